From an optimization exercise on the open Yosys and OpenROAD flow, aimed at small area and few clock cycles per item; shortcuts taken in it are not production practice.
RTL that was checked went through simulation tests only; none was proved equivalent to the original.
Runs are listed by start time; runs that overlapped did not see each other's results, and the first one shown may already differ from the original design.
Some runs may be left out. An edit can pass the tests and still lose a function that they never use.
The RTL of runs 2 to 5 was laid out without a check of its function.

==> design.v <==
`timescale 1ns / 1ps
package d2d_pkg;
  localparam int unsigned RAW_W   = 16;
  localparam int unsigned D80_W   = 20;
  localparam int unsigned MDISP_W = 16;
  localparam int unsigned OFS_W   = 20;
  localparam int unsigned BIAS_W  = 21;
  localparam int unsigned DEN_W   = 21;
  localparam int unsigned FB_W    = 32;
  localparam int unsigned MD_W    = 32;
  localparam int unsigned NUM_W   = 39;
  localparam int unsigned DIVD_W  = 49;
  localparam int unsigned PROD_W  = MD_W + DEN_W;
  localparam int unsigned Q_W     = 32;
  localparam int unsigned VAL_W   = 32;
  localparam int unsigned CDATA_W = 32;
  localparam logic [MDISP_W-1:0] DISP_HIGH_MAX = 16'd950;
  localparam logic [D80_W-1:0]   UNITS_8BIT    = 20'd80;
  localparam logic [D80_W-1:0]   UNITS_8BIT_HI = 20'd8;
  localparam logic [D80_W-1:0]   UNITS_16BIT   = 20'd10;
  localparam logic [NUM_W-1:0]   UNITS_NUM     = 39'd80;
  localparam logic [DIVD_W-1:0]  UNITS_MM      = 49'd80000;
  localparam logic [VAL_W-1:0]   MM_SAT        = 32'h0000_FFFF;
  localparam logic [MDISP_W-1:0] RST_MAX_DISP  = 16'd95;
  localparam logic [MD_W-1:0]    RST_MAX_DEPTH = 32'hFFFF_FFFF;
  typedef enum logic [2:0] {
    REG_DISP_FMT   = 3'd0,
    REG_MAX_DISP   = 3'd1,
    REG_DRV_OFS    = 3'd2,
    REG_BIAS       = 3'd3,
    REG_FOCAL_BL   = 3'd4,
    REG_MAX_DEPTH  = 3'd5,
    REG_IGN_ZERO   = 3'd6,
    REG_DEPTH_FMT  = 3'd7
  } reg_idx_t;
  typedef struct packed {
    logic               disp_fmt;
    logic [MDISP_W-1:0] max_disp;
    logic [OFS_W-1:0]   drv_ofs;
    logic [BIAS_W-1:0]  bias;
    logic [FB_W-1:0]    focal_bl;
    logic [MD_W-1:0]    max_depth;
    logic               ign_zero;
    logic               depth_fmt;
  } cfg_t;
  localparam cfg_t CFG_RST = {1'b0, RST_MAX_DISP, {OFS_W{1'b0}}, {BIAS_W{1'b0}},
                              {FB_W{1'b0}}, RST_MAX_DEPTH, 1'b0, 1'b0};
  typedef struct packed {
    logic             ok;
    logic             ovf;
    logic [DEN_W-1:0] uden;
    logic [DEN_W-1:0] rem;
    logic [Q_W-1:0]   dq;
  } div_item_t;
endpackage
`timescale 1ns / 1ps
module d2d_cfg_regs (
  input  logic                         clk,
  input  logic                         rst_n,
  input  logic                         cfg_valid,
  output logic                         cfg_ready,
  input  logic [2:0]                   cfg_index,
  input  logic [d2d_pkg::CDATA_W-1:0]  cfg_data,
  output d2d_pkg::cfg_t                cfg
);
  d2d_pkg::cfg_t cfg_r;
  d2d_pkg::cfg_t cfg_nxt;
  assign cfg_ready = 1'b1;
  assign cfg       = cfg_r;
  always_comb begin
    cfg_nxt = cfg_r;
    if (cfg_valid) begin
      unique case (cfg_index)
        d2d_pkg::REG_DISP_FMT:  cfg_nxt.disp_fmt  = cfg_data[0];
        d2d_pkg::REG_MAX_DISP:  cfg_nxt.max_disp  = cfg_data[d2d_pkg::MDISP_W-1:0];
        d2d_pkg::REG_DRV_OFS:   cfg_nxt.drv_ofs   = cfg_data[d2d_pkg::OFS_W-1:0];
        d2d_pkg::REG_BIAS:      cfg_nxt.bias      = cfg_data[d2d_pkg::BIAS_W-1:0];
        d2d_pkg::REG_FOCAL_BL:  cfg_nxt.focal_bl  = cfg_data[d2d_pkg::FB_W-1:0];
        d2d_pkg::REG_MAX_DEPTH: cfg_nxt.max_depth = cfg_data[d2d_pkg::MD_W-1:0];
        d2d_pkg::REG_IGN_ZERO:  cfg_nxt.ign_zero  = cfg_data[0];
        d2d_pkg::REG_DEPTH_FMT: cfg_nxt.depth_fmt = cfg_data[0];
        default:                cfg_nxt = cfg_r;
      endcase
    end
  end
  always_ff @(posedge clk) begin
    if (!rst_n) begin
      cfg_r <= d2d_pkg::CFG_RST;
    end else begin
      cfg_r <= cfg_nxt;
    end
  end
endmodule
`timescale 1ns / 1ps
module d2d_front (
  input  logic                        clk,
  input  logic                        rst_n,
  input  logic                        ce,
  input  d2d_pkg::cfg_t               cfg,
  input  logic                        in_valid,
  input  logic [d2d_pkg::RAW_W-1:0]   in_raw,
  output logic                        div_valid,
  output d2d_pkg::div_item_t          div_item
);
  logic                        a_v_r;
  logic [d2d_pkg::D80_W-1:0]   a_d80_r;
  logic [d2d_pkg::D80_W-1:0]   a_d80_nxt;
  logic                        b_v_r;
  logic                        b_ok_r;
  logic                        b_ok_nxt;
  logic [d2d_pkg::DEN_W-1:0]   b_uden_r;
  logic [d2d_pkg::NUM_W-1:0]   b_num_r;
  logic [d2d_pkg::DIVD_W-1:0]  b_divd_r;
  logic [d2d_pkg::D80_W-1:0]   d_clamp;
  logic signed [d2d_pkg::DEN_W:0] den;
  logic                        c_v_r;
  logic                        c_ok_r;
  logic [d2d_pkg::DEN_W-1:0]   c_uden_r;
  logic [d2d_pkg::NUM_W-1:0]   c_num_r;
  logic [d2d_pkg::DIVD_W-1:0]  c_divd_r;
  logic [d2d_pkg::PROD_W-1:0]  c_prod_r;
  logic                        d_v_r;
  d2d_pkg::div_item_t          d_item_r;
  d2d_pkg::div_item_t          d_item_nxt;
  logic                        big;
  assign big = cfg.max_disp > d2d_pkg::DISP_HIGH_MAX;
  always_comb begin
    unique case ({cfg.disp_fmt, big})
      2'b00:   a_d80_nxt = d2d_pkg::D80_W'(in_raw[7:0]) * d2d_pkg::UNITS_8BIT;
      2'b01:   a_d80_nxt = d2d_pkg::D80_W'(in_raw[7:0]) * d2d_pkg::UNITS_8BIT_HI;
      2'b10:   a_d80_nxt = d2d_pkg::D80_W'(in_raw) * d2d_pkg::UNITS_16BIT;
      default: a_d80_nxt = d2d_pkg::D80_W'(in_raw);
    endcase
  end
  always_comb begin
    d_clamp  = (a_d80_r < cfg.drv_ofs) ? '0 : a_d80_r - cfg.drv_ofs;
    den      = $signed({2'b00, d_clamp}) + $signed({cfg.bias[d2d_pkg::BIAS_W-1], cfg.bias});
    b_ok_nxt = !den[d2d_pkg::DEN_W] && (den != '0) && !(cfg.ign_zero && (d_clamp == '0));
  end
  always_comb begin
    d_item_nxt.ok   = c_ok_r && !({{(d2d_pkg::PROD_W-d2d_pkg::NUM_W){1'b0}}, c_num_r} > c_prod_r);
    d_item_nxt.ovf  = {4'b0000, c_divd_r[d2d_pkg::DIVD_W-1:d2d_pkg::Q_W]} >= c_uden_r;
    d_item_nxt.uden = c_uden_r;
    d_item_nxt.rem  = {4'b0000, c_divd_r[d2d_pkg::DIVD_W-1:d2d_pkg::Q_W]};
    d_item_nxt.dq   = c_divd_r[d2d_pkg::Q_W-1:0];
  end
  always_ff @(posedge clk) begin
    if (!rst_n) begin
      a_v_r <= 1'b0;
      b_v_r <= 1'b0;
      c_v_r <= 1'b0;
      d_v_r <= 1'b0;
    end else if (ce) begin
      a_v_r <= in_valid;
      b_v_r <= a_v_r;
      c_v_r <= b_v_r;
      d_v_r <= c_v_r;
    end
  end
  always_ff @(posedge clk) begin
    if (ce) begin
      a_d80_r  <= a_d80_nxt;
      b_ok_r   <= b_ok_nxt;
      b_uden_r <= den[d2d_pkg::DEN_W-1:0];
      b_num_r  <= d2d_pkg::NUM_W'(cfg.focal_bl) * d2d_pkg::UNITS_NUM;
      b_divd_r <= cfg.depth_fmt ? {10'b0, d2d_pkg::NUM_W'(cfg.focal_bl) * d2d_pkg::UNITS_NUM}
                                : d2d_pkg::DIVD_W'(cfg.focal_bl) * d2d_pkg::UNITS_MM;
      c_ok_r   <= b_ok_r;
      c_uden_r <= b_uden_r;
      c_num_r  <= b_num_r;
      c_divd_r <= b_divd_r;
      c_prod_r <= d2d_pkg::PROD_W'(cfg.max_depth) * d2d_pkg::PROD_W'(b_uden_r);
      d_item_r <= d_item_nxt;
    end
  end
  assign div_valid = d_v_r;
  assign div_item  = d_item_r;
endmodule
`timescale 1ns / 1ps
module d2d_div (
  input  logic                clk,
  input  logic                rst_n,
  input  logic                ce,
  input  logic                src_valid,
  input  d2d_pkg::div_item_t  src_item,
  output logic                res_valid,
  output d2d_pkg::div_item_t  res_item
);
  localparam int unsigned NSTG = d2d_pkg::Q_W;
  localparam int unsigned IW   = 2 + 2*d2d_pkg::DEN_W + d2d_pkg::Q_W;
  logic [NSTG-1:0]         v_r;
  logic [NSTG*IW-1:0]      item_r;
  for (genvar g = 0; g < NSTG; g++) begin : g_stg
    logic                    v_in;
    d2d_pkg::div_item_t      i_in;
    logic [d2d_pkg::DEN_W:0] r2;
    logic                    ge;
    d2d_pkg::div_item_t      item_nxt;
    if (g == 0) begin : g_first
      assign v_in = src_valid;
      assign i_in = src_item;
    end else begin : g_link
      assign v_in = v_r[g-1];
      assign i_in = item_r[(g-1)*IW +: IW];
    end
    always_comb begin
      r2            = {i_in.rem, i_in.dq[d2d_pkg::Q_W-1]};
      ge            = r2 >= {1'b0, i_in.uden};
      item_nxt      = i_in;
      item_nxt.rem  = ge ? d2d_pkg::DEN_W'(r2 - {1'b0, i_in.uden})
                         : r2[d2d_pkg::DEN_W-1:0];
      item_nxt.dq   = {i_in.dq[d2d_pkg::Q_W-2:0], ge};
    end
    always_ff @(posedge clk) begin
      if (!rst_n) begin
        v_r[g] <= 1'b0;
      end else if (ce) begin
        v_r[g] <= v_in;
      end
    end
    always_ff @(posedge clk) begin
      if (ce) begin
        item_r[g*IW +: IW] <= item_nxt;
      end
    end
  end
  assign res_valid = v_r[NSTG-1];
  assign res_item  = item_r[(NSTG-1)*IW +: IW];
endmodule
`timescale 1ns / 1ps
module d2d_out (
  input  logic                        clk,
  input  logic                        rst_n,
  input  logic                        depth_fmt,
  input  logic                        up_valid,
  input  d2d_pkg::div_item_t          up_item,
  output logic                        up_ready,
  output logic                        out_tvalid,
  input  logic                        out_tready,
  output logic [d2d_pkg::VAL_W-1:0]   out_tdata,
  output logic                        out_tuser
);
  logic                        o_v_r;
  logic [d2d_pkg::VAL_W-1:0]   o_val_r;
  logic                        o_ok_r;
  logic                        s_v_r;
  logic [d2d_pkg::VAL_W-1:0]   s_val_r;
  logic                        s_ok_r;
  logic [d2d_pkg::VAL_W-1:0]   fmt_val;
  logic                        take;
  always_comb begin
    if (!up_item.ok) begin
      fmt_val = '0;
    end else if (depth_fmt) begin
      fmt_val = up_item.dq;
    end else if (up_item.ovf) begin
      fmt_val = d2d_pkg::MM_SAT;
    end else begin
      fmt_val = {16'b0, up_item.dq[d2d_pkg::Q_W-1:16]};
    end
  end
  assign up_ready = !s_v_r;
  assign take     = !o_v_r || out_tready;
  always_ff @(posedge clk) begin
    if (!rst_n) begin
      o_v_r <= 1'b0;
      s_v_r <= 1'b0;
    end else if (take) begin
      o_v_r <= s_v_r || up_valid;
      s_v_r <= 1'b0;
    end else if (up_valid && !s_v_r) begin
      s_v_r <= 1'b1;
    end
  end
  always_ff @(posedge clk) begin
    if (take) begin
      o_val_r <= s_v_r ? s_val_r : fmt_val;
      o_ok_r  <= s_v_r ? s_ok_r : up_item.ok;
    end else if (up_valid && !s_v_r) begin
      s_val_r <= fmt_val;
      s_ok_r  <= up_item.ok;
    end
  end
  assign out_tvalid = o_v_r;
  assign out_tdata  = o_val_r;
  assign out_tuser  = o_ok_r;
endmodule
`timescale 1ns / 1ps
module disparity_to_depth_pixel_core (
  input  logic                         clk,
  input  logic                         rst_n,
  input  logic                         in_tvalid,
  output logic                         in_tready,
  input  logic [15:0]                  in_tdata,    
  output logic                         out_tvalid,
  input  logic                         out_tready,
  output logic [31:0]                  out_tdata,   
  output logic                         out_tuser,   
  input  logic                         cfg_valid,
  output logic                         cfg_ready,
  input  logic [2:0]                   cfg_index,
  input  logic [31:0]                  cfg_data
);
  d2d_pkg::cfg_t      cfg;
  logic               ce;
  logic               front_v;
  d2d_pkg::div_item_t front_item;
  logic               div_v;
  d2d_pkg::div_item_t div_item;
  assign in_tready = ce;
  d2d_cfg_regs u_cfg (
    .clk       (clk),
    .rst_n     (rst_n),
    .cfg_valid (cfg_valid),
    .cfg_ready (cfg_ready),
    .cfg_index (cfg_index),
    .cfg_data  (cfg_data),
    .cfg       (cfg)
  );
  d2d_front u_front (
    .clk       (clk),
    .rst_n     (rst_n),
    .ce        (ce),
    .cfg       (cfg),
    .in_valid  (in_tvalid),
    .in_raw    (in_tdata),
    .div_valid (front_v),
    .div_item  (front_item)
  );
  d2d_div u_div (
    .clk       (clk),
    .rst_n     (rst_n),
    .ce        (ce),
    .src_valid (front_v),
    .src_item  (front_item),
    .res_valid (div_v),
    .res_item  (div_item)
  );
  d2d_out u_out (
    .clk        (clk),
    .rst_n      (rst_n),
    .depth_fmt  (cfg.depth_fmt),
    .up_valid   (div_v),
    .up_item    (div_item),
    .up_ready   (ce),
    .out_tvalid (out_tvalid),
    .out_tready (out_tready),
    .out_tdata  (out_tdata),
    .out_tuser  (out_tuser)
  );
endmodule
==> run.sh <==
#!/bin/bash
# synth_recipe.tcl (not shown) runs the flow's synth.tcl, then flattens the netlist and writes it again
# the make line also repeats each setting of config.mk as NAME=value (left out here)
make -C /OpenROAD-flow-scripts/flow DESIGN_CONFIG=/design/flow/config.mk WORK_HOME=/design/flow/orfs CLKGATE_MAP_FILE= SYNTH_SCRIPT=/design/flow/synth_recipe.tcl finish
==> config.mk <==
export PLATFORM = sky130hd
export DESIGN_NAME = disparity_to_depth_pixel_core
export DESIGN_NICKNAME = disparity_to_depth_pixel_core
export VERILOG_FILES = /design/flow/design.v
export SDC_FILE = /design/flow/constraint.sdc
export NUM_CORES = 4
export LEC_CHECK = 0
export CAP_MARGIN = 20
export CORE_MARGIN = 2
export CORE_UTILIZATION = 40
export SLEW_MARGIN = 20
==> constraint.sdc <==
create_clock -name core_clock -period 12.0 [get_ports {clk}]
set_input_delay 2.4000 -clock core_clock [delete_from_list [all_inputs] [get_ports {clk}]]
set_output_delay 2.4000 -clock core_clock [all_outputs]
set_load 0.01 [all_outputs]
==> impl_metrics.xml, run 1 <==
<?xml version="1.0" encoding="UTF-8"?>
<metrics>
  <group name="status">
    <metric name="run_status" unit="">complete, no violations</metric>
  </group>
  <group name="timing">
    <metric name="fmaxAchievable" unit="MHz">105</metric>
    <metric name="max_slew_margin" unit="">0.234</metric>
    <metric name="period_share" unit="">0.793</metric>
    <metric name="rsz0062_at_grt" unit="">false</metric>
    <metric name="worstMarginPinSlew" unit="ps">1150</metric>
    <metric name="period_needed" unit="ps">9520</metric>
    <metric name="final-max-slew-violation-count" unit="">0</metric>
    <metric name="setup-violations-final" unit="">0</metric>
    <metric name="final.setup.tns" unit="ps">0</metric>
    <metric name="finalClockSkew" unit="ps">86.9</metric>
    <metric name="hold_violations" unit="">0</metric>
  </group>
  <group name="placed_design">
    <metric name="place.gp.congestion" unit="">0.844</metric>
    <metric name="dp_hpwl" unit="µm">241000</metric>
    <metric name="buffer_ports.inserted" unit="">90</metric>
  </group>
  <group name="detailed_routing">
    <metric name="drtAntennaViolNets" unit="">0</metric>
    <metric name="routed_wire_length_per_instance" unit="µm">17.4</metric>
    <metric name="vias" unit="">95400</metric>
    <metric name="routed_wl" unit="µm">331000</metric>
    <metric name="avgViaCountPerCell" unit="">5.02</metric>
    <metric name="detail_route.drc_violations" unit="">0</metric>
    <metric name="firstDrtPassIters" unit="">5</metric>
    <metric name="1st_iter_drt_viols" unit="">6299</metric>
  </group>
  <group name="hold_path">
    <metric name="hold_path_depth" unit="">0</metric>
    <metric name="timing.hold.worst_endpoint" unit="">u_front.d_item_r[15]$_DFFE_PN_</metric>
    <metric name="worst_hold_path_type" unit="">reg2reg</metric>
    <metric name="timing.hold.worst.start" unit="">u_front.c_divd_r[15]$_DFFE_PN_</metric>
  </group>
  <group name="clocking">
    <metric name="cts_resized" unit="">0</metric>
    <metric name="clock_sink_count" unit="">2845</metric>
    <metric name="worst_skew_late_latency" unit="ps">930</metric>
    <metric name="clk_pin_slew_worst_paths" unit="ps">60</metric>
    <metric name="cts_max_path_buffers" unit="">4</metric>
    <metric name="post_cts_hold_buffer_count" unit="">0</metric>
    <metric name="cts-htree-levels" unit="">5</metric>
    <metric name="post_cts_setup_buffer_count" unit="">0</metric>
    <metric name="total_clock_buffers_created_by_cts" unit="">319</metric>
    <metric name="clock_tree.root_cell" unit="">clkbuf_16</metric>
    <metric name="cts_tree" unit="">done</metric>
  </group>
  <group name="floorplan">
    <metric name="die_x" unit="µm">635</metric>
    <metric name="initial_utilization" unit="">0.402</metric>
    <metric name="dieArea" unit="µm²">403000</metric>
    <metric name="ioPinCount" unit="">92</metric>
    <metric name="core_area" unit="µm²">396000</metric>
    <metric name="row_count" unit="">231</metric>
    <metric name="floorplan.die.height" unit="µm">635</metric>
  </group>
  <group name="setup_path">
    <metric name="critPathRequiredTime" unit="ps">12630</metric>
    <metric name="timing.rr.start" unit="">u_cfg.cfg_r[19]$_SDFFE_PN1P_</metric>
    <metric name="timing.critical_path.buf_inv" unit="">4</metric>
    <metric name="crit_slowest_cell" unit="">dfxtp_1</metric>
    <metric name="arrival" unit="ps">10150</metric>
    <metric name="worstRegToRegCells" unit="">24</metric>
    <metric name="crit-reg2reg-capture" unit="">u_front.c_prod_r[52]$_DFFE_PN_</metric>
    <metric name="worst-r2r-setup-slack" unit="ps">2480</metric>
    <metric name="worst_setup_path_start_kind" unit="">flop</metric>
    <metric name="worst_path_largest_cell_delay" unit="ps">970</metric>
    <metric name="critPathKind" unit="">reg2reg</metric>
    <metric name="crit_chain" unit="">and2_1 -&gt; fa_1 -&gt; fa_1 -&gt; inv_1 -&gt; fa_1 -&gt; inv_1 -&gt; fa_1 -&gt; fa_1 -&gt; fa_1 -&gt; inv_1 -&gt; fa_1 -&gt; inv_1 -&gt; ha_1 -&gt; nand4_1 -&gt; nor4_1 -&gt; o21ai_0 -&gt; a31oi_1 -&gt; o311ai_1 -&gt; a21oi_1 -&gt; o211ai_1 -&gt; o2111a_1 -&gt; nor3_1 -&gt; mux2i_1 -&gt; nand4_1</metric>
    <metric name="crit_family" unit="">adder cells</metric>
    <metric name="cp-end-kind" unit="">flop</metric>
    <metric name="cpMostUsedCell" unit="">fa_1</metric>
    <metric name="crit_path_max_fanout" unit="">22</metric>
  </group>
  <group name="yosys">
    <metric name="synth_fp_nets" unit="">15100</metric>
    <metric name="synth.most_common_cell" unit="">edfxtp_1</metric>
    <metric name="synth_top_area_cell" unit="">edfxtp_1</metric>
    <metric name="synth_enable_flop_cells" unit="">2683</metric>
    <metric name="synth.ff_latch_count" unit="">2845</metric>
    <metric name="netlist_area" unit="µm²">159000</metric>
    <metric name="postSynthAreaPerCell" unit="µm²">12.0</metric>
    <metric name="post_synth_most_frequent_cells" unit="">2683 x edfxtp_1, 1887 x inv_1, 1130 x ha_1</metric>
    <metric name="ys_warnings" unit="">4</metric>
    <metric name="synth.area.top_cells" unit="">edfxtp_1 51%, ha_1 8.9%, fa_1 8.6%</metric>
    <metric name="synth_top_area_share" unit="">0.506</metric>
    <metric name="synth-async-reset-ratio" unit="">0</metric>
    <metric name="syn_inst" unit="">13300</metric>
    <metric name="synth_seq_area_share" unit="">0.527</metric>
    <metric name="post_synth_top_flop" unit="">edfxtp_1</metric>
    <metric name="number_of_distinct_standard_cells_referenced_by_the_synthesized_netlist" unit="">94</metric>
  </group>
  <group name="global_routing">
    <metric name="gr-usage-all-layers" unit="">0.161</metric>
    <metric name="initial_antenna_violation_count" unit="">8</metric>
    <metric name="grt.overflow.total" unit="">0</metric>
    <metric name="grt_pass1_wl" unit="µm">526000</metric>
    <metric name="first_global_vias" unit="">95100</metric>
    <metric name="grt_start_max_net_pins" unit="">198</metric>
  </group>
  <group name="cells_and_area">
    <metric name="number_of_nets_in_the_layout" unit="">15400</metric>
    <metric name="final_layout_size_suffix_gt1_frac" unit="">0.0661</metric>
    <metric name="area_growth_syn_to_layout" unit="%">11.1</metric>
  </group>
  <group name="job">
    <metric name="max_cap_violations" unit="">0</metric>
  </group>
</metrics>
[per-stage QoR]
step	instances	utilization	area [µm²]	setup slack (ps)	hold slack, ps
2_1_floorplan	13300	-	159000	2840	400
3_3_place_gp	18400	0.420	166000	2560	400
3_5_place_dp	18400	0.420	166000	2550	405
4_1_cts	19000	0.446	177000	2490	344
5_1_grt	19000	0.447	177000	1990	340
6_report	19000	0.447	177000	2480	364
[kinds of logic (layout without fill, tap and decap cells)]
kind of cell / after synthesis / count (layout) / synth area share
flip-flops: 2845 / 2845 / 0.527
buffers and inverters: 2214 / 2678 / 0.0536
XOR/XNOR: 662 / 662 / 0.0364
multiplexers: 329 / 329 / 0.0228
AO/OA/AOI/OAI: 2314 / 2314 / 0.0923
other: 1 / 4 / 0.0000236
adder cells (fa/ha/maj): 1815 / 1815 / 0.175
AND/OR/NAND/NOR: 3095 / 3095 / 0.0932
[placed cells by master (no fill, tap or decap), types with 322 or more instances in the layout]
cell type	Yosys	layout
a21o_1	322	322
edfxtp_1	2683	2683
nor2_1	627	626
inv_1	1887	1887
ha_1	1130	1130
xnor2_1	399	399
and2_1	405	404
a21oi_1	741	739
nand2_1	1069	1069
clkbuf_16	0	323
o21ai_0	469	469
fa_1	685	685
[final cells by class]
type | count | area [µm²]
fill | 36400 | 219000
sequential | 2845 | 83800
multi-input combinational | 8216 | 66900
clock buffer | 391 | 8360
inverter | 1892 | 7110
tap | 5242 | 6560
clock inverter | 190 | 2260
timing repair buffer | 205 | 1820
antenna | 3 | 7.51
[how the worst max path moves through the flow]
| stage | start | endpoint | slack [ps] | cells past startpoint |
|---|---|---|---|---|
| after detailed placement | u_cfg.cfg_r[10]$_SDFFE_PN1P_ | u_front.c_prod_r[52]$_DFFE_PN_ | 2550 | 23 |
| after global routing | u_cfg.cfg_r[11]$_SDFFE_PN1P_ | u_front.c_prod_r[52]$_DFFE_PN_ | 1990 | 23 |
| after global placement | u_cfg.cfg_r[10]$_SDFFE_PN1P_ | u_front.c_prod_r[52]$_DFFE_PN_ | 2560 | 23 |
| after CTS | u_cfg.cfg_r[10]$_SDFFE_PN1P_ | u_front.c_prod_r[52]$_DFFE_PN_ | 2490 | 23 |
| final | u_cfg.cfg_r[19]$_SDFFE_PN1P_ | u_front.c_prod_r[52]$_DFFE_PN_ | 2480 | 24 |
| after floorplan | u_out.s_v_r$_SDFFE_PP0P_ | in_tready | 2840 | 3 |
[state kept, by name (all words and copies together) (netlist names), 20 cells and up]
register          count
u_div.v_r            32
u_front.b_uden_r     21
u_div.item_r       2272
u_front.c_prod_r     53
u_front.c_num_r      35
u_front.b_num_r      35
u_front.b_divd_r     45
u_front.d_item_r     68
u_front.c_divd_r     45
u_cfg.cfg_r         124
u_out.o_val_r        32
u_front.c_uden_r     21
u_front.a_d80_r      20
u_out.s_val_r        32
[metal layers]
| metal | vias to the layer above | track usage | wire length [µm] |
|---|---|---|---|
| met1 | 46600 | 0.212 | 146000 |
| met3 | 521 | 0.0177 | 12400 |
| met5 | - | 0 | 13 |
| met2 | 1639 | 0.279 | 162000 |
| met4 | 2 | 0.0508 | 10100 |
| li1 | 46600 | - | - |
Testbench counts, summed over its fixed seeds: cycles 49,776, items 48,000.
Power of run 1 is not shown: default switching activity piles up to over one toggle a cycle in this logic, so the estimate is an artifact.
==> inputs of run 2 (changes only) <==
==> design.v (replaced) <==
`timescale 1ns / 1ps
package d2d_pkg;
  localparam int unsigned RAW_W   = 16;
  localparam int unsigned D80_W   = 20;
  localparam int unsigned OFS_W   = 20;
  localparam int unsigned BIAS_W  = 21;
  localparam int unsigned DEN_W   = 21;    
  localparam int unsigned Y_W     = 35;    
  localparam int unsigned NP_W    = 33;    
  localparam int unsigned XS_W    = 53;    
  localparam int unsigned RW      = 23;    
  localparam int unsigned QT_W    = 21;    
  localparam int unsigned CDATA_W = 32;
  localparam logic [15:0] DISP_HIGH_MAX = 16'd950;
endpackage
`timescale 1ns / 1ps
module d2d_cfg_regs (
  input  logic                        clk,
  input  logic                        rst_n,
  input  logic                        cfg_valid,
  output logic                        cfg_ready,
  input  logic [2:0]                  cfg_index,
  input  logic [d2d_pkg::CDATA_W-1:0] cfg_data,
  output logic                        disp_fmt,
  output logic                        big,         
  output logic [d2d_pkg::OFS_W-1:0]   drv_ofs,
  output logic [d2d_pkg::BIAS_W-1:0]  bias,
  output logic                        ign_zero,
  output logic                        depth_fmt,
  output logic [d2d_pkg::Y_W-1:0]     fb5,         
  output logic [d2d_pkg::NP_W-1:0]    nmm,         
  output logic                        lim_sat,     
  output logic                        lim_any,     
  output logic [d2d_pkg::QT_W-1:0]    lim_q,       
  output logic                        lim_nz,      
  output logic                        busy
);
  logic [31:0]               md_r;
  logic [d2d_pkg::Y_W-1:0]   fb5_r;
  logic [d2d_pkg::NP_W-1:0]  nmm_r;
  logic                      wr;
  assign cfg_ready = 1'b1;
  assign wr        = cfg_valid;
  always_ff @(posedge clk) begin
    if (!rst_n) begin
      disp_fmt  <= 1'b0;
      big       <= 1'b0;
      drv_ofs   <= '0;
      bias      <= '0;
      fb5_r     <= '0;
      md_r      <= 32'hFFFF_FFFF;
      ign_zero  <= 1'b0;
      depth_fmt <= 1'b0;
    end else if (wr) begin
      case (cfg_index)
        3'd0: disp_fmt  <= cfg_data[0];
        3'd1: big       <= cfg_data[15:0] > d2d_pkg::DISP_HIGH_MAX;
        3'd2: drv_ofs   <= cfg_data[d2d_pkg::OFS_W-1:0];
        3'd3: bias      <= cfg_data[d2d_pkg::BIAS_W-1:0];
        3'd4: fb5_r     <= {3'b000, cfg_data} + {1'b0, cfg_data, 2'b00};
        3'd5: md_r      <= cfg_data;
        3'd6: ign_zero  <= cfg_data[0];
        default: depth_fmt <= cfg_data[0];
      endcase
    end
  end
  always_ff @(posedge clk) begin
    nmm_r <= d2d_pkg::NP_W'((({fb5_r, 7'd0}) - ({fb5_r, 2'd0}) + {7'd0, fb5_r}) >> 9);
  end
  assign fb5 = fb5_r;
  assign nmm = nmm_r;
  logic [31:0] rem_r;
  logic [20:0] qd_r;
  logic        sat_r;
  logic        any_r;
  logic [4:0]  cnt_r;
  logic        busy_r;
  logic [32:0] r2;
  logic [32:0] diff;
  logic        ge;
  assign r2   = {rem_r, qd_r[20]};
  assign diff = r2 - {1'b0, md_r};
  assign ge   = !diff[32];
  always_ff @(posedge clk) begin
    if (!rst_n) begin
      busy_r <= 1'b0;
      cnt_r  <= '0;
      rem_r  <= '0;
      qd_r   <= '0;
      sat_r  <= 1'b0;
      any_r  <= 1'b1;
    end else if (wr && (cfg_index == 3'd4 || cfg_index == 3'd5)) begin
      busy_r <= 1'b1;
      cnt_r  <= '0;
    end else if (busy_r) begin
      cnt_r <= cnt_r + 5'd1;
      if (cnt_r == 5'd0) begin
        rem_r <= {14'd0, fb5_r[34:17]};
        qd_r  <= {fb5_r[16:0], 4'b0000};
        sat_r <= {14'd0, fb5_r[34:17]} >= md_r;
        any_r <= fb5_r == '0;
      end else begin
        rem_r <= ge ? diff[31:0] : r2[31:0];
        qd_r  <= {qd_r[19:0], ge};
        if (cnt_r == 5'd21) busy_r <= 1'b0;
      end
    end
  end
  assign lim_sat = sat_r;
  assign lim_any = any_r;
  assign lim_q   = qd_r;
  assign lim_nz  = rem_r != '0;
  assign busy    = busy_r;
endmodule
`timescale 1ns / 1ps
module d2d_front (
  input  logic                        clk,
  input  logic                        rst_n,
  input  logic                        ce,
  input  logic                        disp_fmt,
  input  logic                        big,
  input  logic [d2d_pkg::OFS_W-1:0]   drv_ofs,
  input  logic [d2d_pkg::BIAS_W-1:0]  bias,
  input  logic                        ign_zero,
  input  logic                        depth_fmt,
  input  logic [d2d_pkg::Y_W-1:0]     fb5,
  input  logic [d2d_pkg::NP_W-1:0]    nmm,
  input  logic                        lim_sat,
  input  logic                        lim_any,
  input  logic [d2d_pkg::QT_W-1:0]    lim_q,
  input  logic                        lim_nz,
  input  logic                        in_valid,
  input  logic [d2d_pkg::RAW_W-1:0]   in_raw,
  output logic                        n_v,
  output logic                        n_ok,
  output logic                        n_ovf,
  output logic [20:0]                 n_dv,
  output logic [20:0]                 n_r0,
  output logic [31:0]                 n_xp
);
  logic                       v0_r;
  logic [d2d_pkg::RAW_W-1:0]  raw_r;
  always_ff @(posedge clk) begin
    if (!rst_n)  v0_r <= 1'b0;
    else if (ce) v0_r <= in_valid;
  end
  always_ff @(posedge clk) begin
    if (ce) raw_r <= in_raw;
  end
  logic [15:0]               m;
  logic [18:0]               m5;
  logic [d2d_pkg::D80_W-1:0] d80;
  logic                      ge;
  logic [21:0]               den_nxt;
  logic                      v1_r;
  logic [21:0]               den_r;
  logic                      dz_r;
  assign m  = disp_fmt ? raw_r : {8'd0, raw_r[7:0]};
  assign m5 = {3'b000, m} + {1'b0, m, 2'b00};
  always_comb begin
    unique case ({disp_fmt, big})
      2'b00:   d80 = {m5[15:0], 4'd0};             
      2'b01:   d80 = {9'd0, m[7:0], 3'd0};        
      2'b10:   d80 = {1'b0, m5, 1'b0};           
      default: d80 = {4'd0, m};                  
    endcase
  end
  assign ge      = d80 > drv_ofs;
  assign den_nxt = ge ? ({2'b00, d80} - {2'b00, drv_ofs} + {bias[20], bias})
                      : {bias[20], bias};
  always_ff @(posedge clk) begin
    if (!rst_n)  v1_r <= 1'b0;
    else if (ce) v1_r <= v0_r;
  end
  always_ff @(posedge clk) begin
    if (ce) begin
      den_r <= den_nxt;
      dz_r  <= !ge;
    end
  end
  logic [20:0] den;
  logic        pos;
  logic        lim_ok;
  logic [48:0] x;
  logic [5:0][20:0] t;
  logic [5:0][52:0] xs;
  assign den    = den_r[20:0];
  assign pos    = !den_r[21] && (den != '0);
  assign lim_ok = lim_any || (!lim_sat && ({den, 1'b1} > {lim_q, lim_nz}));
  assign x      = depth_fmt ? {10'd0, fb5, 4'd0} : {nmm, 16'd0};
  assign t[0]  = den;
  assign xs[0] = {4'd0, x};
  for (genvar l = 0; l < 5; l++) begin : g_norm
    localparam int unsigned SH = 16 >> l;
    logic z;
    assign z         = t[l][20 -: SH] == '0;
    assign t[l+1]    = z ? {t[l][20-SH:0], {SH{1'b0}}} : t[l];
    assign xs[l+1]   = z ? {xs[l][52-SH:0], {SH{1'b0}}} : xs[l];
  end
  assign n_v   = v1_r;
  assign n_ok  = pos && !(ign_zero && dz_r) && lim_ok;
  assign n_ovf = x[48:32] >= {4'd0, den};
  assign n_dv  = t[5];
  assign n_r0  = xs[5][52:32];
  assign n_xp  = xs[5][31:0];
endmodule
`timescale 1ns / 1ps
module d2d_srt_step (
  input  logic [22:0] ws,       
  input  logic [22:1] wc,       
  input  logic [20:0] dv,       
  input  logic        b,        
  output logic [22:0] ws_n,
  output logic [22:1] wc_n,
  output logic        qp,
  output logic        qn
);
  logic [3:0]  est;
  logic [22:0] a;
  logic [22:0] c;
  logic [22:0] op;
  assign est = ws[22:19] + wc[22:19];
  assign qp  = !est[3];
  assign qn  = est[3] && !(&est[2:0]);
  always_comb begin
    a[0] = b;
    c[0] = qp;
    a[1] = ws[0];
    c[1] = 1'b0;
    for (int i = 2; i < 23; i++) begin
      a[i] = ws[i-1];
      c[i] = wc[i-1];
    end
    for (int i = 0; i < 21; i++) op[i] = dv[i] ? qn : qp;
    op[21] = qp;
    op[22] = qp;
  end
  always_comb begin
    for (int i = 0; i < 23; i++) begin
      ws_n[i] = a[i] ^ c[i] ^ op[i];
      if (i < 22) wc_n[i+1] = (a[i] & c[i]) | (op[i] & (a[i] ^ c[i]));
    end
  end
endmodule
module d2d_srt_steps #(
  parameter int unsigned K = 5
) (
  input  logic [22:0] ws_in,
  input  logic [22:1] wc_in,
  input  logic [20:0] dv,
  input  logic [31:0] xp_in,    
  input  logic [31:0] qn_in,    
  output logic [22:0] ws_o,
  output logic [22:1] wc_o,
  output logic [31:0] xp_o,
  output logic [31:0] qn_o
);
  logic [K:0][22:0] ws;
  logic [K:0][22:1] wc;
  logic [K:0][31:0] xp;
  logic [K:0][31:0] qn;
  assign ws[0] = ws_in;
  assign wc[0] = wc_in;
  assign xp[0] = xp_in;
  assign qn[0] = qn_in;
  for (genvar g = 0; g < K; g++) begin : g_it
    logic p, n;
    d2d_srt_step u_step (
      .ws   (ws[g]),
      .wc   (wc[g]),
      .dv   (dv),
      .b    (xp[g][31]),
      .ws_n (ws[g+1]),
      .wc_n (wc[g+1]),
      .qp   (p),
      .qn   (n)
    );
    assign xp[g+1] = {xp[g][30:0], p};
    assign qn[g+1] = {qn[g][30:0], n};
  end
  assign ws_o = ws[K];
  assign wc_o = wc[K];
  assign xp_o = xp[K];
  assign qn_o = qn[K];
endmodule
module d2d_srt_stage #(
  parameter int unsigned J0 = 0,
  parameter int unsigned K  = 5
) (
  input  logic             clk,
  input  logic             rst_n,
  input  logic             ce,
  input  logic             v_in,
  input  logic             ok_in,
  input  logic             ovf_in,
  input  logic [22:0]      ws_in,
  input  logic [22:1]      wc_in,
  input  logic [20:0]      dv_in,
  input  logic [31:0]      xp_in,
  input  logic [31:0]      qn_in,    
  output logic             v_r,
  output logic             ok_r,
  output logic             ovf_r,
  output logic [22:0]      ws_r,
  output logic [22:1]      wc_r,
  output logic [20:0]      dv_r,
  output logic [31:0]      xp_r,
  output logic [31:0]      qn_r      
);
  localparam int unsigned J1 = J0 + K;
  logic [22:0] ws_o;
  logic [22:1] wc_o;
  logic [31:0] xp_o;
  logic [31:0] qn_o;
  logic [J1-1:0] qn_q;
  d2d_srt_steps #(.K(K)) u_steps (
    .ws_in (ws_in),
    .wc_in (wc_in),
    .dv    (dv_in),
    .xp_in (xp_in),
    .qn_in (qn_in),
    .ws_o  (ws_o),
    .wc_o  (wc_o),
    .xp_o  (xp_o),
    .qn_o  (qn_o)
  );
  if (J1 < 32) begin : g_qz
    assign qn_r = {{(32-J1){1'b0}}, qn_q};
  end else begin : g_qf
    assign qn_r = qn_q;
  end
  always_ff @(posedge clk) begin
    if (!rst_n)  v_r <= 1'b0;
    else if (ce) v_r <= v_in;
  end
  always_ff @(posedge clk) begin
    if (ce) begin
      ok_r  <= ok_in;
      ovf_r <= ovf_in;
      ws_r  <= ws_o;
      wc_r  <= wc_o;
      dv_r  <= dv_in;
      xp_r  <= xp_o;
      qn_q  <= qn_o[J1-1:0];
    end
  end
endmodule
`timescale 1ns / 1ps
module d2d_out #(
  parameter int unsigned K = 4
) (
  input  logic         clk,
  input  logic         rst_n,
  input  logic         ce,
  input  logic         depth_fmt,
  input  logic         up_v,
  input  logic         up_ok,
  input  logic         up_ovf,
  input  logic [22:0]  up_ws,
  input  logic [22:1]  up_wc,
  input  logic [20:0]  up_dv,
  input  logic [31:0]  up_xp,
  input  logic [31:0]  up_qn,
  output logic         out_tvalid,
  output logic [31:0]  out_tdata,
  output logic         out_tuser
);
  logic [22:0] ws;
  logic [22:1] wc;
  logic [31:0] qp;
  logic [31:0] qn;
  logic [22:0] r;
  logic [31:0] q;
  logic [31:0] val;
  d2d_srt_steps #(.K(K)) u_steps (
    .ws_in (up_ws),
    .wc_in (up_wc),
    .dv    (up_dv),
    .xp_in (up_xp),
    .qn_in (up_qn),
    .ws_o  (ws),
    .wc_o  (wc),
    .xp_o  (qp),
    .qn_o  (qn)
  );
  assign r = ws + {wc, 1'b0};
  assign q = qp - qn - {31'd0, r[22]};
  always_comb begin
    if (!up_ok)         val = '0;
    else if (depth_fmt) val = q;
    else if (up_ovf)    val = 32'h0000_FFFF;
    else                val = {16'd0, q[31:16]};
  end
  logic o_v_r;
  logic [31:0] o_val_r;
  logic o_ok_r;
  always_ff @(posedge clk) begin
    if (!rst_n)  o_v_r <= 1'b0;
    else if (ce) o_v_r <= up_v;
  end
  always_ff @(posedge clk) begin
    if (ce) begin
      o_val_r <= val;
      o_ok_r  <= up_ok;
    end
  end
  assign out_tvalid = o_v_r;
  assign out_tdata  = o_val_r;
  assign out_tuser  = o_ok_r;
endmodule
`timescale 1ns / 1ps
module disparity_to_depth_pixel_core (
  input  logic                         clk,
  input  logic                         rst_n,
  input  logic                         in_tvalid,
  output logic                         in_tready,
  input  logic [15:0]                  in_tdata,    
  output logic                         out_tvalid,
  input  logic                         out_tready,
  output logic [31:0]                  out_tdata,   
  output logic                         out_tuser,   
  input  logic                         cfg_valid,
  output logic                         cfg_ready,
  input  logic [2:0]                   cfg_index,
  input  logic [31:0]                  cfg_data
);
  localparam int unsigned K0 = 3;
  localparam int unsigned KM = 5;
  localparam int unsigned NM = 5;
  localparam int unsigned KL = 32 - K0 - KM * NM;
  logic                        disp_fmt, big, ign_zero, depth_fmt;
  logic [d2d_pkg::OFS_W-1:0]   drv_ofs;
  logic [d2d_pkg::BIAS_W-1:0]  bias;
  logic [d2d_pkg::Y_W-1:0]     fb5;
  logic [d2d_pkg::NP_W-1:0]    nmm;
  logic                        lim_sat, lim_any, lim_nz, busy;
  logic [d2d_pkg::QT_W-1:0]    lim_q;
  logic                        ce;
  assign ce        = !out_tvalid || out_tready;
  assign in_tready = ce && !busy;
  d2d_cfg_regs u_cfg (
    .clk       (clk),
    .rst_n     (rst_n),
    .cfg_valid (cfg_valid),
    .cfg_ready (cfg_ready),
    .cfg_index (cfg_index),
    .cfg_data  (cfg_data),
    .disp_fmt  (disp_fmt),
    .big       (big),
    .drv_ofs   (drv_ofs),
    .bias      (bias),
    .ign_zero  (ign_zero),
    .depth_fmt (depth_fmt),
    .fb5       (fb5),
    .nmm       (nmm),
    .lim_sat   (lim_sat),
    .lim_any   (lim_any),
    .lim_q     (lim_q),
    .lim_nz    (lim_nz),
    .busy      (busy)
  );
  logic        n_v, n_ok, n_ovf;
  logic [20:0] n_dv, n_r0;
  logic [31:0] n_xp;
  d2d_front u_front (
    .clk       (clk),
    .rst_n     (rst_n),
    .ce        (ce),
    .disp_fmt  (disp_fmt),
    .big       (big),
    .drv_ofs   (drv_ofs),
    .bias      (bias),
    .ign_zero  (ign_zero),
    .depth_fmt (depth_fmt),
    .fb5       (fb5),
    .nmm       (nmm),
    .lim_sat   (lim_sat),
    .lim_any   (lim_any),
    .lim_q     (lim_q),
    .lim_nz    (lim_nz),
    .in_valid  (in_tvalid && in_tready),
    .in_raw    (in_tdata),
    .n_v       (n_v),
    .n_ok      (n_ok),
    .n_ovf     (n_ovf),
    .n_dv      (n_dv),
    .n_r0      (n_r0),
    .n_xp      (n_xp)
  );
  logic [NM+1:0]        s_v, s_ok, s_ovf;
  logic [NM+1:0][22:0]  s_ws;
  logic [NM+1:0][22:1]  s_wc;
  logic [NM+1:0][20:0]  s_dv;
  logic [NM+1:0][31:0]  s_xp, s_qn;
  assign s_v[0]   = n_v;
  assign s_ok[0]  = n_ok;
  assign s_ovf[0] = n_ovf;
  assign s_ws[0]  = {2'b00, n_r0};
  assign s_wc[0]  = '0;
  assign s_dv[0]  = n_dv;
  assign s_xp[0]  = n_xp;
  assign s_qn[0]  = '0;
  for (genvar g = 0; g <= NM; g++) begin : g_stage
    d2d_srt_stage #(
      .J0 (g == 0 ? 0 : K0 + KM * (g - 1)),
      .K  (g == 0 ? K0 : KM)
    ) u_stage (
      .clk    (clk),
      .rst_n  (rst_n),
      .ce     (ce),
      .v_in   (s_v[g]),
      .ok_in  (s_ok[g]),
      .ovf_in (s_ovf[g]),
      .ws_in  (s_ws[g]),
      .wc_in  (s_wc[g]),
      .dv_in  (s_dv[g]),
      .xp_in  (s_xp[g]),
      .qn_in  (s_qn[g]),
      .v_r    (s_v[g+1]),
      .ok_r   (s_ok[g+1]),
      .ovf_r  (s_ovf[g+1]),
      .ws_r   (s_ws[g+1]),
      .wc_r   (s_wc[g+1]),
      .dv_r   (s_dv[g+1]),
      .xp_r   (s_xp[g+1]),
      .qn_r   (s_qn[g+1])
    );
  end
  d2d_out #(.K(KL)) u_out (
    .clk        (clk),
    .rst_n      (rst_n),
    .ce         (ce),
    .depth_fmt  (depth_fmt),
    .up_v       (s_v[NM+1]),
    .up_ok      (s_ok[NM+1]),
    .up_ovf     (s_ovf[NM+1]),
    .up_ws      (s_ws[NM+1]),
    .up_wc      (s_wc[NM+1]),
    .up_dv      (s_dv[NM+1]),
    .up_xp      (s_xp[NM+1]),
    .up_qn      (s_qn[NM+1]),
    .out_tvalid (out_tvalid),
    .out_tdata  (out_tdata),
    .out_tuser  (out_tuser)
  );
endmodule
==> run 2 against run 1 <==
Net effect: now fails the layout checks on setup timing; flip-flop and latch count down 1901; first-iteration DRC count shrank 46%; cell count fell by 46%; via count fell by 45%; non-clock buffer count up 128; worst setup slack lost 3000 ps; clock-buffer cell count shrank 261; cell area shrank 53%; clock skew fell by 26 ps; core utilization grew 0.66 points; fmax fell by 24%; register-to-register slack worse by 3000 ps; critical path type unchanged; critical endpoint is now u_out.o_val_r[15]$_SDFFCE_PN0N_.
==> impl_metrics.xml, run 2 <==
<?xml version="1.0" encoding="UTF-8"?>
<metrics>
  <group name="status">
    <metric name="run_status" unit="">finished with violations</metric>
    <metric name="so_faults" unit="">setup timing</metric>
  </group>
  <group name="setup_path">
    <metric name="crit_slowest_cell" unit="">fa_1</metric>
    <metric name="timing.critical_path.buf_inv" unit="">31</metric>
    <metric name="crit_path_max_fanout" unit="">5</metric>
    <metric name="critPathRequiredTime" unit="ps">12510</metric>
    <metric name="worst_setup_path_start_kind" unit="">flop</metric>
    <metric name="arrival" unit="ps">13040</metric>
    <metric name="cp-end-kind" unit="">flop</metric>
    <metric name="worst_path_largest_cell_delay" unit="ps">570</metric>
    <metric name="crit_family" unit="">adder cells</metric>
    <metric name="cpMostUsedCell" unit="">buf_4</metric>
    <metric name="critPathKind" unit="">reg2reg</metric>
  </group>
  <group name="detailed_routing">
    <metric name="firstDrtPassIters" unit="">6</metric>
    <metric name="1st_iter_drt_viols" unit="">3379</metric>
    <metric name="routed_wire_length_per_instance" unit="µm">18.2</metric>
    <metric name="avgViaCountPerCell" unit="">5.16</metric>
    <metric name="vias" unit="">52900</metric>
    <metric name="detail_route.drc_violations" unit="">0</metric>
    <metric name="drtAntennaViolNets" unit="">0</metric>
    <metric name="routed_wl" unit="µm">186000</metric>
  </group>
  <group name="cells_and_area">
    <metric name="number_of_nets_in_the_layout" unit="">8869</metric>
    <metric name="final_layout_size_suffix_gt1_frac" unit="">0.0846</metric>
    <metric name="final_cell_mix" unit="">1198 x inv_1, 729 x edfxtp_1, 698 x fa_1, 685 x a21oi_1, 631 x nand2_1</metric>
    <metric name="number_of_antenna_cells_inserted" unit="">0</metric>
    <metric name="top_flop_regs" unit="">g_stage.u_stage.xp_r: 162 flops, g_stage.u_stage.ws_r: 138 flops, g_stage.u_stage.wc_r: 132 flops</metric>
    <metric name="largest_reg_flops" unit="">162</metric>
    <metric name="layout.filler_cells" unit="">17400</metric>
    <metric name="post_layout_nonfiller_instances" unit="">10200</metric>
    <metric name="area_growth_syn_to_layout" unit="%">12.8</metric>
    <metric name="max_flop_register" unit="">g_stage.u_stage.xp_r</metric>
    <metric name="finalInstanceArea" unit="µm²">83900</metric>
    <metric name="layout.cells.most_common" unit="">inv_1</metric>
  </group>
  <group name="placed_design">
    <metric name="dpl_cell_area" unit="µm²">78800</metric>
    <metric name="place.detailed.instances" unit="">9952</metric>
    <metric name="pre_cts_slack" unit="ps">-737</metric>
    <metric name="place.gp.congestion" unit="">0.912</metric>
    <metric name="dp_hpwl" unit="µm">145000</metric>
    <metric name="buffer_ports.inserted" unit="">90</metric>
  </group>
  <group name="timing">
    <metric name="worstMarginPinSlew" unit="ps">1120</metric>
    <metric name="period_share" unit="">1.04</metric>
    <metric name="final-max-slew-violation-count" unit="">0</metric>
    <metric name="setup-violations-final" unit="">32</metric>
    <metric name="max_slew_margin" unit="">0.255</metric>
    <metric name="final.setup.tns" unit="ps">-11520</metric>
    <metric name="finalClockSkew" unit="ps">60.7</metric>
    <metric name="rsz0062_at_grt" unit="">true</metric>
    <metric name="period_needed" unit="ps">12540</metric>
    <metric name="fmaxAchievable" unit="MHz">79.8</metric>
    <metric name="layout_setup_ws" unit="ps">-536</metric>
    <metric name="hold_violations" unit="">0</metric>
  </group>
  <group name="global_routing">
    <metric name="grt_pass1_wl" unit="µm">299000</metric>
    <metric name="initial_antenna_violation_count" unit="">1</metric>
    <metric name="first_global_vias" unit="">54300</metric>
    <metric name="grt_start_max_net_pins" unit="">182</metric>
    <metric name="gr-usage-all-layers" unit="">0.195</metric>
    <metric name="grt.overflow.total" unit="">0</metric>
  </group>
  <group name="clocking">
    <metric name="clk_pin_slew_worst_paths" unit="ps">60</metric>
    <metric name="clock_sink_count" unit="">944</metric>
    <metric name="cts-htree-levels" unit="">3</metric>
    <metric name="clock_tree.root_cell" unit="">clkbuf_16</metric>
    <metric name="cts_max_path_buffers" unit="">3</metric>
    <metric name="cts_tree" unit="">done</metric>
    <metric name="total_clock_buffers_created_by_cts" unit="">109</metric>
    <metric name="worst_skew_late_latency" unit="ps">770</metric>
  </group>
  <group name="yosys">
    <metric name="synth.area.top_cells" unit="">edfxtp_1 29%, fa_1 19%, ha_1 7.5%</metric>
    <metric name="synth-async-reset-ratio" unit="">0</metric>
    <metric name="postSynthAreaPerCell" unit="µm²">9.77</metric>
    <metric name="synth_seq_area_share" unit="">0.352</metric>
    <metric name="number_of_distinct_standard_cells_referenced_by_the_synthesized_netlist" unit="">85</metric>
    <metric name="netlist_area" unit="µm²">74400</metric>
    <metric name="synth_fp_nets" unit="">8831</metric>
    <metric name="post_synth_most_frequent_cells" unit="">1210 x inv_1, 729 x edfxtp_1, 710 x fa_1</metric>
    <metric name="syn_inst" unit="">7619</metric>
    <metric name="ys_warnings" unit="">10</metric>
    <metric name="synth_top_area_share" unit="">0.294</metric>
    <metric name="synth_top_area_cell" unit="">edfxtp_1</metric>
    <metric name="synth_enable_flop_cells" unit="">729</metric>
    <metric name="post_synth_top_flop" unit="">edfxtp_1</metric>
    <metric name="synth.ff_latch_count" unit="">944</metric>
    <metric name="synth.most_common_cell" unit="">inv_1</metric>
  </group>
  <group name="floorplan">
    <metric name="floorplan.die.height" unit="µm">435</metric>
    <metric name="core_area" unit="µm²">185000</metric>
    <metric name="die_x" unit="µm">435</metric>
    <metric name="dieArea" unit="µm²">190000</metric>
    <metric name="row_count" unit="">158</metric>
    <metric name="initial_utilization" unit="">0.402</metric>
    <metric name="ioPinCount" unit="">92</metric>
  </group>
  <group name="job">
    <metric name="max_cap_violations" unit="">0</metric>
  </group>
  <group name="hold_path">
    <metric name="worst_hold_path_type" unit="">reg2reg</metric>
  </group>
</metrics>
[run 2: final timing paths]
check / start / end / slack (ps) / cells past startpoint
max reg2reg: g_stage[5].u_stage.ws_r[19]$_DFFE_PN_ / u_out.o_val_r[15]$_SDFFCE_PN0N_ / -540 / 73
min: g_stage[2].u_stage.xp_r[18]$_DFFE_PN_ / g_stage[3].u_stage.xp_r[23]$_DFFE_PN_ / 390 / 0
min reg2reg: g_stage[2].u_stage.xp_r[18]$_DFFE_PN_ / g_stage[3].u_stage.xp_r[23]$_DFFE_PN_ / 390 / 0
max: g_stage[5].u_stage.ws_r[19]$_DFFE_PN_ / u_out.o_val_r[15]$_SDFFCE_PN0N_ / -540 / 73
[run 2: final cells by class]
| type | instances | area [µm²] | area share |
|---|---|---|---|
| Clock buffer | 130 | 2840 | 0.0338 |
| Clock inverter | 77 | 831 | 0.00990 |
| Inverter | 1212 | 4570 | 0.0545 |
| Multi-Input combinational cell | 5057 | 43400 | 0.517 |
| Sequential cell | 944 | 26200 | 0.312 |
| Tap cell | 2480 | 3100 | 0.0370 |
| Timing Repair Buffer | 333 | 3010 | 0.0358 |
[run 2: routing by layer]
layer,wire (µm),track usage
met1,80800,0.251
met2,92200,0.340
met3,7050,0.0208
met4,6340,0.0642
met5,0,0
[run 2: logic make-up (layout without fill, tap and decap cells)]
logic type | Yosys count | in the layout | synth area share
mux | 200 | 200 | 0.0275
other cells | 1 | 1 | 0.0000504
compound gates | 1758 | 1758 | 0.142
xor+xnor | 279 | 280 | 0.0333
simple gates | 1662 | 1662 | 0.0967
buf+inv | 1619 | 1752 | 0.0822
fa+ha+maj | 1156 | 1156 | 0.266
flops | 944 | 944 | 0.352
[run 2: repair_timing]
item	in CTS	in global routing
endpoints found under the setup margin	67	243
setup buffers	43	28
gates resized for setup	63	128
gates cloned	0	5
hold buffers	0	0
pin swaps	55	63
[run 2: stage by stage]
stage | hold slack [ps] | utilization
floorplan | 400 | -
global placement | 401 | 0.425
detailed placement | 405 | 0.425
CTS | 380 | 0.449
global route | 385 | 0.453
finish | 392 | 0.453
Power of run 2 is left out for the same reason.
==> inputs of run 3 (changes only) <==
--- a/design.v
+++ b/design.v
@@ -14,6 +14,47 @@
   localparam logic [15:0] DISP_HIGH_MAX = 16'd950;
 endpackage
 `timescale 1ns / 1ps
+module d2d_add #(
+  parameter int unsigned W = 8,
+  parameter int unsigned L = W     
+) (
+  input  logic [W-1:0] a,
+  input  logic [W-1:0] b,
+  input  logic         ci,
+  output logic [W-1:0] s,
+  output logic         co
+);
+  logic [L:0]   c;
+  logic [L-1:0] sl;
+  always_comb begin
+    c[0] = ci;
+    for (int i = 0; i < L; i++) begin
+      sl[i]  = a[i] ^ b[i] ^ c[i];
+      c[i+1] = (a[i] & b[i]) | (a[i] & c[i]) | (b[i] & c[i]);
+    end
+  end
+  if (L < W) begin : g_sel
+    localparam int unsigned H = W - L;
+    logic [H:0]   c0, c1;
+    logic [H-1:0] s0, s1;
+    always_comb begin
+      c0[0] = 1'b0;
+      c1[0] = 1'b1;
+      for (int i = 0; i < H; i++) begin
+        s0[i]   = a[L+i] ^ b[L+i] ^ c0[i];
+        c0[i+1] = (a[L+i] & b[L+i]) | (a[L+i] & c0[i]) | (b[L+i] & c0[i]);
+        s1[i]   = a[L+i] ^ b[L+i] ^ c1[i];
+        c1[i+1] = (a[L+i] & b[L+i]) | (a[L+i] & c1[i]) | (b[L+i] & c1[i]);
+      end
+    end
+    assign s  = {c[L] ? s1 : s0, sl};
+    assign co       = c[L] ? c1[H] : c0[H];
+  end else begin : g_rip
+    assign s  = sl;
+    assign co = c[L];
+  end
+endmodule
+`timescale 1ns / 1ps
 module d2d_cfg_regs (
   input  logic                        clk,
   input  logic                        rst_n,
@@ -39,6 +80,16 @@
   logic [d2d_pkg::Y_W-1:0]   fb5_r;
   logic [d2d_pkg::NP_W-1:0]  nmm_r;
   logic                      wr;
+  logic [d2d_pkg::Y_W-1:0]   fb5_w;
+  logic                      fb5_co;
+  d2d_add #(.W(33), .L(17)) u_fb5 (
+    .a  ({1'b0, cfg_data}),
+    .b  ({3'b000, cfg_data[31:2]}),
+    .ci (1'b0),
+    .s  (fb5_w[34:2]),
+    .co (fb5_co)
+  );
+  assign fb5_w[1:0] = cfg_data[1:0];
   assign cfg_ready = 1'b1;
   assign wr        = cfg_valid;
   always_ff @(posedge clk) begin
@@ -57,37 +108,67 @@
         3'd1: big       <= cfg_data[15:0] > d2d_pkg::DISP_HIGH_MAX;
         3'd2: drv_ofs   <= cfg_data[d2d_pkg::OFS_W-1:0];
         3'd3: bias      <= cfg_data[d2d_pkg::BIAS_W-1:0];
-        3'd4: fb5_r     <= {3'b000, cfg_data} + {1'b0, cfg_data, 2'b00};
+        3'd4: fb5_r     <= fb5_w;
         3'd5: md_r      <= cfg_data;
         3'd6: ign_zero  <= cfg_data[0];
         default: depth_fmt <= cfg_data[0];
       endcase
     end
   end
+  logic [41:0] za, zb, zc, zs, zk, zsum;
+  logic [21:0] zcy;
+  logic [42:21] zchi;
+  logic        zc21_r;
+  assign za = {fb5_r, 7'd0};
+  assign zb = ~{6'd0, fb5_r, 1'b0};
+  assign zc = ~{7'd0, fb5_r};
+  always_comb begin
+    for (int i = 0; i < 42; i++) begin
+      zs[i] = za[i] ^ zb[i] ^ zc[i];
+      if (i == 0) zk[i] = 1'b1;
+      else        zk[i] = (za[i-1] & zb[i-1]) | (za[i-1] & zc[i-1]) | (zb[i-1] & zc[i-1]);
+    end
+    zcy[0] = 1'b1;
+    for (int i = 0; i < 21; i++) begin
+      zsum[i]  = zs[i] ^ zk[i] ^ zcy[i];
+      zcy[i+1] = (zs[i] & zk[i]) | (zs[i] & zcy[i]) | (zk[i] & zcy[i]);
+    end
+    zchi[21] = zc21_r;
+    for (int i = 21; i < 42; i++) begin
+      zsum[i]   = zs[i] ^ zk[i] ^ zchi[i];
+      zchi[i+1] = (zs[i] & zk[i]) | (zs[i] & zchi[i]) | (zk[i] & zchi[i]);
+    end
+  end
   always_ff @(posedge clk) begin
-    nmm_r <= d2d_pkg::NP_W'((({fb5_r, 7'd0}) - ({fb5_r, 2'd0}) + {7'd0, fb5_r}) >> 9);
+    zc21_r <= zcy[21];
+    nmm_r  <= zsum[41:9];
   end
   assign fb5 = fb5_r;
   assign nmm = nmm_r;
   logic [31:0] rem_r;
-  logic [20:0] qd_r;
-  logic        sat_r;
+  logic [21:0] qd_r;
   logic        any_r;
   logic [4:0]  cnt_r;
   logic        busy_r;
   logic [32:0] r2;
   logic [32:0] diff;
   logic        ge;
-  assign r2   = {rem_r, qd_r[20]};
-  assign diff = r2 - {1'b0, md_r};
-  assign ge   = !diff[32];
+  assign r2   = {rem_r, qd_r[21]};
+  logic        dco;
+  d2d_add #(.W(33), .L(16)) u_sub (
+    .a  (r2),
+    .b  (~{1'b0, md_r}),
+    .ci (1'b1),
+    .s  (diff),
+    .co (dco)
+  );
+  assign ge = dco;
   always_ff @(posedge clk) begin
     if (!rst_n) begin
       busy_r <= 1'b0;
       cnt_r  <= '0;
       rem_r  <= '0;
       qd_r   <= '0;
-      sat_r  <= 1'b0;
       any_r  <= 1'b1;
     end else if (wr && (cfg_index == 3'd4 || cfg_index == 3'd5)) begin
       busy_r <= 1'b1;
@@ -95,20 +176,19 @@
     end else if (busy_r) begin
       cnt_r <= cnt_r + 5'd1;
       if (cnt_r == 5'd0) begin
-        rem_r <= {14'd0, fb5_r[34:17]};
-        qd_r  <= {fb5_r[16:0], 4'b0000};
-        sat_r <= {14'd0, fb5_r[34:17]} >= md_r;
+        rem_r <= {15'd0, fb5_r[34:18]};
+        qd_r  <= {fb5_r[17:0], 4'b0000};
         any_r <= fb5_r == '0;
       end else begin
         rem_r <= ge ? diff[31:0] : r2[31:0];
-        qd_r  <= {qd_r[19:0], ge};
-        if (cnt_r == 5'd21) busy_r <= 1'b0;
+        qd_r  <= {qd_r[20:0], ge};
+        if (cnt_r == 5'd22) busy_r <= 1'b0;
       end
     end
   end
-  assign lim_sat = sat_r;
+  assign lim_sat = qd_r[21];
   assign lim_any = any_r;
-  assign lim_q   = qd_r;
+  assign lim_q   = qd_r[20:0];
   assign lim_nz  = rem_r != '0;
   assign busy    = busy_r;
 endmodule
@@ -135,28 +215,24 @@
   output logic                        n_ok,
   output logic                        n_ovf,
   output logic [20:0]                 n_dv,
-  output logic [20:0]                 n_r0,
-  output logic [31:0]                 n_xp
+  output logic [18:0]                 n_r0,
+  output logic [33:0]                 n_xp
 );
-  logic                       v0_r;
-  logic [d2d_pkg::RAW_W-1:0]  raw_r;
-  always_ff @(posedge clk) begin
-    if (!rst_n)  v0_r <= 1'b0;
-    else if (ce) v0_r <= in_valid;
-  end
-  always_ff @(posedge clk) begin
-    if (ce) raw_r <= in_raw;
-  end
   logic [15:0]               m;
   logic [18:0]               m5;
+  logic                      m5_co;
   logic [d2d_pkg::D80_W-1:0] d80;
-  logic                      ge;
-  logic [21:0]               den_nxt;
-  logic                      v1_r;
-  logic [21:0]               den_r;
-  logic                      dz_r;
-  assign m  = disp_fmt ? raw_r : {8'd0, raw_r[7:0]};
-  assign m5 = {3'b000, m} + {1'b0, m, 2'b00};
+  logic                      v0_r;
+  logic [d2d_pkg::D80_W-1:0] d80_r;
+  assign m = disp_fmt ? in_raw : {8'd0, in_raw[7:0]};
+  d2d_add #(.W(17), .L(9)) u_m5 (
+    .a  ({1'b0, m}),
+    .b  ({3'b000, m[15:2]}),
+    .ci (1'b0),
+    .s  (m5[18:2]),
+    .co (m5_co)
+  );
+  assign m5[1:0] = m[1:0];
   always_comb begin
     unique case ({disp_fmt, big})
       2'b00:   d80 = {m5[15:0], 4'd0};             
@@ -165,118 +241,186 @@
       default: d80 = {4'd0, m};                  
     endcase
   end
-  assign ge      = d80 > drv_ofs;
-  assign den_nxt = ge ? ({2'b00, d80} - {2'b00, drv_ofs} + {bias[20], bias})
-                      : {bias[20], bias};
+  always_ff @(posedge clk) begin
+    if (!rst_n)  v0_r <= 1'b0;
+    else if (ce) v0_r <= in_valid;
+  end
+  always_ff @(posedge clk) begin
+    if (ce) d80_r <= d80;
+  end
+  logic        ge;
+  logic [19:0] gsum;
+  logic [21:0] ta, tb, tk, tsum;
+  logic        t_co;
+  logic [21:0] den_nxt;
+  d2d_add #(.W(20), .L(10)) u_ge (
+    .a  (d80_r),
+    .b  (~drv_ofs),
+    .ci (1'b0),
+    .s  (gsum),
+    .co (ge)
+  );
+  assign ta = {2'b00, d80_r};
+  assign tb = ~{2'b00, drv_ofs};
+  always_comb begin
+    tk[0] = 1'b1;
+    for (int i = 0; i < 22; i++) begin
+      tsum[i] = ta[i] ^ tb[i] ^ bias_x[i];
+      if (i < 21) tk[i+1] = (ta[i] & tb[i]) | (ta[i] & bias_x[i]) | (tb[i] & bias_x[i]);
+    end
+  end
+  logic [21:0] bias_x;
+  logic [21:0] dsum;
+  assign bias_x = {bias[20], bias};
+  d2d_add #(.W(22), .L(11)) u_den (
+    .a  (tsum),
+    .b  (tk),
+    .ci (1'b0),
+    .s  (dsum),
+    .co (t_co)
+  );
+  assign den_nxt = ge ? dsum : bias_x;
+  logic [20:0]      den;
+  logic             pos;
+  logic             lim_ok;
+  logic [48:0]      x;
+  logic [5:0][20:0] t;
+  logic [4:0]       sh;
+  assign den    = den_nxt[20:0];
+  assign pos    = !den_nxt[21] && (den != '0);
+  assign lim_ok = lim_any || (!lim_sat && ({den, 1'b1} > {lim_q, lim_nz}));
+  assign x      = depth_fmt ? {10'd0, fb5, 4'd0} : {nmm, 16'd0};
+  assign t[0] = den;
+  for (genvar l = 0; l < 5; l++) begin : g_lz
+    localparam int unsigned SH = 16 >> l;
+    assign sh[4-l] = t[l][20 -: SH] == '0;
+    assign t[l+1]  = sh[4-l] ? {t[l][20-SH:0], {SH{1'b0}}} : t[l];
+  end
+  logic        v1_r;
+  logic        ok1_r;
+  logic        ovf1_r;
+  logic [19:0] dv1_r;
+  logic [4:0]  sh1_r;
   always_ff @(posedge clk) begin
     if (!rst_n)  v1_r <= 1'b0;
     else if (ce) v1_r <= v0_r;
   end
   always_ff @(posedge clk) begin
     if (ce) begin
-      den_r <= den_nxt;
-      dz_r  <= !ge;
+      ok1_r  <= pos && !(ign_zero && !ge) && lim_ok;
+      ovf1_r <= x[48:32] >= {4'd0, den};
+      dv1_r  <= t[5][19:0];
+      sh1_r  <= sh;
     end
   end
-  logic [20:0] den;
-  logic        pos;
-  logic        lim_ok;
-  logic [48:0] x;
-  logic [5:0][20:0] t;
   logic [5:0][52:0] xs;
-  assign den    = den_r[20:0];
-  assign pos    = !den_r[21] && (den != '0);
-  assign lim_ok = lim_any || (!lim_sat && ({den, 1'b1} > {lim_q, lim_nz}));
-  assign x      = depth_fmt ? {10'd0, fb5, 4'd0} : {nmm, 16'd0};
-  assign t[0]  = den;
   assign xs[0] = {4'd0, x};
-  for (genvar l = 0; l < 5; l++) begin : g_norm
+  for (genvar l = 0; l < 5; l++) begin : g_xs
     localparam int unsigned SH = 16 >> l;
-    logic z;
-    assign z         = t[l][20 -: SH] == '0;
-    assign t[l+1]    = z ? {t[l][20-SH:0], {SH{1'b0}}} : t[l];
-    assign xs[l+1]   = z ? {xs[l][52-SH:0], {SH{1'b0}}} : xs[l];
+    assign xs[l+1] = sh1_r[4-l] ? {xs[l][52-SH:0], {SH{1'b0}}} : xs[l];
   end
   assign n_v   = v1_r;
-  assign n_ok  = pos && !(ign_zero && dz_r) && lim_ok;
-  assign n_ovf = x[48:32] >= {4'd0, den};
-  assign n_dv  = t[5];
-  assign n_r0  = xs[5][52:32];
-  assign n_xp  = xs[5][31:0];
+  assign n_ok  = ok1_r;
+  assign n_ovf = ovf1_r;
+  assign n_dv  = {1'b1, dv1_r};    
+  assign n_r0  = xs[5][52:34];
+  assign n_xp  = xs[5][33:0];
 endmodule
 `timescale 1ns / 1ps
 module d2d_srt_step (
-  input  logic [22:0] ws,       
-  input  logic [22:1] wc,       
+  input  logic [21:0] ws,       
+  input  logic [21:1] wc,       
   input  logic [20:0] dv,       
-  input  logic        b,        
-  output logic [22:0] ws_n,
-  output logic [22:1] wc_n,
-  output logic        qp,
-  output logic        qn
+  input  logic [1:0]  b,        
+  output logic [21:0] ws_n,
+  output logic [21:1] wc_n,
+  output logic [1:0]  qp,       
+  output logic [1:0]  qn        
 );
-  logic [3:0]  est;
-  logic [22:0] a;
-  logic [22:0] c;
-  logic [22:0] op;
-  assign est = ws[22:19] + wc[22:19];
-  assign qp  = !est[3];
-  assign qn  = est[3] && !(&est[2:0]);
+  logic [7:0]  est;
+  logic signed [7:0] m2, m1, m0, mm1;
+  logic        p2, p1, n1, n2, pos, nz, two;
+  logic [21:0] a, c, op, mg;
+  assign mg = two ? {dv, 1'b0} : {1'b0, dv};
+  assign est = ws[21:14] + wc[21:14];
+  always_comb begin
+    unique case (dv[19:17])
+      3'd0:    begin m2 = 8'sd24; m1 = 8'sd7;  m0 = -8'sd9;  mm1 = -8'sd26; end
+      3'd1:    begin m2 = 8'sd27; m1 = 8'sd8;  m0 = -8'sd10; mm1 = -8'sd29; end
+      3'd2:    begin m2 = 8'sd31; m1 = 8'sd10; m0 = -8'sd11; mm1 = -8'sd32; end
+      3'd3:    begin m2 = 8'sd33; m1 = 8'sd10; m0 = -8'sd12; mm1 = -8'sd35; end
+      3'd4:    begin m2 = 8'sd36; m1 = 8'sd11; m0 = -8'sd13; mm1 = -8'sd38; end
+      3'd5:    begin m2 = 8'sd40; m1 = 8'sd13; m0 = -8'sd14; mm1 = -8'sd41; end
+      3'd6:    begin m2 = 8'sd42; m1 = 8'sd13; m0 = -8'sd15; mm1 = -8'sd44; end
+      default: begin m2 = 8'sd45; m1 = 8'sd14; m0 = -8'sd16; mm1 = -8'sd47; end
+    endcase
+  end
+  logic ge2, ge1, ge0, gem1;
+  assign ge2  = $signed(est) >= m2;
+  assign ge1  = $signed(est) >= m1;
+  assign ge0  = $signed(est) >= m0;
+  assign gem1 = $signed(est) >= mm1;
+  assign p2  = ge2;
+  assign p1  = ge1 && !ge2;
+  assign n1  = gem1 && !ge0;
+  assign n2  = !gem1;
+  assign pos = ge1;
+  assign nz  = ge1 || !ge0;
+  assign two = ge2 || !gem1;
+  assign qp  = {p2, p1};
+  assign qn  = {n2, n1};
   always_comb begin
-    a[0] = b;
-    c[0] = qp;
-    a[1] = ws[0];
+    a[0] = b[0];
+    a[1] = b[1];
+    c[0] = pos;
     c[1] = 1'b0;
-    for (int i = 2; i < 23; i++) begin
-      a[i] = ws[i-1];
-      c[i] = wc[i-1];
-    end
-    for (int i = 0; i < 21; i++) op[i] = dv[i] ? qn : qp;
-    op[21] = qp;
-    op[22] = qp;
+    c[2] = 1'b0;
+    for (int i = 2; i < 22; i++) a[i] = ws[i-2];
+    for (int i = 3; i < 22; i++) c[i] = wc[i-2];
+    for (int i = 0; i < 22; i++) op[i] = nz & (mg[i] ^ pos);
   end
   always_comb begin
-    for (int i = 0; i < 23; i++) begin
+    for (int i = 0; i < 22; i++) begin
       ws_n[i] = a[i] ^ c[i] ^ op[i];
-      if (i < 22) wc_n[i+1] = (a[i] & c[i]) | (op[i] & (a[i] ^ c[i]));
+      if (i < 21) wc_n[i+1] = (a[i] & c[i]) | (op[i] & a[i]) | (op[i] & c[i]);
     end
   end
 endmodule
 module d2d_srt_steps #(
   parameter int unsigned K = 5
 ) (
-  input  logic [22:0] ws_in,
-  input  logic [22:1] wc_in,
+  input  logic [21:0] ws_in,
+  input  logic [21:1] wc_in,
   input  logic [20:0] dv,
-  input  logic [31:0] xp_in,    
-  input  logic [31:0] qn_in,    
-  output logic [22:0] ws_o,
-  output logic [22:1] wc_o,
-  output logic [31:0] xp_o,
-  output logic [31:0] qn_o
+  input  logic [33:0] xp_in,    
+  input  logic [33:0] qn_in,    
+  output logic [21:0] ws_o,
+  output logic [21:1] wc_o,
+  output logic [33:0] xp_o,
+  output logic [33:0] qn_o
 );
   logic [K:0][22:0] ws;
   logic [K:0][22:1] wc;
-  logic [K:0][31:0] xp;
-  logic [K:0][31:0] qn;
+  logic [K:0][33:0] xp;
+  logic [K:0][33:0] qn;
   assign ws[0] = ws_in;
   assign wc[0] = wc_in;
   assign xp[0] = xp_in;
   assign qn[0] = qn_in;
   for (genvar g = 0; g < K; g++) begin : g_it
-    logic p, n;
+    logic [1:0] p, n;
     d2d_srt_step u_step (
       .ws   (ws[g]),
       .wc   (wc[g]),
       .dv   (dv),
-      .b    (xp[g][31]),
+      .b    (xp[g][33:32]),
       .ws_n (ws[g+1]),
       .wc_n (wc[g+1]),
       .qp   (p),
       .qn   (n)
     );
-    assign xp[g+1] = {xp[g][30:0], p};
-    assign qn[g+1] = {qn[g][30:0], n};
+    assign xp[g+1] = {xp[g][31:0], p};
+    assign qn[g+1] = {qn[g][31:0], n};
   end
   assign ws_o = ws[K];
   assign wc_o = wc[K];
@@ -293,26 +437,28 @@
   input  logic             v_in,
   input  logic             ok_in,
   input  logic             ovf_in,
-  input  logic [22:0]      ws_in,
-  input  logic [22:1]      wc_in,
+  input  logic [21:0]      ws_in,
+  input  logic [21:1]      wc_in,
   input  logic [20:0]      dv_in,
-  input  logic [31:0]      xp_in,
-  input  logic [31:0]      qn_in,    
+  input  logic [33:0]      xp_in,
+  input  logic [33:0]      qn_in,    
   output logic             v_r,
   output logic             ok_r,
   output logic             ovf_r,
-  output logic [22:0]      ws_r,
-  output logic [22:1]      wc_r,
+  output logic [21:0]      ws_r,
+  output logic [21:1]      wc_r,
   output logic [20:0]      dv_r,
-  output logic [31:0]      xp_r,
-  output logic [31:0]      qn_r      
+  output logic [33:0]      xp_r,
+  output logic [33:0]      qn_r      
 );
-  localparam int unsigned J1 = J0 + K;
-  logic [22:0] ws_o;
-  logic [22:1] wc_o;
-  logic [31:0] xp_o;
-  logic [31:0] qn_o;
+  localparam int unsigned J1 = 2 * (J0 + K);    
+  logic [21:0] ws_o;
+  logic [21:1] wc_o;
+  logic [33:0] xp_o;
+  logic [33:0] qn_o;
   logic [J1-1:0] qn_q;
+  logic [19:0]   dv_q;
+  assign dv_r = {1'b1, dv_q};
   d2d_srt_steps #(.K(K)) u_steps (
     .ws_in (ws_in),
     .wc_in (wc_in),
@@ -324,8 +470,8 @@
     .xp_o  (xp_o),
     .qn_o  (qn_o)
   );
-  if (J1 < 32) begin : g_qz
-    assign qn_r = {{(32-J1){1'b0}}, qn_q};
+  if (J1 < 34) begin : g_qz
+    assign qn_r = {{(34-J1){1'b0}}, qn_q};
   end else begin : g_qf
     assign qn_r = qn_q;
   end
@@ -339,7 +485,7 @@
       ovf_r <= ovf_in;
       ws_r  <= ws_o;
       wc_r  <= wc_o;
-      dv_r  <= dv_in;
+      dv_q  <= dv_in[19:0];
       xp_r  <= xp_o;
       qn_q  <= qn_o[J1-1:0];
     end
@@ -347,7 +493,7 @@
 endmodule
 `timescale 1ns / 1ps
 module d2d_out #(
-  parameter int unsigned K = 4
+  parameter int unsigned K = 3
 ) (
   input  logic         clk,
   input  logic         rst_n,
@@ -356,20 +502,20 @@
   input  logic         up_v,
   input  logic         up_ok,
   input  logic         up_ovf,
-  input  logic [22:0]  up_ws,
-  input  logic [22:1]  up_wc,
+  input  logic [21:0]  up_ws,
+  input  logic [21:1]  up_wc,
   input  logic [20:0]  up_dv,
-  input  logic [31:0]  up_xp,
-  input  logic [31:0]  up_qn,
+  input  logic [33:0]  up_xp,
+  input  logic [33:0]  up_qn,
   output logic         out_tvalid,
   output logic [31:0]  out_tdata,
   output logic         out_tuser
 );
-  logic [22:0] ws;
-  logic [22:1] wc;
-  logic [31:0] qp;
-  logic [31:0] qn;
-  logic [22:0] r;
+  logic [21:0] ws;
+  logic [21:1] wc;
+  logic [33:0] qp;
+  logic [33:0] qn;
+  logic [21:0] r;
   logic [31:0] q;
   logic [31:0] val;
   d2d_srt_steps #(.K(K)) u_steps (
@@ -383,8 +529,40 @@
     .xp_o  (qp),
     .qn_o  (qn)
   );
-  assign r = ws + {wc, 1'b0};
-  assign q = qp - qn - {31'd0, r[22]};
+  localparam int unsigned KB = 2 * K;       
+  localparam int unsigned JH = 32 - KB;     
+  logic [JH-1:0] sh, shm;
+  logic [KB:0]   e;
+  localparam int unsigned JL = JH / 2;
+  logic [JH-1:0] pa, nb;
+  logic [JL:0]   c0, c1;
+  logic [JH:JL]  h0, h1;
+  logic [JH-1:0] s0, s1;
+  assign pa = up_xp[JH-1:0];
+  assign nb = ~up_qn[JH-1:0];
+  always_comb begin
+    c0[0] = 1'b0;
+    c1[0] = 1'b1;
+    for (int i = 0; i < JL; i++) begin
+      s0[i]   = pa[i] ^ nb[i] ^ c0[i];
+      c0[i+1] = (pa[i] & nb[i]) | (pa[i] & c0[i]) | (nb[i] & c0[i]);
+      s1[i]   = pa[i] ^ nb[i] ^ c1[i];
+      c1[i+1] = (pa[i] & nb[i]) | (pa[i] & c1[i]) | (nb[i] & c1[i]);
+    end
+    h0[JL] = 1'b0;
+    h1[JL] = 1'b1;
+    for (int i = JL; i < JH; i++) begin
+      s0[i]   = pa[i] ^ nb[i] ^ h0[i];
+      h0[i+1] = (pa[i] & nb[i]) | (pa[i] & h0[i]) | (nb[i] & h0[i]);
+      s1[i]   = pa[i] ^ nb[i] ^ h1[i];
+      h1[i+1] = (pa[i] & nb[i]) | (pa[i] & h1[i]) | (nb[i] & h1[i]);
+    end
+  end
+  assign sh  = {c1[JL] ? s1[JH-1:JL] : s0[JH-1:JL], s1[JL-1:0]};
+  assign shm = {c0[JL] ? s1[JH-1:JL] : s0[JH-1:JL], s0[JL-1:0]};
+  assign r   = ws + {wc, 1'b0};
+  assign e   = {1'b0, qp[KB-1:0]} - {1'b0, qn[KB-1:0]} - {{KB{1'b0}}, r[21]};
+  assign q   = {e[KB] ? shm : sh, e[KB-1:0]};
   always_comb begin
     if (!up_ok)         val = '0;
     else if (depth_fmt) val = q;
@@ -424,10 +602,10 @@
   input  logic [2:0]                   cfg_index,
   input  logic [31:0]                  cfg_data
 );
-  localparam int unsigned K0 = 3;
-  localparam int unsigned KM = 5;
-  localparam int unsigned NM = 5;
-  localparam int unsigned KL = 32 - K0 - KM * NM;
+  localparam int unsigned K0 = 2;
+  localparam int unsigned KM = 3;
+  localparam int unsigned NM = 4;
+  localparam int unsigned KL = 17 - K0 - KM * NM;
   logic                        disp_fmt, big, ign_zero, depth_fmt;
   logic [d2d_pkg::OFS_W-1:0]   drv_ofs;
   logic [d2d_pkg::BIAS_W-1:0]  bias;
@@ -460,8 +638,9 @@
     .busy      (busy)
   );
   logic        n_v, n_ok, n_ovf;
-  logic [20:0] n_dv, n_r0;
-  logic [31:0] n_xp;
+  logic [20:0] n_dv;
+  logic [18:0] n_r0;
+  logic [33:0] n_xp;
   d2d_front u_front (
     .clk       (clk),
     .rst_n     (rst_n),
@@ -488,14 +667,14 @@
     .n_xp      (n_xp)
   );
   logic [NM+1:0]        s_v, s_ok, s_ovf;
-  logic [NM+1:0][22:0]  s_ws;
-  logic [NM+1:0][22:1]  s_wc;
+  logic [NM+1:0][21:0]  s_ws;
+  logic [NM+1:0][21:1]  s_wc;
   logic [NM+1:0][20:0]  s_dv;
-  logic [NM+1:0][31:0]  s_xp, s_qn;
+  logic [NM+1:0][33:0]  s_xp, s_qn;
   assign s_v[0]   = n_v;
   assign s_ok[0]  = n_ok;
   assign s_ovf[0] = n_ovf;
-  assign s_ws[0]  = {2'b00, n_r0};
+  assign s_ws[0]  = {3'b000, n_r0};
   assign s_wc[0]  = '0;
   assign s_dv[0]  = n_dv;
   assign s_xp[0]  = n_xp;
==> run 3 against run 2 <==
Net effect: the layout still fails its checks (setup timing); synthesized area decreased by 8.4%; die area decreased by 8.4%; worst setup slack got worse by 3300 ps; clock skew decreased by 31 ps; sequential share of layout area decreased by 1.9 points; register-to-register slack got worse by 3300 ps.
==> impl_metrics.xml, run 3 <==
<?xml version="1.0" encoding="UTF-8"?>
<metrics>
  <group name="timing">
    <metric name="final.setup.tns" unit="ps">-116570</metric>
    <metric name="period_needed" unit="ps">15840</metric>
    <metric name="hold_violations" unit="">0</metric>
    <metric name="max_slew_margin" unit="">0.262</metric>
    <metric name="setup-violations-final" unit="">32</metric>
    <metric name="finalClockSkew" unit="ps">29.3</metric>
    <metric name="layout_setup_ws" unit="ps">-3840</metric>
    <metric name="fmaxAchievable" unit="MHz">63.1</metric>
    <metric name="rsz0062_at_grt" unit="">true</metric>
    <metric name="worstMarginPinSlew" unit="ps">1080</metric>
    <metric name="period_share" unit="">1.32</metric>
    <metric name="final-max-slew-violation-count" unit="">0</metric>
  </group>
  <group name="cells_and_area">
    <metric name="top_flop_regs" unit="">g_stage.u_stage.xp_r: 140 flops, g_stage.u_stage.ws_r: 110 flops, g_stage.u_stage.wc_r: 105 flops</metric>
    <metric name="final_util" unit="">0.459</metric>
    <metric name="layout.filler_cells" unit="">15800</metric>
    <metric name="post_layout_nonfiller_instances" unit="">9117</metric>
    <metric name="largest_reg_flops" unit="">140</metric>
    <metric name="final_layout_size_suffix_gt1_frac" unit="">0.120</metric>
    <metric name="number_of_nets_in_the_layout" unit="">7978</metric>
    <metric name="max_flop_register" unit="">g_stage.u_stage.xp_r</metric>
    <metric name="number_of_antenna_cells_inserted" unit="">0</metric>
    <metric name="footprint_of_the_multi_input_gates" unit="µm²">42200</metric>
    <metric name="area_growth_syn_to_layout" unit="%">14.1</metric>
    <metric name="layout.cells.most_common" unit="">inv_1</metric>
    <metric name="seq_area" unit="µm²">22800</metric>
    <metric name="final_cell_mix" unit="">827 x inv_1, 650 x mux2i_1, 617 x ha_1, 615 x edfxtp_1, 537 x nand2_1</metric>
  </group>
  <group name="yosys">
    <metric name="synth_top_area_share" unit="">0.271</metric>
    <metric name="synth_fp_nets" unit="">7725</metric>
    <metric name="syn_inst" unit="">6567</metric>
    <metric name="synth-adder-area-share" unit="">0.256</metric>
    <metric name="netlist_area" unit="µm²">68100</metric>
    <metric name="synth.ff_latch_count" unit="">830</metric>
    <metric name="synth_compound_gate_area_share" unit="">0.111</metric>
    <metric name="ys_warnings" unit="">34</metric>
    <metric name="synth_enable_flop_cells" unit="">615</metric>
    <metric name="synth.area.top_cells" unit="">edfxtp_1 27%, fa_1 14%, ha_1 12%</metric>
    <metric name="largest_family_of_logic_cells_by_synthesized_area" unit="">adder cells</metric>
    <metric name="postSynthAreaPerCell" unit="µm²">10.4</metric>
    <metric name="synth-async-reset-ratio" unit="">0</metric>
    <metric name="post_synth_top_flop" unit="">edfxtp_1</metric>
    <metric name="post_synth_mux_area_share" unit="">0.115</metric>
    <metric name="synth_top_area_cell" unit="">edfxtp_1</metric>
    <metric name="post_synth_most_frequent_cells" unit="">832 x inv_1, 672 x mux2i_1, 631 x ha_1</metric>
    <metric name="synth_seq_area_share" unit="">0.334</metric>
    <metric name="synth_xor_area_frac" unit="">0.0268</metric>
    <metric name="simple_gate_portion_of_the_synthesized_area" unit="">0.0942</metric>
    <metric name="number_of_distinct_standard_cells_referenced_by_the_synthesized_netlist" unit="">109</metric>
    <metric name="synth.most_common_cell" unit="">inv_1</metric>
  </group>
  <group name="global_routing">
    <metric name="grt.overflow.total" unit="">0</metric>
    <metric name="first_global_vias" unit="">47400</metric>
    <metric name="groute.layer.met3.usage" unit="">0.0222</metric>
    <metric name="gr-usage-all-layers" unit="">0.191</metric>
    <metric name="grt_start_max_net_pins" unit="">188</metric>
    <metric name="grt_util_met1" unit="">0.259</metric>
    <metric name="groute.layer.met2.usage" unit="">0.324</metric>
    <metric name="grt_pass1_wl" unit="µm">267000</metric>
    <metric name="grt_most_used_layer" unit="">met2</metric>
    <metric name="initial_antenna_violation_count" unit="">3</metric>
  </group>
  <group name="clocking">
    <metric name="post_cts_hold_buffer_count" unit="">0</metric>
    <metric name="cts_tree" unit="">done</metric>
    <metric name="total_clock_buffers_created_by_cts" unit="">93</metric>
    <metric name="clock_tree.root_cell" unit="">clkbuf_16</metric>
    <metric name="cts-htree-levels" unit="">3</metric>
    <metric name="clock_sink_count" unit="">830</metric>
    <metric name="clk_pin_slew_worst_paths" unit="ps">70</metric>
    <metric name="cts_max_path_buffers" unit="">3</metric>
    <metric name="worst_skew_late_latency" unit="ps">720</metric>
  </group>
  <group name="floorplan">
    <metric name="ioPinCount" unit="">92</metric>
    <metric name="die_x" unit="µm">417</metric>
    <metric name="dieArea" unit="µm²">174000</metric>
    <metric name="initial_utilization" unit="">0.403</metric>
    <metric name="floorplan.die.height" unit="µm">417</metric>
    <metric name="row_count" unit="">151</metric>
    <metric name="core_area" unit="µm²">169000</metric>
  </group>
  <group name="placed_design">
    <metric name="place.detailed.instances" unit="">8894</metric>
    <metric name="buffer_ports.inserted" unit="">90</metric>
    <metric name="pre_cts_slack" unit="ps">-4060</metric>
    <metric name="place.gp.congestion" unit="">0.894</metric>
    <metric name="dp_hpwl" unit="µm">132000</metric>
  </group>
  <group name="status">
    <metric name="run_status" unit="">finished with violations</metric>
    <metric name="so_faults" unit="">setup timing</metric>
  </group>
  <group name="setup_path">
    <metric name="critPathKind" unit="">reg2reg</metric>
    <metric name="worst_path_largest_cell_delay" unit="ps">650</metric>
    <metric name="timing.rr.start" unit="">g_stage[4].u_stage.wc_r[14]$_DFFE_PN_</metric>
    <metric name="crit_path_max_fanout" unit="">5</metric>
    <metric name="crit_family" unit="">adder cells</metric>
    <metric name="arrival" unit="ps">16260</metric>
    <metric name="critPathRequiredTime" unit="ps">12420</metric>
    <metric name="timing.critical_path.buf_inv" unit="">7</metric>
    <metric name="crit_slowest_cell" unit="">fa_2</metric>
    <metric name="worst_setup_path_start_kind" unit="">flop</metric>
    <metric name="worst_setup_path_startpoint" unit="">g_stage[4].u_stage.wc_r[14]$_DFFE_PN_</metric>
    <metric name="cp-end-kind" unit="">flop</metric>
  </group>
  <group name="hold_path">
    <metric name="timing.hold.worst.start" unit="">g_stage[1].u_stage.xp_r[23]$_DFFE_PN_</metric>
    <metric name="worst_hold_path_type" unit="">reg2reg</metric>
  </group>
  <group name="detailed_routing">
    <metric name="routed_wire_length_per_instance" unit="µm">18.3</metric>
    <metric name="1st_iter_drt_viols" unit="">2724</metric>
    <metric name="drtAntennaViolNets" unit="">0</metric>
    <metric name="avgViaCountPerCell" unit="">5.16</metric>
    <metric name="vias" unit="">47100</metric>
    <metric name="routed_wl" unit="µm">167000</metric>
    <metric name="firstDrtPassIters" unit="">6</metric>
    <metric name="detail_route.drc_violations" unit="">0</metric>
  </group>
  <group name="job">
    <metric name="max_cap_violations" unit="">0</metric>
  </group>
</metrics>
-- run 3: cell types whose count changed after synthesis, sizes merged, moves of 185 or more --
cell	delta
fa	-239
nor2	-354
ha	+185
inv	-375
mux2i	+499
a21oi	-404
-- run 3: repair_timing --
item | CTS | global route
pin swaps | 20 | 58
cloned | 0 | 1
endpoints found under the setup margin | 32 | 231
setup buffers | 17 | 32
gates resized for setup | 40 | 108
-- run 3: metrics by stage --
stage / instance area (µm²) / hold WS [ps]
after floorplan: 68500 / 400
after global placement: 73500 / 400
after detailed placement: 73500 / 405
after CTS: 76900 / 403
after global routing: 77800 / 412
final: 77800 / 404
-- run 3: cells by family (layout without fill, tap and decap cells) --
logic type / after synthesis / after routing
other: 1 / 1
flip-flops: 830 / 830
buffers and inverters: 1129 / 1461
AND/OR/NAND/NOR: 1364 / 1364
XOR/XNOR: 208 / 208
multiplexers: 756 / 756
AO/OA/AOI/OAI: 1168 / 1168
adder cells (fa/ha/maj): 1111 / 1111
-- run 3: final timing paths --
path | end | depth (start not counted) | slack, ps
setup / recovery | u_out.o_val_r[11]$_SDFFCE_PN0N_ | 81 | -3840
hold reg to reg | g_stage[2].u_stage.xp_r[29]$_DFFE_PN_ | 0 | 400
hold / removal | g_stage[2].u_stage.xp_r[29]$_DFFE_PN_ | 0 | 400
setup reg to reg | u_out.o_val_r[11]$_SDFFCE_PN0N_ | 81 | -3840
-- run 3: metal layers --
layer | share of wire | up-vias
met5 | 0.000084 | -
met4 | 0.025 | 2
met3 | 0.032 | 235
met2 | 0.48 | 760
met1 | 0.47 | 22900
li1 | - | 23200
-- run 3: cell type report --
cell class | instances | share of cell area
Multi-Input combinational cell | 4608 | 0.542
Sequential cell | 830 | 0.293
Timing Repair Buffer | 446 | 0.0479
Inverter | 841 | 0.0409
Tap cell | 2218 | 0.0357
Clock buffer | 114 | 0.0319
Clock inverter | 60 | 0.00841
-- run 3: worst reg2reg max path, delay by kind of cell, from the launching register on --
kind	cells	cell delay, ps
AOI/OAI and AO/OA	33	5370
xor gates and xnor gates	2	300
adders and majority gates	17	5770
buffers and inverters	7	710
DFF	1	410
muxes	6	1200
and+or+nand+nor	16	1790
Power of run 3 is left out for the same reason.
==> inputs of run 4 (changes only) <==
--- a/design.v
+++ b/design.v
@@ -92,28 +92,21 @@
   assign fb5_w[1:0] = cfg_data[1:0];
   assign cfg_ready = 1'b1;
   assign wr        = cfg_valid;
+  logic [31:0] wd;
+  logic [7:0]  en;
+  assign wd = cfg_data & {32{rst_n}};
+  always_comb begin
+    for (int k = 0; k < 8; k++) en[k] = !rst_n || (wr && cfg_index == 3'(k));
+  end
   always_ff @(posedge clk) begin
-    if (!rst_n) begin
-      disp_fmt  <= 1'b0;
-      big       <= 1'b0;
-      drv_ofs   <= '0;
-      bias      <= '0;
-      fb5_r     <= '0;
-      md_r      <= 32'hFFFF_FFFF;
-      ign_zero  <= 1'b0;
-      depth_fmt <= 1'b0;
-    end else if (wr) begin
-      case (cfg_index)
-        3'd0: disp_fmt  <= cfg_data[0];
-        3'd1: big       <= cfg_data[15:0] > d2d_pkg::DISP_HIGH_MAX;
-        3'd2: drv_ofs   <= cfg_data[d2d_pkg::OFS_W-1:0];
-        3'd3: bias      <= cfg_data[d2d_pkg::BIAS_W-1:0];
-        3'd4: fb5_r     <= fb5_w;
-        3'd5: md_r      <= cfg_data;
-        3'd6: ign_zero  <= cfg_data[0];
-        default: depth_fmt <= cfg_data[0];
-      endcase
-    end
+    if (en[0]) disp_fmt  <= wd[0];
+    if (en[1]) big       <= rst_n && (cfg_data[15:0] > d2d_pkg::DISP_HIGH_MAX);
+    if (en[2]) drv_ofs   <= wd[d2d_pkg::OFS_W-1:0];
+    if (en[3]) bias      <= wd[d2d_pkg::BIAS_W-1:0];
+    if (en[4]) fb5_r     <= fb5_w & {d2d_pkg::Y_W{rst_n}};
+    if (en[5]) md_r      <= cfg_data | {32{!rst_n}};
+    if (en[6]) ign_zero  <= wd[0];
+    if (en[7]) depth_fmt <= wd[0];
   end
   logic [41:0] za, zb, zc, zs, zk, zsum;
   logic [21:0] zcy;
@@ -215,8 +208,8 @@
   output logic                        n_ok,
   output logic                        n_ovf,
   output logic [20:0]                 n_dv,
-  output logic [18:0]                 n_r0,
-  output logic [33:0]                 n_xp
+  output logic [20:0]                 n_r0,
+  output logic [31:0]                 n_xp
 );
   logic [15:0]               m;
   logic [18:0]               m5;
@@ -323,109 +316,103 @@
   assign n_ok  = ok1_r;
   assign n_ovf = ovf1_r;
   assign n_dv  = {1'b1, dv1_r};    
-  assign n_r0  = xs[5][52:34];
-  assign n_xp  = xs[5][33:0];
+  assign n_r0  = xs[5][52:32];
+  assign n_xp  = xs[5][31:0];
 endmodule
 `timescale 1ns / 1ps
 module d2d_srt_step (
-  input  logic [21:0] ws,       
-  input  logic [21:1] wc,       
+  input  logic [18:0] ws,       
+  input  logic [18:1] wc,       
+  input  logic [3:0]  est,      
   input  logic [20:0] dv,       
-  input  logic [1:0]  b,        
-  output logic [21:0] ws_n,
-  output logic [21:1] wc_n,
-  output logic [1:0]  qp,       
-  output logic [1:0]  qn        
+  input  logic        b,        
+  output logic [18:0] ws_n,
+  output logic [18:1] wc_n,
+  output logic [3:0]  est_n,
+  output logic        qp,
+  output logic        qn
 );
-  logic [7:0]  est;
-  logic signed [7:0] m2, m1, m0, mm1;
-  logic        p2, p1, n1, n2, pos, nz, two;
-  logic [21:0] a, c, op, mg;
-  assign mg = two ? {dv, 1'b0} : {1'b0, dv};
-  assign est = ws[21:14] + wc[21:14];
+  logic [18:0] a;
+  logic [18:0] c;
+  logic [18:0] op;
+  assign qp = !est[3];
+  assign qn = est[3] && !(&est[2:0]);
   always_comb begin
-    unique case (dv[19:17])
-      3'd0:    begin m2 = 8'sd24; m1 = 8'sd7;  m0 = -8'sd9;  mm1 = -8'sd26; end
-      3'd1:    begin m2 = 8'sd27; m1 = 8'sd8;  m0 = -8'sd10; mm1 = -8'sd29; end
-      3'd2:    begin m2 = 8'sd31; m1 = 8'sd10; m0 = -8'sd11; mm1 = -8'sd32; end
-      3'd3:    begin m2 = 8'sd33; m1 = 8'sd10; m0 = -8'sd12; mm1 = -8'sd35; end
-      3'd4:    begin m2 = 8'sd36; m1 = 8'sd11; m0 = -8'sd13; mm1 = -8'sd38; end
-      3'd5:    begin m2 = 8'sd40; m1 = 8'sd13; m0 = -8'sd14; mm1 = -8'sd41; end
-      3'd6:    begin m2 = 8'sd42; m1 = 8'sd13; m0 = -8'sd15; mm1 = -8'sd44; end
-      default: begin m2 = 8'sd45; m1 = 8'sd14; m0 = -8'sd16; mm1 = -8'sd47; end
-    endcase
-  end
-  logic ge2, ge1, ge0, gem1;
-  assign ge2  = $signed(est) >= m2;
-  assign ge1  = $signed(est) >= m1;
-  assign ge0  = $signed(est) >= m0;
-  assign gem1 = $signed(est) >= mm1;
-  assign p2  = ge2;
-  assign p1  = ge1 && !ge2;
-  assign n1  = gem1 && !ge0;
-  assign n2  = !gem1;
-  assign pos = ge1;
-  assign nz  = ge1 || !ge0;
-  assign two = ge2 || !gem1;
-  assign qp  = {p2, p1};
-  assign qn  = {n2, n1};
-  always_comb begin
-    a[0] = b[0];
-    a[1] = b[1];
-    c[0] = pos;
+    a[0] = b;
+    c[0] = qp;
+    a[1] = ws[0];
     c[1] = 1'b0;
-    c[2] = 1'b0;
-    for (int i = 2; i < 22; i++) a[i] = ws[i-2];
-    for (int i = 3; i < 22; i++) c[i] = wc[i-2];
-    for (int i = 0; i < 22; i++) op[i] = nz & (mg[i] ^ pos);
+    for (int i = 2; i < 19; i++) begin
+      a[i] = ws[i-1];
+      c[i] = wc[i-1];
+    end
+    for (int i = 0; i < 19; i++) op[i] = dv[i] ? qn : qp;
   end
   always_comb begin
-    for (int i = 0; i < 22; i++) begin
+    for (int i = 0; i < 19; i++) begin
       ws_n[i] = a[i] ^ c[i] ^ op[i];
-      if (i < 21) wc_n[i+1] = (a[i] & c[i]) | (op[i] & a[i]) | (op[i] & c[i]);
+      if (i < 18) wc_n[i+1] = (a[i] & c[i]) | (op[i] & a[i]) | (op[i] & c[i]);
     end
   end
+  logic [3:0] e_a;
+  logic       cp, cz, cn;
+  logic [3:0] e_p, e_z, e_n;
+  assign e_a = {est[2:0], ws[18]};
+  assign cp  = (ws[17] & wc[17]) | (!dv[18] & (ws[17] | wc[17]));
+  assign cz  = ws[17] & wc[17];
+  assign cn  = (ws[17] & wc[17]) | (dv[18] & (ws[17] | wc[17]));
+  assign e_p = e_a + {3'b110, !dv[19]} + {3'b000, wc[18]} + {3'b000, cp};
+  assign e_z = e_a + {3'b000, wc[18]} + {3'b000, cz};
+  assign e_n = e_a + {3'b001, dv[19]} + {3'b000, wc[18]} + {3'b000, cn};
+  assign est_n = qp ? e_p : (qn ? e_n : e_z);
 endmodule
 module d2d_srt_steps #(
   parameter int unsigned K = 5
 ) (
-  input  logic [21:0] ws_in,
-  input  logic [21:1] wc_in,
+  input  logic [18:0] ws_in,
+  input  logic [18:1] wc_in,
+  input  logic [3:0]  est_in,
   input  logic [20:0] dv,
-  input  logic [33:0] xp_in,    
-  input  logic [33:0] qn_in,    
-  output logic [21:0] ws_o,
-  output logic [21:1] wc_o,
-  output logic [33:0] xp_o,
-  output logic [33:0] qn_o
+  input  logic [31:0] xp_in,    
+  input  logic [31:0] qn_in,    
+  output logic [18:0] ws_o,
+  output logic [18:1] wc_o,
+  output logic [3:0]  est_o,
+  output logic [31:0] xp_o,
+  output logic [31:0] qn_o
 );
-  logic [K:0][22:0] ws;
-  logic [K:0][22:1] wc;
-  logic [K:0][33:0] xp;
-  logic [K:0][33:0] qn;
-  assign ws[0] = ws_in;
-  assign wc[0] = wc_in;
-  assign xp[0] = xp_in;
-  assign qn[0] = qn_in;
+  logic [K:0][18:0] ws;
+  logic [K:0][18:1] wc;
+  logic [K:0][3:0]  est;
+  logic [K:0][31:0] xp;
+  logic [K:0][31:0] qn;
+  assign ws[0]  = ws_in;
+  assign wc[0]  = wc_in;
+  assign est[0] = est_in;
+  assign xp[0]  = xp_in;
+  assign qn[0]  = qn_in;
   for (genvar g = 0; g < K; g++) begin : g_it
-    logic [1:0] p, n;
+    logic p, n;
     d2d_srt_step u_step (
-      .ws   (ws[g]),
-      .wc   (wc[g]),
-      .dv   (dv),
-      .b    (xp[g][33:32]),
-      .ws_n (ws[g+1]),
-      .wc_n (wc[g+1]),
-      .qp   (p),
-      .qn   (n)
+      .ws    (ws[g]),
+      .wc    (wc[g]),
+      .est   (est[g]),
+      .dv    (dv),
+      .b     (xp[g][31]),
+      .ws_n  (ws[g+1]),
+      .wc_n  (wc[g+1]),
+      .est_n (est[g+1]),
+      .qp    (p),
+      .qn    (n)
     );
-    assign xp[g+1] = {xp[g][31:0], p};
-    assign qn[g+1] = {qn[g][31:0], n};
+    assign xp[g+1] = {xp[g][30:0], p};
+    assign qn[g+1] = {qn[g][30:0], n};
   end
-  assign ws_o = ws[K];
-  assign wc_o = wc[K];
-  assign xp_o = xp[K];
-  assign qn_o = qn[K];
+  assign ws_o  = ws[K];
+  assign wc_o  = wc[K];
+  assign est_o = est[K];
+  assign xp_o  = xp[K];
+  assign qn_o  = qn[K];
 endmodule
 module d2d_srt_stage #(
   parameter int unsigned J0 = 0,
@@ -437,41 +424,46 @@
   input  logic             v_in,
   input  logic             ok_in,
   input  logic             ovf_in,
-  input  logic [21:0]      ws_in,
-  input  logic [21:1]      wc_in,
+  input  logic [18:0]      ws_in,
+  input  logic [18:1]      wc_in,
+  input  logic [3:0]       est_in,
   input  logic [20:0]      dv_in,
-  input  logic [33:0]      xp_in,
-  input  logic [33:0]      qn_in,    
+  input  logic [31:0]      xp_in,
+  input  logic [31:0]      qn_in,    
   output logic             v_r,
   output logic             ok_r,
   output logic             ovf_r,
-  output logic [21:0]      ws_r,
-  output logic [21:1]      wc_r,
+  output logic [18:0]      ws_r,
+  output logic [18:1]      wc_r,
+  output logic [3:0]       est_r,
   output logic [20:0]      dv_r,
-  output logic [33:0]      xp_r,
-  output logic [33:0]      qn_r      
+  output logic [31:0]      xp_r,
+  output logic [31:0]      qn_r      
 );
-  localparam int unsigned J1 = 2 * (J0 + K);    
-  logic [21:0] ws_o;
-  logic [21:1] wc_o;
-  logic [33:0] xp_o;
-  logic [33:0] qn_o;
+  localparam int unsigned J1 = J0 + K;
+  logic [18:0]   ws_o;
+  logic [18:1]   wc_o;
+  logic [3:0]    est_o;
+  logic [31:0]   xp_o;
+  logic [31:0]   qn_o;
   logic [J1-1:0] qn_q;
   logic [19:0]   dv_q;
   assign dv_r = {1'b1, dv_q};
   d2d_srt_steps #(.K(K)) u_steps (
-    .ws_in (ws_in),
-    .wc_in (wc_in),
-    .dv    (dv_in),
-    .xp_in (xp_in),
-    .qn_in (qn_in),
-    .ws_o  (ws_o),
-    .wc_o  (wc_o),
-    .xp_o  (xp_o),
-    .qn_o  (qn_o)
+    .ws_in  (ws_in),
+    .wc_in  (wc_in),
+    .est_in (est_in),
+    .dv     (dv_in),
+    .xp_in  (xp_in),
+    .qn_in  (qn_in),
+    .ws_o   (ws_o),
+    .wc_o   (wc_o),
+    .est_o  (est_o),
+    .xp_o   (xp_o),
+    .qn_o   (qn_o)
   );
-  if (J1 < 34) begin : g_qz
-    assign qn_r = {{(34-J1){1'b0}}, qn_q};
+  if (J1 < 32) begin : g_qz
+    assign qn_r = {{(32-J1){1'b0}}, qn_q};
   end else begin : g_qf
     assign qn_r = qn_q;
   end
@@ -485,6 +477,7 @@
       ovf_r <= ovf_in;
       ws_r  <= ws_o;
       wc_r  <= wc_o;
+      est_r <= est_o;
       dv_q  <= dv_in[19:0];
       xp_r  <= xp_o;
       qn_q  <= qn_o[J1-1:0];
@@ -502,37 +495,40 @@
   input  logic         up_v,
   input  logic         up_ok,
   input  logic         up_ovf,
-  input  logic [21:0]  up_ws,
-  input  logic [21:1]  up_wc,
+  input  logic [18:0]  up_ws,
+  input  logic [18:1]  up_wc,
+  input  logic [3:0]   up_est,
   input  logic [20:0]  up_dv,
-  input  logic [33:0]  up_xp,
-  input  logic [33:0]  up_qn,
+  input  logic [31:0]  up_xp,
+  input  logic [31:0]  up_qn,
   output logic         out_tvalid,
   output logic [31:0]  out_tdata,
   output logic         out_tuser
 );
-  logic [21:0] ws;
-  logic [21:1] wc;
-  logic [33:0] qp;
-  logic [33:0] qn;
-  logic [21:0] r;
+  logic [18:0] ws;
+  logic [18:1] wc;
+  logic [3:0]  est;
+  logic [31:0] qp;
+  logic [31:0] qn;
+  logic [22:0] r;
   logic [31:0] q;
   logic [31:0] val;
   d2d_srt_steps #(.K(K)) u_steps (
     .ws_in (up_ws),
     .wc_in (up_wc),
+    .est_in (up_est),
     .dv    (up_dv),
     .xp_in (up_xp),
     .qn_in (up_qn),
     .ws_o  (ws),
     .wc_o  (wc),
+    .est_o (est),
     .xp_o  (qp),
     .qn_o  (qn)
   );
-  localparam int unsigned KB = 2 * K;       
-  localparam int unsigned JH = 32 - KB;     
+  localparam int unsigned JH = 32 - K;
   logic [JH-1:0] sh, shm;
-  logic [KB:0]   e;
+  logic [K:0]    e;
   localparam int unsigned JL = JH / 2;
   logic [JH-1:0] pa, nb;
   logic [JL:0]   c0, c1;
@@ -560,9 +556,9 @@
   end
   assign sh  = {c1[JL] ? s1[JH-1:JL] : s0[JH-1:JL], s1[JL-1:0]};
   assign shm = {c0[JL] ? s1[JH-1:JL] : s0[JH-1:JL], s0[JL-1:0]};
-  assign r   = ws + {wc, 1'b0};
-  assign e   = {1'b0, qp[KB-1:0]} - {1'b0, qn[KB-1:0]} - {{KB{1'b0}}, r[21]};
-  assign q   = {e[KB] ? shm : sh, e[KB-1:0]};
+  assign r   = {est, ws} + {4'b0000, wc, 1'b0};
+  assign e   = {1'b0, qp[K-1:0]} - {1'b0, qn[K-1:0]} - {{K{1'b0}}, r[22]};
+  assign q   = {e[K] ? shm : sh, e[K-1:0]};
   always_comb begin
     if (!up_ok)         val = '0;
     else if (depth_fmt) val = q;
@@ -602,10 +598,10 @@
   input  logic [2:0]                   cfg_index,
   input  logic [31:0]                  cfg_data
 );
-  localparam int unsigned K0 = 2;
-  localparam int unsigned KM = 3;
-  localparam int unsigned NM = 4;
-  localparam int unsigned KL = 17 - K0 - KM * NM;
+  localparam int unsigned K0 = 7;
+  localparam int unsigned KM = 9;
+  localparam int unsigned NM = 2;
+  localparam int unsigned KL = 32 - K0 - KM * NM;
   logic                        disp_fmt, big, ign_zero, depth_fmt;
   logic [d2d_pkg::OFS_W-1:0]   drv_ofs;
   logic [d2d_pkg::BIAS_W-1:0]  bias;
@@ -638,9 +634,8 @@
     .busy      (busy)
   );
   logic        n_v, n_ok, n_ovf;
-  logic [20:0] n_dv;
-  logic [18:0] n_r0;
-  logic [33:0] n_xp;
+  logic [20:0] n_dv, n_r0;
+  logic [31:0] n_xp;
   d2d_front u_front (
     .clk       (clk),
     .rst_n     (rst_n),
@@ -667,15 +662,17 @@
     .n_xp      (n_xp)
   );
   logic [NM+1:0]        s_v, s_ok, s_ovf;
-  logic [NM+1:0][21:0]  s_ws;
-  logic [NM+1:0][21:1]  s_wc;
+  logic [NM+1:0][18:0]  s_ws;
+  logic [NM+1:0][18:1]  s_wc;
+  logic [NM+1:0][3:0]   s_est;
   logic [NM+1:0][20:0]  s_dv;
-  logic [NM+1:0][33:0]  s_xp, s_qn;
+  logic [NM+1:0][31:0]  s_xp, s_qn;
   assign s_v[0]   = n_v;
   assign s_ok[0]  = n_ok;
   assign s_ovf[0] = n_ovf;
-  assign s_ws[0]  = {3'b000, n_r0};
+  assign s_ws[0]  = n_r0[18:0];
   assign s_wc[0]  = '0;
+  assign s_est[0] = {2'b00, n_r0[20:19]};
   assign s_dv[0]  = n_dv;
   assign s_xp[0]  = n_xp;
   assign s_qn[0]  = '0;
@@ -692,6 +689,7 @@
       .ovf_in (s_ovf[g]),
       .ws_in  (s_ws[g]),
       .wc_in  (s_wc[g]),
+      .est_in (s_est[g]),
       .dv_in  (s_dv[g]),
       .xp_in  (s_xp[g]),
       .qn_in  (s_qn[g]),
@@ -700,6 +698,7 @@
       .ovf_r  (s_ovf[g+1]),
       .ws_r   (s_ws[g+1]),
       .wc_r   (s_wc[g+1]),
+      .est_r  (s_est[g+1]),
       .dv_r   (s_dv[g+1]),
       .xp_r   (s_xp[g+1]),
       .qn_r   (s_qn[g+1])
@@ -715,6 +714,7 @@
     .up_ovf     (s_ovf[NM+1]),
     .up_ws      (s_ws[NM+1]),
     .up_wc      (s_wc[NM+1]),
+    .up_est     (s_est[NM+1]),
     .up_dv      (s_dv[NM+1]),
     .up_xp      (s_xp[NM+1]),
     .up_qn      (s_qn[NM+1]),
--- a/config.mk
+++ b/config.mk
@@ -8,4 +8,7 @@
 export CAP_MARGIN = 20
 export CORE_MARGIN = 2
 export CORE_UTILIZATION = 40
+export CTS_BUF_LIST = sky130_fd_sc_hd__clkbuf_8
+export CTS_CLUSTER_DIAMETER = 80
+export CTS_CLUSTER_SIZE = 16
 export SLEW_MARGIN = 20
==> run 4 against run 3 <==
Net effect: the layout still fails its checks (setup timing); sequential share of layout area down 8.6 points; cell count increased by 11%; synthesized cell count is 6.2% higher; register-to-register slack improved by 550 ps.
==> impl_metrics.xml, run 4 <==
<?xml version="1.0" encoding="UTF-8"?>
<metrics>
  <group name="status">
    <metric name="run_status" unit="">finished with violations</metric>
    <metric name="so_faults" unit="">setup timing</metric>
  </group>
  <group name="floorplan">
    <metric name="initial_utilization" unit="">0.402</metric>
    <metric name="ioPinCount" unit="">92</metric>
    <metric name="row_count" unit="">150</metric>
    <metric name="die_x" unit="µm">413</metric>
    <metric name="dieArea" unit="µm²">171000</metric>
    <metric name="floorplan.die.height" unit="µm">413</metric>
    <metric name="core_area" unit="µm²">167000</metric>
  </group>
  <group name="yosys">
    <metric name="ys_warnings" unit="">12</metric>
    <metric name="number_of_distinct_standard_cells_referenced_by_the_synthesized_netlist" unit="">125</metric>
    <metric name="post_synth_top_flop" unit="">edfxtp_1</metric>
    <metric name="synth.ff_latch_count" unit="">608</metric>
    <metric name="synth_enable_flop_cells" unit="">507</metric>
    <metric name="synth_top_area_cell" unit="">fa_1</metric>
    <metric name="syn_inst" unit="">6974</metric>
    <metric name="synth-async-reset-ratio" unit="">0</metric>
    <metric name="synth.area.top_cells" unit="">fa_1 24%, edfxtp_1 23%, ha_1 9.1%</metric>
    <metric name="synth_seq_area_share" unit="">0.257</metric>
    <metric name="synth_fp_nets" unit="">8320</metric>
    <metric name="synth.most_common_cell" unit="">inv_1</metric>
    <metric name="post_synth_most_frequent_cells" unit="">950 x inv_1, 801 x fa_1, 674 x nor2_1</metric>
    <metric name="netlist_area" unit="µm²">67000</metric>
    <metric name="synth_top_area_share" unit="">0.239</metric>
    <metric name="postSynthAreaPerCell" unit="µm²">9.61</metric>
  </group>
  <group name="setup_path">
    <metric name="crit_family" unit="">adder cells</metric>
    <metric name="worst_setup_path_start_kind" unit="">flop</metric>
    <metric name="crit_path_max_fanout" unit="">7</metric>
    <metric name="cp-end-kind" unit="">flop</metric>
    <metric name="worst_path_largest_cell_delay" unit="ps">540</metric>
    <metric name="critPathKind" unit="">reg2reg</metric>
    <metric name="critPathRequiredTime" unit="ps">12570</metric>
    <metric name="crit_slowest_cell" unit="">fa_1</metric>
    <metric name="timing.critical_path.buf_inv" unit="">12</metric>
    <metric name="arrival" unit="ps">15850</metric>
    <metric name="cpMostUsedCell" unit="">fa_1</metric>
  </group>
  <group name="timing">
    <metric name="period_share" unit="">1.27</metric>
    <metric name="period_needed" unit="ps">15290</metric>
    <metric name="worstMarginPinSlew" unit="ps">1060</metric>
    <metric name="fmaxAchievable" unit="MHz">65.4</metric>
    <metric name="setup-violations-final" unit="">163</metric>
    <metric name="hold_violations" unit="">0</metric>
    <metric name="layout_setup_ws" unit="ps">-3290</metric>
    <metric name="max_slew_margin" unit="">0.288</metric>
    <metric name="rsz0062_at_grt" unit="">true</metric>
    <metric name="final-max-slew-violation-count" unit="">0</metric>
    <metric name="finalClockSkew" unit="ps">108</metric>
  </group>
  <group name="cells_and_area">
    <metric name="final_cell_mix" unit="">1031 x buf_4, 865 x inv_1, 705 x fa_1, 653 x nor2_1, 532 x a21oi_1</metric>
    <metric name="max_flop_register" unit="">g_stage.u_stage.xp_r</metric>
    <metric name="layout.cells.most_common" unit="">buf_4</metric>
    <metric name="area_growth_syn_to_layout" unit="%">24.1</metric>
    <metric name="number_of_nets_in_the_layout" unit="">9200</metric>
    <metric name="final_layout_size_suffix_gt1_frac" unit="">0.268</metric>
    <metric name="largest_reg_flops" unit="">81</metric>
    <metric name="post_layout_nonfiller_instances" unit="">10100</metric>
    <metric name="top_flop_regs" unit="">g_stage.u_stage.xp_r: 81 flops, g_stage.u_stage.dv_q: 60 flops, g_stage.u_stage.ws_r: 57 flops</metric>
  </group>
  <group name="clocking">
    <metric name="clock_tree.root_cell" unit="">clkbuf_8</metric>
    <metric name="total_clock_buffers_created_by_cts" unit="">54</metric>
    <metric name="clk_pin_slew_worst_paths" unit="ps">100</metric>
    <metric name="cts_tree" unit="">done</metric>
    <metric name="cts_max_path_buffers" unit="">3</metric>
    <metric name="clock_sink_count" unit="">608</metric>
    <metric name="worst_skew_late_latency" unit="ps">840</metric>
    <metric name="cts-htree-levels" unit="">2</metric>
  </group>
  <group name="placed_design">
    <metric name="place.detailed.instances" unit="">9782</metric>
    <metric name="buffer_ports.inserted" unit="">90</metric>
    <metric name="dp_hpwl" unit="µm">153000</metric>
    <metric name="place.gp.congestion" unit="">0.896</metric>
  </group>
  <group name="global_routing">
    <metric name="gr-usage-all-layers" unit="">0.224</metric>
    <metric name="initial_antenna_violation_count" unit="">3</metric>
    <metric name="grt_pass1_wl" unit="µm">304000</metric>
    <metric name="grt.overflow.total" unit="">0</metric>
    <metric name="grt_start_max_net_pins" unit="">143</metric>
    <metric name="first_global_vias" unit="">54900</metric>
  </group>
  <group name="detailed_routing">
    <metric name="routed_wl" unit="µm">191000</metric>
    <metric name="drtAntennaViolNets" unit="">0</metric>
    <metric name="routed_wire_length_per_instance" unit="µm">19.0</metric>
    <metric name="avgViaCountPerCell" unit="">5.25</metric>
    <metric name="1st_iter_drt_viols" unit="">3238</metric>
    <metric name="vias" unit="">53000</metric>
    <metric name="detail_route.drc_violations" unit="">0</metric>
    <metric name="firstDrtPassIters" unit="">6</metric>
  </group>
  <group name="job">
    <metric name="max_cap_violations" unit="">0</metric>
  </group>
  <group name="hold_path">
    <metric name="worst_hold_path_type" unit="">reg2reg</metric>
  </group>
</metrics>
-- run 4: metrics by stage --
stage	utilization	instance area, µm²	setup slack, ps	hold slack, ps	TNS, ps
floorplan	-	69400	-3800	400	-355790
global placement	0.466	77800	-3890	403	-346740
detailed placement	0.466	77800	-4040	405	-375620
CTS	0.490	81800	-3460	390	-328720
global route	0.499	83200	-3930	397	-415640
finish	0.499	83200	-3290	400	-314260
-- run 4: what timing repair did --
item | in CTS | in global routing
gates cloned | 11 | 1
hold endpoints to repair | 0 | 0
resized for setup | 390 | 205
setup buffers | 153 | 67
pin swaps | 233 | 157
hold buffers | 0 | 0
endpoints found under the setup margin | 165 | 168
-- run 4: path summary, 6_finish.rpt --
| check | startpoint | to | slack [ps] | cells after the start |
|---|---|---|---|---|
| min reg2reg | g_stage[1].u_stage.ovf_r$_DFFE_PN_ | g_stage[2].u_stage.ovf_r$_DFFE_PN_ | 400 | 0 |
| max reg2reg | g_stage[2].u_stage.est_r[0]$_DFFE_PN_ | u_out.o_val_r[9]$_SDFFCE_PN0N_ | -3290 | 77 |
| min | g_stage[1].u_stage.ovf_r$_DFFE_PN_ | g_stage[2].u_stage.ovf_r$_DFFE_PN_ | 400 | 0 |
| max | g_stage[2].u_stage.est_r[0]$_DFFE_PN_ | u_out.o_val_r[9]$_SDFFCE_PN0N_ | -3290 | 77 |
-- run 4: cells by family (layout without fill, tap and decap cells) --
family                     after synthesis  in the layout  synth area share
AOI/OAI and AO/OA                     1547           1547             0.147
xor gates and xnor gates               226            226            0.0295
adders and majority gates             1296           1296             0.331
buffers and inverters                 1353           2272            0.0769
DFF                                    608            608             0.257
muxes                                  304            304            0.0485
other                                    1              4         0.0000559
and+or+nand+nor                       1639           1640             0.110
-- run 4: metal layers --
metal	vias to the layer above	routed length, µm	track usage
met1	26400	81900	0.289
met4	0	5690	0.0628
met3	260	6730	0.0192
met2	1003	97100	0.400
met5	-	0	0
li1	25400	-	-
-- run 4: cell type report --
class	instances	area, µm²
multi-input cells	5014	48400
well taps	2204	2760
repair buffers	1203	9940
clock buffers	56	771
flip-flops and latches	608	17200
fillers	15200	83600
inverters	973	3700
clock inverters	40	395
diodes	3	7.51
Power of run 4 is left out for the same reason.
==> inputs of run 5 (changes only) <==
--- a/design.v
+++ b/design.v
@@ -163,27 +163,27 @@
       rem_r  <= '0;
       qd_r   <= '0;
       any_r  <= 1'b1;
-    end else if (wr && (cfg_index == 3'd4 || cfg_index == 3'd5)) begin
+    end else if (wr && cfg_index == 3'd4) begin
       busy_r <= 1'b1;
       cnt_r  <= '0;
+    end else if ((wr && cfg_index == 3'd5) || (busy_r && cnt_r == 5'd0)) begin
+      busy_r <= 1'b1;
+      cnt_r  <= 5'd1;
+      rem_r  <= {15'd0, fb5_r[34:18]};
+      qd_r   <= {fb5_r[17:0], 4'b0000};
+      any_r  <= fb5_r == '0;
     end else if (busy_r) begin
       cnt_r <= cnt_r + 5'd1;
-      if (cnt_r == 5'd0) begin
-        rem_r <= {15'd0, fb5_r[34:18]};
-        qd_r  <= {fb5_r[17:0], 4'b0000};
-        any_r <= fb5_r == '0;
-      end else begin
-        rem_r <= ge ? diff[31:0] : r2[31:0];
-        qd_r  <= {qd_r[20:0], ge};
-        if (cnt_r == 5'd22) busy_r <= 1'b0;
-      end
+      rem_r <= ge ? diff[31:0] : r2[31:0];
+      qd_r  <= {qd_r[20:0], ge};
+      if (cnt_r == 5'd22) busy_r <= 1'b0;
     end
   end
   assign lim_sat = qd_r[21];
   assign lim_any = any_r;
   assign lim_q   = qd_r[20:0];
   assign lim_nz  = rem_r != '0;
-  assign busy    = busy_r;
+  assign busy    = busy_r && (cnt_r != 5'd22);
 endmodule
 `timescale 1ns / 1ps
 module d2d_front (
@@ -334,7 +334,7 @@
 );
   logic [18:0] a;
   logic [18:0] c;
-  logic [18:0] op;
+  logic [19:0] op;
   assign qp = !est[3];
   assign qn = est[3] && !(&est[2:0]);
   always_comb begin
@@ -346,7 +346,7 @@
       a[i] = ws[i-1];
       c[i] = wc[i-1];
     end
-    for (int i = 0; i < 19; i++) op[i] = dv[i] ? qn : qp;
+    for (int i = 0; i < 20; i++) op[i] = dv[i] ? qn : qp;
   end
   always_comb begin
     for (int i = 0; i < 19; i++) begin
@@ -354,17 +354,9 @@
       if (i < 18) wc_n[i+1] = (a[i] & c[i]) | (op[i] & a[i]) | (op[i] & c[i]);
     end
   end
-  logic [3:0] e_a;
-  logic       cp, cz, cn;
-  logic [3:0] e_p, e_z, e_n;
-  assign e_a = {est[2:0], ws[18]};
-  assign cp  = (ws[17] & wc[17]) | (!dv[18] & (ws[17] | wc[17]));
-  assign cz  = ws[17] & wc[17];
-  assign cn  = (ws[17] & wc[17]) | (dv[18] & (ws[17] | wc[17]));
-  assign e_p = e_a + {3'b110, !dv[19]} + {3'b000, wc[18]} + {3'b000, cp};
-  assign e_z = e_a + {3'b000, wc[18]} + {3'b000, cz};
-  assign e_n = e_a + {3'b001, dv[19]} + {3'b000, wc[18]} + {3'b000, cn};
-  assign est_n = qp ? e_p : (qn ? e_n : e_z);
+  logic c18;
+  assign c18   = (ws[17] & wc[17]) | (op[18] & (ws[17] | wc[17]));
+  assign est_n = {est[2:0], ws[18]} + {qp, qp, qn, op[19]} + {3'b000, wc[18]} + {3'b000, c18};
 endmodule
 module d2d_srt_steps #(
   parameter int unsigned K = 5
@@ -598,9 +590,9 @@
   input  logic [2:0]                   cfg_index,
   input  logic [31:0]                  cfg_data
 );
-  localparam int unsigned K0 = 7;
-  localparam int unsigned KM = 9;
-  localparam int unsigned NM = 2;
+  localparam int unsigned K0 = 4;
+  localparam int unsigned KM = 5;
+  localparam int unsigned NM = 5;
   localparam int unsigned KL = 32 - K0 - KM * NM;
   logic                        disp_fmt, big, ign_zero, depth_fmt;
   logic [d2d_pkg::OFS_W-1:0]   drv_ofs;
==> flow/run.sh (new file) <==
#!/bin/bash
# Standard layout with one extra pass after synthesis: flow/fapol.py chooses the
# polarity of each full adder cell so that fewer inverters are needed between them.
# Registers and every other cell stay as the standard synthesis made them.
set -euo pipefail
R="$PWD/orfs/results/$FLOW_PLATFORM/disparity_to_depth_pixel_core/base"
bash standard.sh "$R/1_2_yosys.v" > synth.log 2>&1
cp "$R/1_2_yosys.v" "$R/1_2_yosys.std.v"
python3 flow/fapol.py "$R/1_2_yosys.std.v" "$R/1_2_yosys.v" > fapol.log 2>&1 \
  || cp "$R/1_2_yosys.std.v" "$R/1_2_yosys.v"
bash standard.sh > layout.log 2>&1
==> flow/fapol.py (new file) <==
#!/usr/bin/env python3
"""Full adder polarity pass on a Yosys gate netlist (one flat module).

A full adder is self-dual: FA(~a, ~b, ~c) = (~sum, ~cout). Synthesis often leaves
inverters between full adders. This pass collapses every inverter chain to its root
signal, then picks for each full adder whether it computes on complemented inputs and
outputs, so that as few signals as possible need an inverted copy, and writes the
netlist back with one inverter per signal that still needs one. Registers and every
other cell are left as they are.

usage: fapol.py IN.v OUT.v
"""
import random
import re
import sys

OUT_PINS = {"X", "Y", "Q", "Q_N", "SUM", "COUT", "HI", "LO"}
INV_RE = re.compile(r"sky130_fd_sc_hd__(inv|clkinv)_\d+$")
FA_RE = re.compile(r"sky130_fd_sc_hd__fa_\d+$")
# an inverted input of an XOR or XNOR gate is absorbed by swapping the two
XOR_SWAP = {"xor2": "xnor2", "xnor2": "xor2", "xor3": "xnor3", "xnor3": "xor3"}
XOR_OUT = {"xor2": "X", "xnor2": "Y", "xor3": "X", "xnor3": "X"}
XOR_RE = re.compile(r"sky130_fd_sc_hd__(xor2|xnor2|xor3|xnor3)_(\d+)$")
CELL_RE = re.compile(r"^\s*(sky130_fd_sc_hd__\w+)\s+(\S+)\s*\((.*?)\);", re.S | re.M)
PIN_RE = re.compile(r"\.(\w+)\(([^()]*)\)")
CONST_RE = re.compile(r"^\d+'[bh][01]$")


def esc(n):
    """An escaped identifier ends at white space."""
    return n + " " if n.startswith("\\") else n


def main(src, dst):
    text = open(src).read()
    mstart = text.index("module ")
    body_end = text.rindex("endmodule")
    ports = set()
    for m in re.finditer(r"^\s*(input|output)\s+(\[\d+:\d+\]\s+)?(\S+);", text, re.M):
        name = m.group(3)
        if m.group(2):
            hi, lo = map(int, re.findall(r"\d+", m.group(2)))
            for i in range(min(hi, lo), max(hi, lo) + 1):
                ports.add(f"{name}[{i}]")
        else:
            ports.add(name)

    cells = []  # [type, name, [(pin, net)], span]
    for m in CELL_RE.finditer(text):
        pins = [(p, n.strip()) for p, n in PIN_RE.findall(m.group(3))]
        cells.append([m.group(1), m.group(2), pins, m.span()])

    driver = {}
    for idx, (typ, name, pins, _) in enumerate(cells):
        for p, n in pins:
            if p in OUT_PINS:
                driver[n] = (idx, p)

    # inverters that may go: output not a port
    removable = set()
    for idx, (typ, name, pins, _) in enumerate(cells):
        if INV_RE.match(typ):
            d = dict(pins)
            if d["Y"] not in ports:
                removable.add(idx)

    def root(n):
        pol = 0
        seen = 0
        while n in driver and driver[n][0] in removable and seen < 100:
            n = dict(cells[driver[n][0]][2])["A"]
            pol ^= 1
            seen += 1
        return n, pol

    fas = [i for i, c in enumerate(cells) if FA_RE.match(c[0])]
    xors = {i for i, c in enumerate(cells) if XOR_RE.match(c[0])}
    fa_index = {i: k for k, i in enumerate(fas)}
    flip = [0] * len(fas)

    # consumers: (cell idx, pin idx, root, pol)
    cons = []
    by_root = {}
    for idx, (typ, name, pins, _) in enumerate(cells):
        if idx in removable:
            continue
        for k, (p, n) in enumerate(pins):
            if p in OUT_PINS or CONST_RE.match(n):
                continue
            r, pol = root(n)
            cons.append((idx, k, r, pol))
            by_root.setdefault(r, []).append(len(cons) - 1)
    # ports that are outputs are consumers of their own net (never inverter-driven here)

    def drv_flip(r):
        d = driver.get(r)
        if d and d[0] in fa_index:
            return flip[fa_index[d[0]]]
        return 0

    def cons_flip(ci):
        idx = cons[ci][0]
        return flip[fa_index[idx]] if idx in fa_index else 0

    def root_cost(r):
        pd = drv_flip(r)
        for ci in by_root.get(r, []):
            if cons[ci][0] in xors:
                continue
            if cons[ci][3] ^ cons_flip(ci) ^ pd:
                return 1
        return 0

    # roots touched by each FA: its output nets and the roots of its inputs
    fa_roots = []
    for i in fas:
        rs = set()
        for p, n in cells[i][2]:
            if p in OUT_PINS:
                rs.add(n)
            elif not CONST_RE.match(n):
                rs.add(root(n)[0])
        fa_roots.append(rs)

    total = sum(root_cost(r) for r in by_root)
    start = total
    rng = random.Random(1)
    best = total
    best_flip = list(flip)
    temp = 1.0
    for it in range(60 * len(fas)):
        k = rng.randrange(len(fas))
        rs = fa_roots[k]
        before = sum(root_cost(r) for r in rs)
        flip[k] ^= 1
        after = sum(root_cost(r) for r in rs)
        delta = after - before
        if delta <= 0 or rng.random() < pow(2.718, -delta / temp):
            total += delta
            if total < best:
                best = total
                best_flip = list(flip)
        else:
            flip[k] ^= 1
        temp = max(0.05, temp * 0.9999)
    flip[:] = best_flip
    total = best

    # rewrite
    new_pins = {idx: list(pins) for idx, (typ, name, pins, _) in enumerate(cells)}
    inv_of = {}
    extra = []
    wires = []

    def inverted(r):
        if r not in inv_of:
            k = len(inv_of)
            net = f"fapol_n{k}"
            inv_of[r] = net
            wires.append(f"  wire {net};\n")
            extra.append(f"  sky130_fd_sc_hd__inv_1 fapol_i{k} (\n    .A({esc(r)}),\n    .Y({net})\n  );\n")
        return inv_of[r]

    swap = {}
    for ci, (idx, k, r, pol) in enumerate(cons):
        need = pol ^ cons_flip(ci) ^ drv_flip(r)
        p = new_pins[idx][k][0]
        if idx in xors:
            swap[idx] = swap.get(idx, 0) ^ need
            new_pins[idx][k] = (p, r)
        else:
            new_pins[idx][k] = (p, inverted(r) if need else r)
    for idx, par in swap.items():
        if par:
            m = XOR_RE.match(cells[idx][0])
            to = XOR_SWAP[m.group(1)]
            cells[idx][0] = f"sky130_fd_sc_hd__{to}_{m.group(2)}"
            new_pins[idx] = [(XOR_OUT[to] if p in OUT_PINS else p, n) for p, n in new_pins[idx]]
    for k, i in enumerate(fas):
        if flip[k]:
            pins = new_pins[i]
            for j, (p, n) in enumerate(pins):
                if p not in OUT_PINS and CONST_RE.match(n):
                    pins[j] = (p, n[:-1] + ("0" if n[-1] == "1" else "1"))

    out = []
    pos = 0
    for idx, (typ, name, pins, span) in enumerate(cells):
        out.append(text[pos:span[0]])
        pos = span[1]
        if idx in removable:
            continue
        conn = ",\n".join(f"    .{p}({esc(n)})" for p, n in new_pins[idx])
        out.append(f"  {typ} {name} (\n{conn}\n  );")
    tail = text[pos:]
    e = tail.rindex("endmodule")
    out.append(tail[:e])
    out.extend(wires)
    out.extend(extra)
    out.append(tail[e:])
    result = "".join(out)
    # declarations must come before use for some readers: move wires to the module head
    head_end = result.index(";", result.index("module ")) + 1
    decl = "".join(wires)
    result = result.replace(decl, "", 1)
    result = result[:head_end] + "\n" + decl + result[head_end:]
    open(dst, "w").write(result)
    print(f"fapol: {len(fas)} full adders, {sum(flip)} flipped, {len(removable)} inverters removed,"
          f" {len(inv_of)} added (signals needing an inverted copy: {start} -> {total})")


if __name__ == "__main__":
    main(sys.argv[1], sys.argv[2])
==> standard.sh (new file) <==
#!/bin/bash
# synth_recipe.tcl (not shown) runs the flow's synth.tcl, then flattens the netlist and writes it again
# the make line also repeats each setting of config.mk as NAME=value (left out here)
make -C /OpenROAD-flow-scripts/flow DESIGN_CONFIG=/design/flow/config.mk WORK_HOME=/design/flow/orfs CLKGATE_MAP_FILE= SYNTH_SCRIPT=/design/flow/synth_recipe.tcl "${@:-finish}"
removed: run.sh
==> run 5 against run 4 <==
Net effect: the run now finishes clean; first-iteration DRC count down 12%; cell count shrank 17%; via count fell by 18%; worst setup slack gained 3800 ps; flip-flop and latch count grew 322; routed wire length down 18%; core utilization fell by 6.2 points; synthesized area rose by 1.5%; fmax rose by 34%; clock skew shrank 57 ps; clock-buffer cell count grew 21; highest routed layer is now met5.
==> impl_metrics.xml, run 5 <==
<?xml version="1.0" encoding="UTF-8"?>
<metrics>
  <group name="clocking">
    <metric name="worst_skew_late_latency" unit="ps">830</metric>
    <metric name="cts_max_path_buffers" unit="">3</metric>
    <metric name="post_cts_hold_buffer_count" unit="">0</metric>
    <metric name="cts_tree" unit="">done</metric>
    <metric name="cts-htree-levels" unit="">3</metric>
    <metric name="clk_pin_slew_worst_paths" unit="ps">100</metric>
    <metric name="total_clock_buffers_created_by_cts" unit="">77</metric>
    <metric name="clock_sink_count" unit="">930</metric>
    <metric name="clock_tree.root_cell" unit="">clkbuf_8</metric>
  </group>
  <group name="floorplan">
    <metric name="initial_utilization" unit="">0.402</metric>
    <metric name="dieArea" unit="µm²">173000</metric>
    <metric name="ioPinCount" unit="">92</metric>
    <metric name="floorplan.die.height" unit="µm">416</metric>
    <metric name="die_x" unit="µm">416</metric>
    <metric name="core_area" unit="µm²">169000</metric>
    <metric name="row_count" unit="">151</metric>
  </group>
  <group name="yosys">
    <metric name="ys_warnings" unit="">15</metric>
    <metric name="netlist_area" unit="µm²">68100</metric>
    <metric name="syn_inst" unit="">6168</metric>
    <metric name="postSynthAreaPerCell" unit="µm²">11.0</metric>
    <metric name="synth_fp_nets" unit="">7351</metric>
  </group>
  <group name="global_routing">
    <metric name="grt.overflow.total" unit="">0</metric>
    <metric name="initial_antenna_violation_count" unit="">9</metric>
    <metric name="first_global_vias" unit="">44000</metric>
    <metric name="gr-usage-all-layers" unit="">0.179</metric>
    <metric name="grt_pass1_wl" unit="µm">247000</metric>
    <metric name="grt_start_max_net_pins" unit="">156</metric>
  </group>
  <group name="hold_path">
    <metric name="worst_hold_path_type" unit="">reg2reg</metric>
  </group>
  <group name="cells_and_area">
    <metric name="finalInstanceArea" unit="µm²">73900</metric>
    <metric name="max_flop_register" unit="">g_stage.u_stage.xp_r</metric>
    <metric name="final_cell_mix" unit="">826 x edfxtp_1, 739 x inv_1, 725 x fa_1, 537 x nor2_1, 514 x nand2_1</metric>
    <metric name="layout.filler_cells" unit="">15800</metric>
    <metric name="number_of_nets_in_the_layout" unit="">7345</metric>
    <metric name="largest_reg_flops" unit="">163</metric>
    <metric name="area_growth_syn_to_layout" unit="%">8.57</metric>
    <metric name="layout.cells.most_common" unit="">edfxtp_1</metric>
    <metric name="post_layout_nonfiller_instances" unit="">8423</metric>
    <metric name="top_flop_regs" unit="">g_stage.u_stage.xp_r: 163 flops, g_stage.u_stage.dv_q: 120 flops, g_stage.u_stage.ws_r: 114 flops</metric>
    <metric name="final_layout_size_suffix_gt1_frac" unit="">0.0727</metric>
  </group>
  <group name="timing">
    <metric name="fmaxAchievable" unit="MHz">87.3</metric>
    <metric name="worstMarginPinSlew" unit="ps">1030</metric>
    <metric name="final-max-slew-violation-count" unit="">0</metric>
    <metric name="period_needed" unit="ps">11450</metric>
    <metric name="setup-violations-final" unit="">0</metric>
    <metric name="layout_setup_ws" unit="ps">550</metric>
    <metric name="hold_violations" unit="">0</metric>
    <metric name="max_slew_margin" unit="">0.314</metric>
    <metric name="period_share" unit="">0.954</metric>
    <metric name="final.setup.tns" unit="ps">0</metric>
    <metric name="finalClockSkew" unit="ps">51.6</metric>
  </group>
  <group name="placed_design">
    <metric name="buffer_ports.inserted" unit="">90</metric>
    <metric name="dpl_cell_area" unit="µm²">71700</metric>
    <metric name="place.detailed.instances" unit="">8265</metric>
    <metric name="place.gp.congestion" unit="">0.865</metric>
    <metric name="pre_cts_slack" unit="ps">-54.6</metric>
    <metric name="dp_hpwl" unit="µm">122000</metric>
  </group>
  <group name="detailed_routing">
    <metric name="avgViaCountPerCell" unit="">5.16</metric>
    <metric name="firstDrtPassIters" unit="">5</metric>
    <metric name="detail_route.drc_violations" unit="">0</metric>
    <metric name="1st_iter_drt_viols" unit="">2852</metric>
    <metric name="drtAntennaViolNets" unit="">0</metric>
    <metric name="routed_wire_length_per_instance" unit="µm">18.6</metric>
    <metric name="vias" unit="">43400</metric>
    <metric name="routed_wl" unit="µm">157000</metric>
  </group>
  <group name="setup_path">
    <metric name="cp-end-kind" unit="">flop</metric>
    <metric name="worst_path_largest_cell_delay" unit="ps">490</metric>
    <metric name="critPathKind" unit="">reg2reg</metric>
    <metric name="worst_setup_path_start_kind" unit="">flop</metric>
    <metric name="timing.critical_path.buf_inv" unit="">8</metric>
    <metric name="arrival" unit="ps">12020</metric>
    <metric name="crit_family" unit="">adder cells</metric>
    <metric name="critPathRequiredTime" unit="ps">12570</metric>
    <metric name="crit_slowest_cell" unit="">fa_1</metric>
    <metric name="crit_path_max_fanout" unit="">23</metric>
  </group>
  <group name="job">
    <metric name="max_cap_violations" unit="">0</metric>
  </group>
  <group name="status">
    <metric name="run_status" unit="">complete, no violations</metric>
  </group>
</metrics>
-- run 5: cell count changes in the layout (fill, tap and decap cells not counted), moves of 97 or more --
cell      previous run  this run
o21ai_0            249       386
edfxtp_1           507       826
nor2_1             653       537
inv_2              102         5
buf_4             1031       127
inv_1              865       739
-- run 5: per-stage QoR --
| stage | hold WS [ps] | utilization |
|---|---|---|
| finish | 392 | 0.436 |
| global route | 409 | 0.436 |
| CTS | 378 | 0.432 |
| detailed placement | 405 | 0.423 |
| global placement | 400 | 0.423 |
| floorplan | 400 | - |
-- run 5: layout make-up --
cell class | instances | area (µm²) | share of cell area
Inverter | 737 | 2770 | 0.0375
Tap cell | 2218 | 2780 | 0.0376
Clock inverter | 42 | 462 | 0.00625
Clock buffer | 77 | 1060 | 0.0143
Sequential cell | 930 | 26900 | 0.364
Timing Repair Buffer | 259 | 2380 | 0.0322
Antenna cell | 3 | 7.51 | 0.000102
Multi-Input combinational cell | 4157 | 37500 | 0.508
-- run 5: final timing paths --
check / start / to / slack (ps) / cells past startpoint
setup / recovery: g_stage[2].u_stage.est_r[3]$_DFFE_PN_ / g_stage[3].u_stage.est_r[3]$_DFFE_PN_ / 550 / 52
hold / removal: g_stage[1].u_stage.xp_r[24]$_DFFE_PN_ / g_stage[2].u_stage.xp_r[29]$_DFFE_PN_ / 390 / 0
setup reg to reg: g_stage[2].u_stage.est_r[3]$_DFFE_PN_ / g_stage[3].u_stage.est_r[3]$_DFFE_PN_ / 550 / 52
hold reg to reg: g_stage[1].u_stage.xp_r[24]$_DFFE_PN_ / g_stage[2].u_stage.xp_r[29]$_DFFE_PN_ / 390 / 0
-- run 5: per-layer routing --
| layer | GRT usage | vias to the layer above | part of all wire |
|---|---|---|---|
| met3 | 0.0236 | 227 | 0.044 |
| met1 | 0.239 | 21400 | 0.44 |
| met4 | 0.0504 | 2 | 0.029 |
| met2 | 0.304 | 922 | 0.49 |
| li1 | - | 20800 | - |
| met5 | 0 | - | 0.000083 |
-- run 5: repair_timing --
item                       4_1_cts  5_1_grt
setup endpoints to repair        0       45
setup buffers                    0       25
gates resized for setup          0       93
Power of run 5 is left out for the same reason.

afterwards: timing with drivers on the ports:
The flow's constraints put no driver on any port. The routed layouts listed below were extracted and timed again, unchanged, in two steps. Step 1, drivers: a clkbuf_16 drives clk and a buf_2 each remaining input, both assumed. Step 2, shift: input delay + t, output delay - t, t = (earliest + latest rising clock arrival at the registers) / 2. This alone moves slack from input paths to output paths. a / b / c = ideal ports / drivers / drivers and shift; a / b = the first two.
| run | t (ns) | slack for setup (ns) | latest minus earliest clock arrival (ns) | worst data-port slew with drivers (ns) |
|---|---|---|---|---|
| run 1 | 0.986 | 2.483 / 2.483 / 2.483 | 0.087 / 0.087 | 0.04 |
| run 2 | 0.819 | -0.536 / -0.536 / -0.536 | 0.063 / 0.063 | 0.05 |
| run 3 | 0.776 | -3.842 / -3.842 / -3.842 | 0.033 / 0.033 | 0.08 |
| run 4 | 0.856 | -3.288 / -3.288 / -3.288 | 0.109 / 0.109 | 0.05 |
| run 5 | 0.881 | 0.550 / 0.550 / -0.035 | 0.059 / 0.059 | 0.04 |
Met with ideal ports but missed after step 2: setup timing in run 5. The setup slack of run 5, which loses most, moves by 0.000 ns with the drivers and by -0.585 ns with both steps.
